This design comes from an exercise in tuning for small area on the open sky130 flow, not from production work.
Function was checked by simulation only, so behaviour that the tests miss may differ from the original.
Order is by start time. A run may have started before the one above it ended, and the first run may already hold edits.
The series may have gaps, and a smaller design here may also do less where the tests do not look.
Power figures rest on the tool's default switching activity, not on a simulated workload.

**flow/design.v**
```verilog
module wb_regfile_sb #(
   parameter int XLEN   = 32,
   parameter int PEND_W = 2
) (
   input  logic            clk,
   input  logic            rst,
   input  logic [4:0]      rs1_addr,
   input  logic [4:0]      rs2_addr,
   output logic [XLEN-1:0] rs1_data,
   output logic [XLEN-1:0] rs2_data,
   output logic            rs1_busy,
   output logic            rs2_busy,
   input  logic            wb_we,
   input  logic [4:0]      wb_rd,
   input  logic [XLEN-1:0] wb_data,
   input  logic            iss_valid,
   input  logic            iss_we,
   input  logic [4:0]      iss_rd,
   output logic            iss_ready,
   input  logic            flush
);
   localparam logic [PEND_W-1:0] CNT_MAX = {PEND_W{1'b1}};
   localparam logic [PEND_W-1:0] CNT_ONE = PEND_W'(1);
   logic [XLEN-1:0]   regs     [32];
   logic [PEND_W-1:0] cnt      [32];
   logic [PEND_W-1:0] cnt_next [32];
   logic [31:0]       inc_hit;
   logic [31:0]       dec_hit;
   logic              inc;
   logic              dec;
   assign iss_ready = (iss_rd == 5'd0) | (cnt[iss_rd] != CNT_MAX);
   assign inc       = iss_valid & iss_we & iss_ready & (iss_rd != 5'd0);
   assign dec       = wb_we & (wb_rd != 5'd0);
   generate
      for (genvar gi = 0; gi < 32; gi++) begin : g_hit
         assign inc_hit[gi] = inc & (iss_rd == 5'(gi));
         assign dec_hit[gi] = dec & (wb_rd == 5'(gi));
      end
   endgenerate
   always_ff @(posedge clk or posedge rst) begin
      if (rst) begin
         for (int i = 0; i < 32; i++) regs[i] <= '0;
      end else if (dec) begin
         regs[wb_rd] <= wb_data;
      end
   end
   always_comb begin
      for (int i = 0; i < 32; i++) begin
         cnt_next[i] = cnt[i];
         if (flush) begin
            cnt_next[i] = '0;
         end else if (inc_hit[i] && !dec_hit[i]) begin
            cnt_next[i] = cnt[i] + CNT_ONE;
         end else if (dec_hit[i] && !inc_hit[i] && cnt[i] != '0) begin
            cnt_next[i] = cnt[i] - CNT_ONE;
         end
      end
   end
   always_ff @(posedge clk or posedge rst) begin
      if (rst) begin
         for (int i = 0; i < 32; i++) cnt[i] <= '0;
      end else begin
         for (int i = 1; i < 32; i++) cnt[i] <= cnt_next[i];
         cnt[0] <= '0;
      end
   end
   always_comb begin
      rs1_data = (rs1_addr == 5'd0) ? '0 : regs[rs1_addr];
      rs2_data = (rs2_addr == 5'd0) ? '0 : regs[rs2_addr];
      rs1_busy = (cnt[rs1_addr] != '0);
      rs2_busy = (cnt[rs2_addr] != '0);
      if (dec && wb_rd == rs1_addr) begin
         rs1_data = wb_data;
         if (cnt[rs1_addr] == CNT_ONE) rs1_busy = 1'b0;
      end
      if (dec && wb_rd == rs2_addr) begin
         rs2_data = wb_data;
         if (cnt[rs2_addr] == CNT_ONE) rs2_busy = 1'b0;
      end
   end
endmodule
```
**flow/run.sh**
```bash
#!/bin/bash
# synth_recipe.tcl (not shown) runs the flow's synth.tcl, then flattens the netlist and writes it again
# the make line also repeats each setting of config.mk as NAME=value (left out here)
make -C /OpenROAD-flow-scripts/flow DESIGN_CONFIG=/design/flow/config.mk WORK_HOME=/design/flow/orfs CLKGATE_MAP_FILE= SYNTH_SCRIPT=/design/flow/synth_recipe.tcl finish
```
**flow/config.mk**
```make
export PLATFORM = sky130hd
export DESIGN_NAME = wb_regfile_sb
export DESIGN_NICKNAME = wb_regfile_sb
export VERILOG_FILES = /design/flow/design.v
export SDC_FILE = /design/flow/constraint.sdc
export NUM_CORES = 4
export LEC_CHECK = 0
export CAP_MARGIN = 20
export CORE_MARGIN = 2
export CORE_UTILIZATION = 30
export SLEW_MARGIN = 20
```
**flow/constraint.sdc**
```tcl
create_clock -name core_clock -period 8.0 [get_ports {clk}]
set_input_delay 1.6000 -clock core_clock [delete_from_list [all_inputs] [get_ports {clk}]]
set_output_delay 1.6000 -clock core_clock [all_outputs]
set_load 0.01 [all_outputs]
```
==> run summary, run 1 <==
outcome timing/DRC/antenna clean; FFs w/ async S/R, synth 100%; drt via density 6.90; largest net degree at the start of global routing 156; fin crit period 7.53 ns; DR DRC count 0; f_max 133 MHz; DR vias 49839; H-tree Lvls 3; RSZ-0062 raised after global routing no; maxcap violations 0; Initial Util 30.3%; vias in the first global route 47517; Cells after DPL 7005; TritonRoute pass-1 iters 13; die height 426 um; Synth top area share 49.3%; Core Rows 154; Post-CTS Setup Inserts 0; #FFs+latches synth 1054; total track usage 29.6%; normalized max-slew margin 13.3%; Worst EP arrival 5.93 ns; r2r endpoint cnt[11][0]; Setup Crit Path Kind in -> out; Ys Warns 4; required time worst endpoint 6.40 ns; routability congestion estimate 0.979; clock buffer depth 3; Tightest Pin Transition 1.30 ns; post-route cell area 62700 um^2; worst path bufs/invs 3; Tcrit/Tclk final 94.1%; Die Area 182000 um^2; antenna violations before repair 17; Worst Hold Class reg -> reg; top-level port count 125; nets@finish 4843; nature of the critical path startpoint input port; maximum vdd drop 0.152 mV; Post-Synthesis Cells 4780; Crit path largest cell delay 1.15 ns; Critical Path Most Common Cell clkdlybuf4s50_1; Sink Count 1054; Final Hold Viols 0; reg2reg path depth 10; Post-CTS Hold Buffers 0; DRT Wirelength 276 mm; Non-Filler Instances 7226; fraction of layout cells with a size suffix above 1 29.8%; DR WL/cell 38.2 um; CTS clk-pin slew, worst paths 0.06 ns; IO Port Bufs 124; Seq/Total Area, Yosys 49.3%; met3 Resource Use GR 12.1%; Core Area 177000 um^2; post-synth top area cell dfrtp_1; Final setup viols 0; clk latency of the worst-skew pair 0.76 ns; DR iter-0 viols 10255; post-CTS sizing 0; most frequent cells after synthesis 1054 x dfrtp_1, 902 x mux2_2, 468 x a22oi_1, 421 x clkbuf_1, 393 x nand2_1; clk root buf clkbuf_16; crit-path cells clkdlybuf4s50_1 > nand2b_1 > nor2_4 > buf_12 > a22o_1 > a221oi_1 > nand4_1 > nor3_1 > o31ai_1 > clkdlybuf4s50_1; Syn Nets 4838; first-pass GRT wire length 382 mm; ys flop type dfrtp_1; LEAKAGE 26.5 nW; placed instance area 58800 um^2; die width 426 um; hold_sp regs[5][16]; reg-to-reg slack, setup 4.27 ns; Clock Skews 0.0105 ns; top cells by area in the synthesized netlist dfrtp_1 49%, mux2_2 19%, a22oi_1 6.6%; Post-synth EDFFs 0; busiest grt layer met2; RR Startpoint cnt[6][1]; Synth-to-Final Area Change 17.3%; Inserted Clock Buffers 111; met1 Usage GRT 35.8%; GR met2 Demand/Resource 42.0%; total grt overflow 0; Synth cell types 63; CTS tree built; P per Cell Area 239 nW/um^2; most frequent cell after synthesis dfrtp_1; Detailed Place HPWL 159 mm; Syn Std Cell Area 53500 um^2; family with the most delay on the worst path simple AND/OR/NAND/NOR gates; Avg Synthesized Cell Area 11.2 um^2; Hold Crit Endpoint regs[5][16]; hold path cells 2; Max FO, Critical Path 20; count of pins over their slew limit 0; endpoint class of the critical path output pin; DRT antenna net count 0; slowest CP cell nor2_4
report_power, final:
group / leakage (nW) / switching, mW / internal, mW / total, mW
clock network: 1.89 / 2.35 / 3.22 / 5.56
logic: 11.0 / 1.07 / 1.05 / 2.12
registers: 13.6 / 0.995 / 6.31 / 7.31
total: 26.5 / 4.41 / 10.6 / 15.0
kinds of logic (layout without fill, tap and decap cells):
family | after synthesis | count (layout) | synth area share [%]
AO/OA/AOI/OAI | 1329 | 1329 | 18.9
XOR/XNOR | 14 | 14 | 0.229
buffers and inverters | 478 | 570 | 3.42
flip-flops | 1054 | 1054 | 49.3
multiplexers | 910 | 910 | 19.1
other | 0 | 14 | 0
AND/OR/NAND/NOR | 995 | 995 | 9.01
worst min-delay path: cells and delay by family (launching register included):
kind | cells | cell delay, ns
DFF | 1 | 0.37
and+or+nand+nor | 2 | 0.11
through the flow:
stage / hold WS, ns / utilization, % / setup TNS, ns / power, mW / setup slack (ns)
finish: 0.511 / 35.5 / 0 / 15.0 / 0.472
global route: 0.526 / 35.5 / 0 / 15.4 / 0.447
CTS: 0.505 / 35.5 / 0 / 14.9 / 0.654
detailed placement: 0.494 / 33.3 / 0 / 9.38 / 0.680
global placement: 0.488 / 33.3 / 0 / 9.31 / 0.636
floorplan: 0.467 / - / -8572.77 / 8.33 / -8.13
state kept, by name, summed over array words and instances (netlist names):
signal  flops
regs      992
cnt        62
how the worst max path moves through the flow:
| stage | end | cells after the start | slack (ns) | startpoint |
|---|---|---|---|---|
| 2_1_floorplan | cnt[10][0] | 1 | -8.13 | rst |
| 3_3_place_gp | rs2_data[13] | 9 | 0.64 | rs2_addr[4] |
| 3_5_place_dp | rs2_data[13] | 9 | 0.68 | rs2_addr[4] |
| 4_1_cts | rs2_data[13] | 9 | 0.65 | rs2_addr[4] |
| 5_1_grt | rs2_data[11] | 10 | 0.45 | rs2_addr[4] |
| 6_report | rs2_data[13] | 10 | 0.47 | rs2_addr[4] |
placed cells by master (no fill, tap or decap), drive strengths merged, types with 144 or more instances in the layout:
master  count
clkbuf    155
mux2      903
a21oi     144
dfrtp    1054
buf       253
a221oi    215
nand4     155
nand2     393
a22o      215
a22oi     468
cell type report:
| type | count | area (um^2) |
|---|---|---|
| Fill cell | 17182 | 114000 |
| Sequential cell | 1054 | 26400 |
| Multi-Input combinational cell | 3248 | 26000 |
| Timing Repair Buffer | 361 | 3560 |
| Clock buffer | 155 | 3220 |
| Tap cell | 2340 | 2930 |
| Clock inverter | 45 | 607 |
| Inverter | 9 | 38.8 |
| Antenna cell | 14 | 35.0 |
layer usage:
layer,vias to the layer above,part of all wire [%]
met3,1642,15
met5,-,0.037
met1,24782,35
li1,18523,-
met2,4874,41
met4,18,9.4
==> run 2: changes to the inputs <==
==> flow/design.v (replaced) <==
module wb_regfile_sb #(
   parameter int XLEN   = 32,
   parameter int PEND_W = 2
) (
   input  logic            clk,
   input  logic            rst,
   input  logic [4:0]      rs1_addr,
   input  logic [4:0]      rs2_addr,
   output logic [XLEN-1:0] rs1_data,
   output logic [XLEN-1:0] rs2_data,
   output logic            rs1_busy,
   output logic            rs2_busy,
   input  logic            wb_we,
   input  logic [4:0]      wb_rd,
   input  logic [XLEN-1:0] wb_data,
   input  logic            iss_valid,
   input  logic            iss_we,
   input  logic [4:0]      iss_rd,
   output logic            iss_ready,
   input  logic            flush
);
   localparam bit BYPASS = 1'b1;
   localparam logic [PEND_W-1:0] CNT_MAX = {PEND_W{1'b1}};
   localparam logic [PEND_W-1:0] CNT_ONE = PEND_W'(1);
   logic [XLEN-1:0]   regs  [32];
   logic [31:0]       valid;
   logic [PEND_W-1:0] cnt   [32];
   logic [31:0]       inc_hit;
   logic [31:0]       dec_hit;
   logic [31:0]       sel1, sel2;
   logic              inc, dec, byp1, byp2;
   assign dec  = wb_we & (wb_rd != 5'd0);
   assign byp1 = BYPASS & dec & (wb_rd == rs1_addr);
   assign byp2 = BYPASS & dec & (wb_rd == rs2_addr);
   generate
      for (genvar gi = 0; gi < 32; gi++) begin : g_hit
         assign dec_hit[gi] = dec & (wb_rd == 5'(gi));
         assign inc_hit[gi] = inc & (iss_rd == 5'(gi));
         assign sel1[gi]    = (rs1_addr == 5'(gi)) & valid[gi] & ~byp1;
         assign sel2[gi]    = (rs2_addr == 5'(gi)) & valid[gi] & ~byp2;
      end
   endgenerate
   always_ff @(posedge clk) begin
      for (int i = 1; i < 32; i++)
         if (dec_hit[i]) regs[i] <= wb_data;
   end
   assign regs[0] = '0;
   always_ff @(posedge clk or posedge rst) begin
      if (rst) begin
         valid <= '0;
      end else begin
         valid <= (valid | dec_hit) & 32'hFFFF_FFFE;
      end
   end
   assign iss_ready = (iss_rd == 5'd0) | (cnt[iss_rd] != CNT_MAX);
   assign inc       = iss_valid & iss_we & iss_ready & (iss_rd != 5'd0);
   always_ff @(posedge clk or posedge rst) begin
      if (rst) begin
         for (int i = 0; i < 32; i++) cnt[i] <= '0;
      end else begin
         cnt[0] <= '0;
         for (int i = 1; i < 32; i++) begin
            if (flush)
               cnt[i] <= '0;
            else if (inc_hit[i] && !dec_hit[i])
               cnt[i] <= cnt[i] + CNT_ONE;
            else if (dec_hit[i] && !inc_hit[i] && cnt[i] != '0)
               cnt[i] <= cnt[i] - CNT_ONE;
         end
      end
   end
   logic [XLEN-1:0] t [32];
   logic [31:0]     s1, s2;
   logic [XLEN-1:0] g1 [11];
   logic [XLEN-1:0] g2 [11];
   always_comb begin
      for (int i = 1; i < 32; i++) t[i-1] = regs[i];
      t[31] = wb_data;
      s1 = {byp1, sel1[31:1]};
      s2 = {byp2, sel2[31:1]};
   end
   generate
      for (genvar b = 0; b < XLEN; b++) begin : g_bit
         for (genvar k = 0; k < 10; k++) begin : g_grp
            wb_regfile_sb_aoi222 u_r1 (
               .a0(t[3*k][b]), .b0(s1[3*k]), .a1(t[3*k+1][b]), .b1(s1[3*k+1]),
               .a2(t[3*k+2][b]), .b2(s1[3*k+2]), .y(g1[k][b]));
            wb_regfile_sb_aoi222 u_r2 (
               .a0(t[3*k][b]), .b0(s2[3*k]), .a1(t[3*k+1][b]), .b1(s2[3*k+1]),
               .a2(t[3*k+2][b]), .b2(s2[3*k+2]), .y(g2[k][b]));
         end
         wb_regfile_sb_aoi22 u_r1l (
            .a0(t[30][b]), .b0(s1[30]), .a1(t[31][b]), .b1(s1[31]), .y(g1[10][b]));
         wb_regfile_sb_aoi22 u_r2l (
            .a0(t[30][b]), .b0(s2[30]), .a1(t[31][b]), .b1(s2[31]), .y(g2[10][b]));
         wb_regfile_sb_nand11 u_o1 (
            .a({g1[10][b], g1[9][b], g1[8][b], g1[7][b], g1[6][b], g1[5][b],
                g1[4][b], g1[3][b], g1[2][b], g1[1][b], g1[0][b]}),
            .y(rs1_data[b]));
         wb_regfile_sb_nand11 u_o2 (
            .a({g2[10][b], g2[9][b], g2[8][b], g2[7][b], g2[6][b], g2[5][b],
                g2[4][b], g2[3][b], g2[2][b], g2[1][b], g2[0][b]}),
            .y(rs2_data[b]));
      end
   endgenerate
   assign rs1_busy = (cnt[rs1_addr] != '0) & ~(byp1 & (cnt[rs1_addr] == CNT_ONE));
   assign rs2_busy = (cnt[rs2_addr] != '0) & ~(byp2 & (cnt[rs2_addr] == CNT_ONE));
endmodule
module wb_regfile_sb_aoi222 (
   input  logic a0, b0, a1, b1, a2, b2,
   output logic y
);
   assign y = ~((a0 & b0) | (a1 & b1) | (a2 & b2));
endmodule
module wb_regfile_sb_aoi22 (
   input  logic a0, b0, a1, b1,
   output logic y
);
   assign y = ~((a0 & b0) | (a1 & b1));
endmodule
module wb_regfile_sb_nand11 (
   input  logic [10:0] a,
   output logic        y
);
   assign y = ~(&a);
endmodule
--- a/flow/config.mk
+++ b/flow/config.mk
@@ -7,5 +7,7 @@
 export LEC_CHECK = 0
 export CAP_MARGIN = 20
 export CORE_MARGIN = 2
-export CORE_UTILIZATION = 30
+export CORE_UTILIZATION = 40
 export SLEW_MARGIN = 20
+export SYNTH_HIERARCHICAL = 1
+export SYNTH_MINIMUM_KEEP_SIZE = 0
==> run 2 against run 1 <==
Critical path depth up 1; via count down 28%; worst setup slack worse by 0.37 ns; synthesized cell count down 40%; highest routed layer is now met4; critical path type unchanged; area after synthesis down 14%; final area down 13%; worst hold slack worse by 0.032 ns; still clean; non-clock buffer count down 57; core utilization up 12 points; power down 17%.
==> run summary, run 2 <==
Die Area 118000 um^2; Final Hold Viols 0; Core Rows 124; Max FO, Critical Path 25; top cells by area in the synthesized netlist edfxtp_1 64%, a222oi_1 14%, dfrtp_1 5.0%; clock buffer depth 3; most frequent cell after synthesis edfxtp_1; Setup TNS 0 ns; slowest CP cell clkdlybuf4s50_1; Syn Nets 2941; clk root buf clkbuf_16; top-level port count 125; Design Power 12.5 mW; endpoint class of the critical path output pin; Setup Crit Path Kind in -> out; Post-CTS Hold Buffers 0; max FFs per register 992; ys flop type edfxtp_1; count of pins over their slew limit 0; Fill cells 9834; drt via density 7.41; f_max 127 MHz; nets@finish 3292; #FFs+latches synth 1085; Clock Skews 0.0523 ns; routability congestion estimate 0.964; most flop-heavy register regs; CTS tree built; vias in the first global route 35553; Synth-to-Final Area Change 17.7%; maximum vdd drop 0.203 mV; Cells after DPL 4633; Seq/Total Area, Yosys 69.4%; final worst slack 0.0993 ns; total track usage 30.3%; most frequent cells in the layout 992 x edfxtp_1, 644 x a222oi_1, 162 x buf_4, 139 x nand4_1, 122 x clkdlybuf4s50_1; TritonRoute pass-1 iters 14; Sink Count 1085; CP startpoint wb_rd[3]; fraction of layout cells with a size suffix above 1 15.6%; DR DRC count 0; P per Cell Area 229 nW/um^2; flip-flop and latch area 32100 um^2; Avg Synthesized Cell Area 16.0 um^2; DR WL/cell 38.0 um; Synth cell types 75; reg-to-reg slack, setup 4.70 ns; RSZ-0062 raised after global routing no; DR vias 35926; outcome timing/DRC/antenna clean; Tightest Pin Transition 1.18 ns; Inserted Clock Buffers 111; family with the most delay on the worst path simple AND/OR/NAND/NOR gates; reg2reg path depth 9; Detailed Place HPWL 111 mm; nature of the critical path startpoint input port; clk latency of the worst-skew pair 0.70 ns; CP Capture Point rs1_data[7]; IO Port Bufs 124; Final setup viols 0; most common cell after layout, fill and taps aside edfxtp_1; DRT Wirelength 184 mm; required time worst endpoint 6.40 ns; Ys Warns 17; Syn Std Cell Area 46200 um^2; largest net degree at the start of global routing 48; maxcap violations 0; dpl ws 0.118 ns; die height 344 um; LEAKAGE 17.7 nW; worst path bufs/invs 4; die width 344 um; CTS clk-pin slew, worst paths 0.05 ns; Initial Util 40.4%; Regs by FF count regs x992, cnt x62, valid x31; Crit path largest cell delay 0.61 ns; post-synth top area cell edfxtp_1; most frequent cells after synthesis 992 x edfxtp_1, 644 x a222oi_1, 139 x nand4_1, 95 x nand3_1, 93 x dfrtp_1; DR iter-0 viols 8151; normalized max-slew margin 21.3%; Core Area 115000 um^2; Worst EP arrival 6.30 ns; DRT antenna net count 0; antenna violations before repair 0; total grt overflow 0; Non-Filler Instances 4846; crit-path cells clkdlybuf4s50_1 > o21ai_0 > nor4_4 > nor2_1 > buf_4 > and3_2 > buf_4 > a222oi_1 > nand4_1 > or3_1 > clkdlybuf4s50_1; Synth top area share 64.4%; fin crit period 7.90 ns; Post-synth EDFFs 992; r2r endpoint cnt[15][0]; Worst Hold Class reg -> reg; H-tree Lvls 3; RR Startpoint cnt[5][1]; Post-Synthesis Cells 2883; first-pass GRT wire length 257 mm; FFs w/ async S/R, synth 8.57%; Tcrit/Tclk final 98.8%; Multi-input gate area 13800 um^2; WP depth 11
-- run 2: logic make-up after synthesis --
| kind of cell | count (synthesis) | synth area share, % |
|---|---|---|
| mux | 36 | 0.871 |
| compound gates | 1000 | 20.4 |
| simple gates | 629 | 7.69 |
| buf+inv | 102 | 1.05 |
| xor+xnor | 31 | 0.587 |
| flops | 1085 | 69.4 |
-- run 2: metrics by stage --
step	hold WS, ns	area [um^2]	utilization [%]
floorplan	0.440	46300	-
global placement	0.456	50700	44.3
detailed placement	0.462	50800	44.3
CTS	0.478	54400	47.5
global route	0.498	54400	47.5
finish	0.479	54400	47.5
-- run 2: area by class of cell --
type	instances	share of cell area, %
diodes	5	0.0230
clock buffers	131	5.30
clock inverters	77	1.42
inverters	36	0.257
multi-input cells	1696	25.4
flip-flops and latches	1085	59.0
well taps	1512	3.48
repair buffers	304	5.17
-- run 2: metal layers --
layer | track usage (%) | part of all wire [%] | vias up
li1 | - | - | 14242
met1 | 39.0 | 35 | 17988
met2 | 47.6 | 46 | 3119
met3 | 6.83 | 13 | 577
met4 | 16.5 | 6.4 | 0
met5 | 0 | 0 | -
-- run 2: how the worst min path moves through the flow --
stage,from,to,slack (ns),depth (start not counted)
floorplan,valid[10],valid[10],0.44,1
global placement,valid[17],valid[17],0.46,1
detailed placement,valid[26],valid[26],0.46,1
CTS,valid[26],valid[26],0.48,1
global route,valid[23],valid[23],0.50,1
finish,valid[13],valid[13],0.48,1
-- run 2: worst register-to-register path, stage by stage, from the launching register on --
cell and delay [ns]:
dfrtp_1 0.51, mux2_2 0.33, a22o_1 0.23, nand3_1 0.10, nand4_1 0.21, or2_2 0.35
buf_4 0.31, o2bb2ai_4 0.61, a221oi_1 0.23, a311oi_1 0.29
-- run 2: report_power, final --
part           switching [mW]  total [mW]  internal, mW
combinational           0.626       0.947         0.321
sequential             0.0561        6.35          6.29
clock                    2.25        5.19          2.94
total                    2.93        12.5          9.55
-- run 2: modules after synthesis (local to each module, per instance) --
module / flops+latches / cell area, um^2 / times used
wb_regfile_sb_aoi222: 0 / 10.0 / 640
wb_regfile_sb_nand11: 0 / 23.8 / 64
wb_regfile_sb: 1085 / 37500 / 1
wb_regfile_sb_aoi22: 0 / 12.5 / 64
-- run 2: repair_timing --
item	in CTS	in global routing
hold endpoints to repair	0	0
gates resized for setup	0	0
setup endpoints to repair	0	1
setup buffers	0	0
==> run 3: changes to the inputs <==
==> flow/design.v (replaced) <==
module wb_regfile_sb #(
   parameter int XLEN   = 32,
   parameter int PEND_W = 2
) (
   input  logic            clk,
   input  logic            rst,
   input  logic [4:0]      rs1_addr,
   input  logic [4:0]      rs2_addr,
   output logic [XLEN-1:0] rs1_data,
   output logic [XLEN-1:0] rs2_data,
   output logic            rs1_busy,
   output logic            rs2_busy,
   input  logic            wb_we,
   input  logic [4:0]      wb_rd,
   input  logic [XLEN-1:0] wb_data,
   input  logic            iss_valid,
   input  logic            iss_we,
   input  logic [4:0]      iss_rd,
   output logic            iss_ready,
   input  logic            flush
);
   localparam bit BYPASS = 1'b1;
   logic [XLEN-1:0] regs [1:31];
   logic [31:1]     valid, cnt1, cnt0;
   logic [31:1]     valid_next, cnt1_next, cnt0_next;
   logic [4:0]  wr_n;
   logic [3:0]  wlo_n;
   logic [7:0]  whi_n;
   logic [31:1] dh;
   logic        wz3, wnz, dec;
   generate
      for (genvar b = 0; b < 5; b++) begin : g_wr_n
         wb_regfile_sb_inv u_i (.a(wb_rd[b]), .y(wr_n[b]));
      end
      for (genvar j = 0; j < 4; j++) begin : g_wlo
         wb_regfile_sb_nand3 u_n (.a(wb_we),
            .b(j[1] ? wb_rd[1] : wr_n[1]), .c(j[0] ? wb_rd[0] : wr_n[0]),
            .y(wlo_n[j]));
      end
      for (genvar k = 0; k < 8; k++) begin : g_whi
         wb_regfile_sb_nand3 u_n (.a(k[2] ? wb_rd[4] : wr_n[4]),
            .b(k[1] ? wb_rd[3] : wr_n[3]), .c(k[0] ? wb_rd[2] : wr_n[2]),
            .y(whi_n[k]));
      end
      for (genvar i = 1; i < 32; i++) begin : g_dh
         wb_regfile_sb_nor2 u_n (.a(wlo_n[i%4]), .b(whi_n[i/4]), .y(dh[i]));
      end
   endgenerate
   wb_regfile_sb_and3 u_wz3 (.a(wr_n[0]), .b(wr_n[1]), .c(wr_n[2]), .y(wz3));
   wb_regfile_sb_nand3 u_wnz (.a(wz3), .b(wr_n[3]), .c(wr_n[4]), .y(wnz));
   wb_regfile_sb_and2 u_dec (.a(wb_we), .b(wnz), .y(dec));
   logic [4:0]  ir_n;
   logic [3:0]  ilo_n, iul_n;
   logic [7:0]  ihi_n;
   logic [31:1] idec, iu;
   logic        ie;
   wb_regfile_sb_and2 u_ie (.a(iss_valid), .b(iss_we), .y(ie));
   generate
      for (genvar b = 0; b < 5; b++) begin : g_ir_n
         wb_regfile_sb_inv u_i (.a(iss_rd[b]), .y(ir_n[b]));
      end
      for (genvar j = 0; j < 4; j++) begin : g_ilo
         wb_regfile_sb_nand2 u_n (
            .a(j[1] ? iss_rd[1] : ir_n[1]), .b(j[0] ? iss_rd[0] : ir_n[0]),
            .y(ilo_n[j]));
         wb_regfile_sb_nand3 u_u (.a(ie),
            .b(j[1] ? iss_rd[1] : ir_n[1]), .c(j[0] ? iss_rd[0] : ir_n[0]),
            .y(iul_n[j]));
      end
      for (genvar k = 0; k < 8; k++) begin : g_ihi
         wb_regfile_sb_nand3 u_n (.a(k[2] ? iss_rd[4] : ir_n[4]),
            .b(k[1] ? iss_rd[3] : ir_n[3]), .c(k[0] ? iss_rd[2] : ir_n[2]),
            .y(ihi_n[k]));
      end
      for (genvar i = 1; i < 32; i++) begin : g_idec
         wb_regfile_sb_nor2 u_d (.a(ilo_n[i%4]), .b(ihi_n[i/4]), .y(idec[i]));
         wb_regfile_sb_nor2 u_u (.a(iul_n[i%4]), .b(ihi_n[i/4]), .y(iu[i]));
      end
   endgenerate
   logic [32*XLEN-1:0] rflat;
   assign rflat[XLEN-1:0] = '0;
   generate
      for (genvar i = 1; i < 32; i++) begin : g_rflat
         assign rflat[i*XLEN +: XLEN] = regs[i];
      end
   endgenerate
   wb_regfile_sb_rport #(.XLEN(XLEN), .BYPASS(BYPASS)) u_rp1 (
      .addr(rs1_addr), .wb_rd, .dec, .wb_data, .regs(rflat), .valid, .cnt1, .cnt0,
      .data(rs1_data), .busy(rs1_busy));
   wb_regfile_sb_rport #(.XLEN(XLEN), .BYPASS(BYPASS)) u_rp2 (
      .addr(rs2_addr), .wb_rd, .dec, .wb_data, .regs(rflat), .valid, .cnt1, .cnt0,
      .data(rs2_data), .busy(rs2_busy));
   logic ci1, ci0, cd1, cd0;
   wb_regfile_sb_or31 u_ci1 (.s(idec), .d(cnt1), .y(ci1));
   wb_regfile_sb_or31 u_ci0 (.s(idec), .d(cnt0), .y(ci0));
   wb_regfile_sb_or31 u_cd1 (.s(dh),   .d(cnt1), .y(cd1));
   wb_regfile_sb_or31 u_cd0 (.s(dh),   .d(cnt0), .y(cd0));
   wb_regfile_sb_nand2 u_rdy (.a(ci1), .b(ci0), .y(iss_ready));
   logic [4:0] xs;
   logic       sa, same_i_n, same_d;
   generate
      for (genvar b = 0; b < 5; b++) begin : g_xs
         wb_regfile_sb_xnor2 u_x (.a(iss_rd[b]), .b(wb_rd[b]), .y(xs[b]));
      end
   endgenerate
   wb_regfile_sb_and3  u_sa  (.a(xs[0]), .b(xs[1]), .c(xs[2]), .y(sa));
   wb_regfile_sb_nand4 u_sin (.a(sa), .b(xs[3]), .c(xs[4]), .d(dec), .y(same_i_n));
   wb_regfile_sb_and4  u_sd  (.a(sa), .b(xs[3]), .c(xs[4]), .d(ie), .y(same_d));
   logic ni1, ni0, ci0_n, ki;
   wb_regfile_sb_a21o u_ni1 (.a(ci0), .b(same_i_n), .c(ci1), .y(ni1));
   wb_regfile_sb_inv  u_ci0n (.a(ci0), .y(ci0_n));
   wb_regfile_sb_nor2 u_ki  (.a(ci0_n), .b(ci1), .y(ki));
   wb_regfile_sb_xor2 u_ni0 (.a(same_i_n), .b(ki), .y(ni0));
   logic nd1, nd0, xd_n, sd_n;
   wb_regfile_sb_o21a  u_nd1 (.a(same_d), .b(cd0), .c(cd1), .y(nd1));
   wb_regfile_sb_xnor2 u_xd  (.a(cd0), .b(cd1), .y(xd_n));
   wb_regfile_sb_xnor2 u_sdx (.a(same_d), .b(cd1), .y(sd_n));
   wb_regfile_sb_nor2  u_nd0 (.a(xd_n), .b(sd_n), .y(nd0));
   generate
      for (genvar i = 1; i < 32; i++) begin : g_cnt
         logic h, y1, y0;
         wb_regfile_sb_nor2 u_h (.a(iu[i]), .b(dh[i]), .y(h));
         wb_regfile_sb_aoi222 u_a1 (.a0(iu[i]), .b0(ni1), .a1(dh[i]), .b1(nd1),
            .a2(h), .b2(cnt1[i]), .y(y1));
         wb_regfile_sb_aoi222 u_a0 (.a0(iu[i]), .b0(ni0), .a1(dh[i]), .b1(nd0),
            .a2(h), .b2(cnt0[i]), .y(y0));
         wb_regfile_sb_nor2 u_n1 (.a(y1), .b(flush), .y(cnt1_next[i]));
         wb_regfile_sb_nor2 u_n0 (.a(y0), .b(flush), .y(cnt0_next[i]));
         wb_regfile_sb_or2 u_v (.a(valid[i]), .b(dh[i]), .y(valid_next[i]));
      end
   endgenerate
   always_ff @(posedge clk) begin
      for (int i = 1; i < 32; i++)
         if (dh[i]) regs[i] <= wb_data;
   end
   always_ff @(posedge clk or posedge rst) begin
      if (rst) begin
         valid <= '0;
         cnt1  <= '0;
         cnt0  <= '0;
      end else begin
         valid <= valid_next;
         cnt1  <= cnt1_next;
         cnt0  <= cnt0_next;
      end
   end
endmodule
module wb_regfile_sb_rport #(
   parameter int XLEN   = 32,
   parameter bit BYPASS = 1'b1
) (
   input  logic [4:0]      addr,
   input  logic [4:0]      wb_rd,
   input  logic            dec,
   input  logic [XLEN-1:0] wb_data,
   input  logic [32*XLEN-1:0] regs,   
   input  logic [31:1]     valid,
   input  logic [31:1]     cnt1,
   input  logic [31:1]     cnt0,
   output logic [XLEN-1:0] data,
   output logic            busy
);
   logic [4:0]  a_n, x;
   logic [3:0]  rlo_n, rlom;
   logic [7:0]  rhi_n, rhi;
   logic [31:1] rdec, sel;
   logic        e3, byp_n, byp, m1, m0;
   generate
      for (genvar b = 0; b < 5; b++) begin : g_x
         wb_regfile_sb_inv   u_i (.a(addr[b]), .y(a_n[b]));
         wb_regfile_sb_xnor2 u_x (.a(addr[b]), .b(wb_rd[b]), .y(x[b]));
      end
   endgenerate
   if (BYPASS) begin : g_byp
      wb_regfile_sb_and3  u_e3 (.a(x[0]), .b(x[1]), .c(x[2]), .y(e3));
      wb_regfile_sb_nand4 u_bn (.a(e3), .b(x[3]), .c(x[4]), .d(dec), .y(byp_n));
      wb_regfile_sb_inv   u_b  (.a(byp_n), .y(byp));
   end else begin : g_nobyp
      assign e3    = 1'b0;
      assign byp_n = 1'b1;
      assign byp   = 1'b0;
   end
   generate
      for (genvar j = 0; j < 4; j++) begin : g_lo
         wb_regfile_sb_nand2 u_n (.a(j[1] ? addr[1] : a_n[1]),
            .b(j[0] ? addr[0] : a_n[0]), .y(rlo_n[j]));
         wb_regfile_sb_and3 u_m (.a(byp_n), .b(j[1] ? addr[1] : a_n[1]),
            .c(j[0] ? addr[0] : a_n[0]), .y(rlom[j]));
      end
      for (genvar k = 0; k < 8; k++) begin : g_hi
         wb_regfile_sb_nand3 u_n (.a(k[2] ? addr[4] : a_n[4]),
            .b(k[1] ? addr[3] : a_n[3]), .c(k[0] ? addr[2] : a_n[2]),
            .y(rhi_n[k]));
         wb_regfile_sb_inv u_i (.a(rhi_n[k]), .y(rhi[k]));
      end
      for (genvar i = 1; i < 32; i++) begin : g_dec
         wb_regfile_sb_nor2 u_d (.a(rlo_n[i%4]), .b(rhi_n[i/4]), .y(rdec[i]));
         wb_regfile_sb_and3 u_s (.a(rlom[i%4]), .b(rhi[i/4]), .c(valid[i]),
            .y(sel[i]));
      end
   endgenerate
   generate
      for (genvar b = 0; b < XLEN; b++) begin : g_bit
         logic [9:0] g;
         logic       p0, p1, p2, o;
         for (genvar k = 0; k < 10; k++) begin : g_grp
            wb_regfile_sb_aoi222 u_g (
               .a0(regs[(3*k+1)*XLEN+b]), .b0(sel[3*k+1]),
               .a1(regs[(3*k+2)*XLEN+b]), .b1(sel[3*k+2]),
               .a2(regs[(3*k+3)*XLEN+b]), .b2(sel[3*k+3]), .y(g[k]));
         end
         wb_regfile_sb_nand4 u_p0 (.a(g[0]), .b(g[1]), .c(g[2]), .d(g[3]), .y(p0));
         wb_regfile_sb_nand4 u_p1 (.a(g[4]), .b(g[5]), .c(g[6]), .d(g[7]), .y(p1));
         wb_regfile_sb_nand2 u_p2 (.a(g[8]), .b(g[9]), .y(p2));
         wb_regfile_sb_or3   u_o  (.a(p0), .b(p1), .c(p2), .y(o));
         wb_regfile_sb_a221o u_y  (.a(regs[31*XLEN+b]), .b(sel[31]),
            .c(wb_data[b]), .d(byp), .e(o), .y(data[b]));
      end
   endgenerate
   wb_regfile_sb_or31 u_m1 (.s(rdec), .d(cnt1), .y(m1));
   wb_regfile_sb_or31 u_m0 (.s(rdec), .d(cnt0), .y(m0));
   wb_regfile_sb_a21o u_bz (.a(m0), .b(byp_n), .c(m1), .y(busy));
endmodule
module wb_regfile_sb_or31 (
   input  logic [31:1] s,
   input  logic [31:1] d,
   output logic        y
);
   logic [9:0] g;
   logic       p0, p1, p2;
   generate
      for (genvar k = 0; k < 10; k++) begin : g_grp
         wb_regfile_sb_aoi222 u_g (
            .a0(d[3*k+1]), .b0(s[3*k+1]), .a1(d[3*k+2]), .b1(s[3*k+2]),
            .a2(d[3*k+3]), .b2(s[3*k+3]), .y(g[k]));
      end
   endgenerate
   wb_regfile_sb_nand4  u_p0 (.a(g[0]), .b(g[1]), .c(g[2]), .d(g[3]), .y(p0));
   wb_regfile_sb_nand4  u_p1 (.a(g[4]), .b(g[5]), .c(g[6]), .d(g[7]), .y(p1));
   wb_regfile_sb_nand2  u_p2 (.a(g[8]), .b(g[9]), .y(p2));
   wb_regfile_sb_a2111o u_y  (.a(d[31]), .b(s[31]), .c(p0), .d(p1), .e(p2), .y(y));
endmodule
module wb_regfile_sb_inv (input logic a, output logic y);
   assign y = ~a;
endmodule
module wb_regfile_sb_nand2 (input logic a, b, output logic y);
   assign y = ~(a & b);
endmodule
module wb_regfile_sb_nand3 (input logic a, b, c, output logic y);
   assign y = ~(a & b & c);
endmodule
module wb_regfile_sb_nand4 (input logic a, b, c, d, output logic y);
   assign y = ~(a & b & c & d);
endmodule
module wb_regfile_sb_nor2 (input logic a, b, output logic y);
   assign y = ~(a | b);
endmodule
module wb_regfile_sb_and2 (input logic a, b, output logic y);
   assign y = a & b;
endmodule
module wb_regfile_sb_and3 (input logic a, b, c, output logic y);
   assign y = a & b & c;
endmodule
module wb_regfile_sb_and4 (input logic a, b, c, d, output logic y);
   assign y = a & b & c & d;
endmodule
module wb_regfile_sb_or2 (input logic a, b, output logic y);
   assign y = a | b;
endmodule
module wb_regfile_sb_or3 (input logic a, b, c, output logic y);
   assign y = a | b | c;
endmodule
module wb_regfile_sb_xor2 (input logic a, b, output logic y);
   assign y = a ^ b;
endmodule
module wb_regfile_sb_xnor2 (input logic a, b, output logic y);
   assign y = ~(a ^ b);
endmodule
module wb_regfile_sb_a21o (input logic a, b, c, output logic y);
   assign y = (a & b) | c;
endmodule
module wb_regfile_sb_o21a (input logic a, b, c, output logic y);
   assign y = (a | b) & c;
endmodule
module wb_regfile_sb_a221o (input logic a, b, c, d, e, output logic y);
   assign y = (a & b) | (c & d) | e;
endmodule
module wb_regfile_sb_a2111o (input logic a, b, c, d, e, output logic y);
   assign y = (a & b) | c | d | e;
endmodule
module wb_regfile_sb_aoi222 (input logic a0, b0, a1, b1, a2, b2, output logic y);
   assign y = ~((a0 & b0) | (a1 & b1) | (a2 & b2));
endmodule
--- a/flow/config.mk
+++ b/flow/config.mk
@@ -7,7 +7,7 @@
 export LEC_CHECK = 0
 export CAP_MARGIN = 20
 export CORE_MARGIN = 2
-export CORE_UTILIZATION = 40
+export CORE_UTILIZATION = 45
 export SLEW_MARGIN = 20
 export SYNTH_HIERARCHICAL = 1
 export SYNTH_MINIMUM_KEEP_SIZE = 0
==> run 3 against run 2 <==
Critical path type unchanged; first-iteration DRC count increased by 11%; count of clock-buffer cells in the layout increased by 14; critical endpoint is now rs1_data[13]; largest power group unchanged; largest cell class unchanged; combinational power down 2.3%; sequential share of layout area is 2.2 points higher; via count decreased by 2.1%; die area fell by 14%; still clean on timing, DRC and antenna.
==> run summary, run 3 <==
outcome timing/DRC/antenna clean; clk root buf clkbuf_16; Detailed Place HPWL 98.8 mm; vias in the first global route 34498; Initial Util 45.3%; maxcap violations 0; most common cell after layout, fill and taps aside edfxtp_1; Non-Filler Instances 4456; top-level port count 125; H-tree Lvls 3; total track usage 33.0%; Avg Synthesized Cell Area 16.5 um^2; DR iter-0 viols 9040; Int Pwr 9.85 mW; hold path cells 1; Design Power 12.7 mW; most flop-heavy register regs; normalized max-slew margin 23.7%; Final setup viols 0; DR WL/cell 38.8 um; reg2reg path depth 7; Syn Nets 2754; RSZ-0062 raised after global routing no; flip-flop and latch area 32100 um^2; dpl ws 0.336 ns; LEAKAGE 17.5 nW; TritonRoute pass-1 iters 14; Post-CTS Setup Inserts 0; post-CTS sizing 0; die height 318 um; nature of the critical path startpoint input port; Multi-input gate area 12500 um^2; Ys Warns 8; routability congestion estimate 0.973; fraction of layout cells with a size suffix above 1 10.6%; Syn Std Cell Area 44500 um^2; Post-CTS Hold Buffers 0; Tightest Pin Transition 1.14 ns; Sink Count 1085; Synth-to-Final Area Change 17.9%; CTS tree built; count of pins over their slew limit 0; Inserted Clock Buffers 113; drt via density 7.89; Post-Synthesis Cells 2696; Worst EP arrival 6.22 ns; max FFs per register 992; Setup Crit Path Kind in -> out; final worst slack 0.182 ns; required time worst endpoint 6.40 ns; endpoint class of the critical path output pin; Combinational Power Share 7.3%; Setup TNS 0 ns; Tcrit/Tclk final 97.7%; Max FO, Critical Path 32; first-pass GRT wire length 242 mm; maximum vdd drop 0.186 mV; total grt overflow 0; hold_sp valid[25]; Worst Hold Class reg -> reg; DRT Wirelength 173 mm; DR vias 35155; Core Rows 115; antenna violations before repair 1; Reg power frac 50.0%; clock buffer depth 3; Sw Share 22.5%; f_max 128 MHz; Core Area 98100 um^2; DR DRC count 0; DRT antenna net count 0; nets@finish 3126; Hold Crit Endpoint valid[25]; clk latency of the worst-skew pair 0.69 ns; Clock Skews 0.0114 ns; r2r endpoint cnt0[6]; die width 318 um; largest net degree at the start of global routing 66; P per Cell Area 242 nW/um^2; Die Area 101000 um^2; IO Port Bufs 124; reg-to-reg slack, setup 4.54 ns; Fill cells 7931; Cells after DPL 4240; sw power 2.85 mW; fin crit period 7.82 ns; Final Hold Viols 0; most frequent cells in the layout 992 x edfxtp_1, 782 x a222oi_1, 218 x nor2_1, 147 x nand4_1, 134 x buf_4; CTS clk-pin slew, worst paths 0.06 ns; Clk network pwr share 42.7%; RR Startpoint cnt1[13]
-- run 3: layout make-up --
| type | count | share of cell area [%] |
|---|---|---|
| Clock inverter | 63 | 1.57 |
| Timing Repair Buffer | 257 | 4.25 |
| Multi-Input combinational cell | 1571 | 23.8 |
| Inverter | 40 | 0.289 |
| Sequential cell | 1085 | 61.2 |
| Clock buffer | 145 | 5.74 |
| Antenna cell | 8 | 0.0382 |
| Tap cell | 1287 | 3.07 |
-- run 3: power by group through the flow --
stage	sequential, mW	combinational [mW]	clock (mW)
4_1_cts	6.35	0.900	5.47
3_3_place_gp	6.46	0.885	0
3_5_place_dp	6.46	0.895	0
6_report	6.35	0.925	5.42
2_1_floorplan	6.45	0.344	0
5_1_grt	6.36	0.948	5.72
-- run 3: per-stage QoR --
step | util [%] | hold slack (ns) | instance area, um^2
5_1_grt | 53.4 | 0.498 | 52400
3_5_place_dp | 49.5 | 0.462 | 48600
2_1_floorplan | - | 0.439 | 44500
3_3_place_gp | 49.5 | 0.455 | 48600
6_report | 53.4 | 0.482 | 52400
4_1_cts | 53.4 | 0.480 | 52400
-- run 3: how the worst max path moves through the flow --
stage | to | cells after the start | slack, ns | from
after global routing | rs2_data[18] | 14 | 0.12 | wb_rd[0]
final | rs1_data[13] | 14 | 0.18 | wb_rd[0]
after global placement | rs2_data[21] | 14 | 0.46 | wb_rd[0]
after CTS | rs2_data[14] | 14 | 0.32 | wb_rd[0]
after detailed placement | rs2_data[5] | 14 | 0.34 | wb_rd[0]
after floorplan | rs1_data[0] | 11 | 2.38 | wb_rd[2]
-- run 3: worst max-delay path, stage by stage --
cell and delay (ns):
clkdlybuf4s50_1 0.64, inv_1 0.12, and3_1 0.18, nand3_1 0.07, and2_1 0.19, nand4_1 0.27
and3_1 0.39, and3_1 0.21, buf_4 0.32, a222oi_1 0.47, nand4_1 0.35, or3_1 0.46
a221o_1 0.38, clkdlybuf4s50_1 0.52
-- run 3: routing by layer --
layer  vias to the layer above  GRT usage (%)  wire [um]
li1                      13799              -          -
met2                      3240           51.4      78300
met5                         -              0          0
met4                         0           21.1      12700
met3                       580           6.60      21500
met1                     17536           42.3      60500
==> run 4: changes to the inputs <==
==> flow/flow/run.sh (new file) <==
#!/bin/bash
# Layout flow: the standard ORFS layout (standard.sh, unchanged synthesis,
# floorplan, power grid and tap cells), with two layout options changed:
#  * port buffers use the small sky130_fd_sc_hd__buf_1 cell (every input and
#    output port still gets its own buffer), and
#  * clock tree synthesis clusters up to 24 flip-flops per leaf buffer and
#    inserts no dummy loads.
# Each tool's full output stays in the ORFS log folder (orfs/logs/...); the
# output of the whole run is also written to run.log here.
set -euo pipefail
export BUFFER_PORTS_ARGS="-buffer_cell sky130_fd_sc_hd__buf_1"
export CTS_ARGS="-sink_clustering_enable -repair_clock_nets -dont_use_dummy_load -sink_clustering_size 24 -sink_clustering_max_diameter 120"
bash standard.sh finish > run.log 2>&1
==> flow/standard.sh (new file) <==
#!/bin/bash
# synth_recipe.tcl (not shown) runs the flow's synth.tcl, then flattens the netlist and writes it again
# the make line also repeats each setting of config.mk as NAME=value (left out here)
make -C /OpenROAD-flow-scripts/flow DESIGN_CONFIG=/design/flow/config.mk WORK_HOME=/design/flow/orfs CLKGATE_MAP_FILE= SYNTH_SCRIPT=/design/flow/synth_recipe.tcl "${@:-finish}"
removed: flow/run.sh
==> run 4 against run 3 <==
Core utilization is 3.4 points lower; power decreased by 21%; die area unchanged; critical path depth fell by 1; highest routed layer is now met5; combinational power is 9.6% lower; sequential power is essentially flat; final cell count down 3.8%; non-clock buffer count decreased by 5; fmax is 4.0% higher; final area is 6.4% lower; critical path type unchanged; clock power down 47%; largest power group unchanged.
==> run summary, run 4 <==
RR Startpoint cnt1[13]; clk latency of the worst-skew pair 0.67 ns; DR vias 34916; most frequent cells in the layout 992 x edfxtp_1, 782 x a222oi_1, 218 x nor2_1, 147 x nand4_1, 128 x buf_4; Inserted Clock Buffers 51; flip-flop and latch area 32100 um^2; Syn Nets 2754; Core Area 98100 um^2; LEAKAGE 16.0 nW; Detailed Place HPWL 101 mm; CP Capture Point rs1_data[9]; count of pins over their slew limit 0; CTS tree built; required time worst endpoint 6.40 ns; antenna violations before repair 4; H-tree Lvls 2; CP startpoint wb_rd[2]; DR iter-0 viols 9532; Non-Filler Instances 4288; DRT Wirelength 176 mm; clock buffer depth 3; TritonRoute pass-1 iters 14; total track usage 33.3%; Tightest Pin Transition 1.14 ns; final worst slack 0.480 ns; die height 318 um; Tcrit/Tclk final 94.0%; P per Cell Area 204 nW/um^2; Worst EP arrival 5.92 ns; fraction of layout cells with a size suffix above 1 7.27%; die width 318 um; Initial Util 45.3%; Avg Synthesized Cell Area 16.5 um^2; maximum vdd drop 0.160 mV; Cells after DPL 4235; largest net degree at the start of global routing 65; Ys Warns 8; RSZ-0062 raised after global routing no; Setup TNS 0 ns; Die Area 101000 um^2; most common cell after layout, fill and taps aside edfxtp_1; outcome timing/DRC/antenna clean; reg-to-reg slack, setup 4.42 ns; max FFs per register 992; nets@finish 3059; Syn Std Cell Area 44500 um^2; fin crit period 7.52 ns; Clock Skews 0.0371 ns; DRT antenna net count 0; vias in the first global route 34204; dpl ws 0.671 ns; DR WL/cell 41.0 um; first-pass GRT wire length 244 mm; Fill cells 8228; Post-CTS Setup Inserts 0; top-level port count 125; routability congestion estimate 0.956; Setup Crit Path Kind in -> out; Worst Hold Class reg -> reg; IO Port Bufs 124; endpoint class of the critical path output pin; Final setup viols 0; Multi-input gate area 12500 um^2; Post-Synthesis Cells 2696; r2r endpoint cnt0[23]; hold_sp valid[3]; DR DRC count 0; most flop-heavy register regs; reg2reg path depth 7; CTS clk-pin slew, worst paths 0.08 ns; nature of the critical path startpoint input port; total grt overflow 0; Post-CTS Hold Buffers 0; f_max 133 MHz; normalized max-slew margin 24.0%; maxcap violations 0; clk root buf clkbuf_16; Sink Count 1085; Final Hold Viols 0; Core Rows 115; drt via density 8.14; Max FO, Critical Path 11; Synth-to-Final Area Change 10.3%; post-CTS sizing 0
==> run 4: cell type report <==
cell class                      instances  share of cell area [%]
Sequential cell                      1085                    65.5
Antenna cell                            2                  0.0102
Multi-Input combinational cell       1571                    25.4
Clock buffer                           51                    2.60
Tap cell                             1287                    3.28
Timing Repair Buffer                  252                    2.91
Inverter                               40                   0.309
==> run 4: how the worst min path moves through the flow <==
| stage | endpoint | slack (ns) | cells after the start |
|---|---|---|---|
| 2_1_floorplan | valid[10] | 0.44 | 1 |
| 6_report | valid[3] | 0.48 | 1 |
| 4_1_cts | valid[3] | 0.48 | 1 |
| 3_5_place_dp | valid[26] | 0.46 | 1 |
| 5_1_grt | valid[1] | 0.50 | 1 |
| 3_3_place_gp | valid[31] | 0.45 | 1 |
==> run 4: report_power, final <==
group,internal (mW),switching [mW]
clock,1.14,1.71
combinational,0.225,0.611
sequential,6.28,0.0558
==> run 4: per-stage QoR <==
stage	hold WS (ns)	util (%)	power, mW	area [um^2]
6_report	0.478	50.0	10.0	49100
5_1_grt	0.500	50.0	10.3	49100
4_1_cts	0.483	50.0	10.0	49100
3_5_place_dp	0.461	48.7	7.26	47800
3_3_place_gp	0.453	48.7	7.25	47800
2_1_floorplan	0.439	-	6.79	44500
==> run 4: per-layer routing <==
layer / GRT usage (%) / vias to the layer above / wire length, um
met3: 7.95 / 554 / 22700
met4: 19.8 / 2 / 12200
met2: 52.2 / 3253 / 79900
met1: 42.2 / 17576 / 60900
li1: - / 13531 / -
met5: 0 / - / 12
==> run 4: critical path: stages <==
cell and delay (ns):
buf_1 0.31, inv_1 0.17, and3_1 0.21, nand3_1 0.06
and2_1 0.18, nand4_1 0.27, and3_1 0.41, and3_1 0.48
a222oi_1 0.72, nand4_1 0.55, or3_1 0.52, a221o_1 0.28
buf_1 0.14
==> run 5: changes to the inputs <==
--- a/flow/design.v
+++ b/flow/design.v
@@ -50,9 +50,9 @@
    wb_regfile_sb_nand3 u_wnz (.a(wz3), .b(wr_n[3]), .c(wr_n[4]), .y(wnz));
    wb_regfile_sb_and2 u_dec (.a(wb_we), .b(wnz), .y(dec));
    logic [4:0]  ir_n;
-   logic [3:0]  ilo_n, iul_n;
+   logic [3:0]  ilo_n;
    logic [7:0]  ihi_n;
-   logic [31:1] idec, iu;
+   logic [31:1] idec;
    logic        ie;
    wb_regfile_sb_and2 u_ie (.a(iss_valid), .b(iss_we), .y(ie));
    generate
@@ -63,9 +63,6 @@
          wb_regfile_sb_nand2 u_n (
             .a(j[1] ? iss_rd[1] : ir_n[1]), .b(j[0] ? iss_rd[0] : ir_n[0]),
             .y(ilo_n[j]));
-         wb_regfile_sb_nand3 u_u (.a(ie),
-            .b(j[1] ? iss_rd[1] : ir_n[1]), .c(j[0] ? iss_rd[0] : ir_n[0]),
-            .y(iul_n[j]));
       end
       for (genvar k = 0; k < 8; k++) begin : g_ihi
          wb_regfile_sb_nand3 u_n (.a(k[2] ? iss_rd[4] : ir_n[4]),
@@ -74,7 +71,6 @@
       end
       for (genvar i = 1; i < 32; i++) begin : g_idec
          wb_regfile_sb_nor2 u_d (.a(ilo_n[i%4]), .b(ihi_n[i/4]), .y(idec[i]));
-         wb_regfile_sb_nor2 u_u (.a(iul_n[i%4]), .b(ihi_n[i/4]), .y(iu[i]));
       end
    endgenerate
    logic [32*XLEN-1:0] rflat;
@@ -85,10 +81,10 @@
       end
    endgenerate
    wb_regfile_sb_rport #(.XLEN(XLEN), .BYPASS(BYPASS)) u_rp1 (
-      .addr(rs1_addr), .wb_rd, .dec, .wb_data, .regs(rflat), .valid, .cnt1, .cnt0,
+      .addr(rs1_addr), .wb_rd, .wb_we, .wb_data, .regs(rflat), .valid, .cnt1, .cnt0,
       .data(rs1_data), .busy(rs1_busy));
    wb_regfile_sb_rport #(.XLEN(XLEN), .BYPASS(BYPASS)) u_rp2 (
-      .addr(rs2_addr), .wb_rd, .dec, .wb_data, .regs(rflat), .valid, .cnt1, .cnt0,
+      .addr(rs2_addr), .wb_rd, .wb_we, .wb_data, .regs(rflat), .valid, .cnt1, .cnt0,
       .data(rs2_data), .busy(rs2_busy));
    logic ci1, ci0, cd1, cd0;
    wb_regfile_sb_or31 u_ci1 (.s(idec), .d(cnt1), .y(ci1));
@@ -106,11 +102,10 @@
    wb_regfile_sb_and3  u_sa  (.a(xs[0]), .b(xs[1]), .c(xs[2]), .y(sa));
    wb_regfile_sb_nand4 u_sin (.a(sa), .b(xs[3]), .c(xs[4]), .d(dec), .y(same_i_n));
    wb_regfile_sb_and4  u_sd  (.a(sa), .b(xs[3]), .c(xs[4]), .d(ie), .y(same_d));
-   logic ni1, ni0, ci0_n, ki;
-   wb_regfile_sb_a21o u_ni1 (.a(ci0), .b(same_i_n), .c(ci1), .y(ni1));
-   wb_regfile_sb_inv  u_ci0n (.a(ci0), .y(ci0_n));
-   wb_regfile_sb_nor2 u_ki  (.a(ci0_n), .b(ci1), .y(ki));
-   wb_regfile_sb_xor2 u_ni0 (.a(same_i_n), .b(ki), .y(ni0));
+   logic ni1, ni0, same_i;
+   wb_regfile_sb_inv u_sii (.a(same_i_n), .y(same_i));
+   wb_regfile_sb_nexti u_ni (.c1(ci1), .c0(ci0), .ie, .dec(same_i),
+      .n1(ni1), .n0(ni0));
    logic nd1, nd0, xd_n, sd_n;
    wb_regfile_sb_o21a  u_nd1 (.a(same_d), .b(cd0), .c(cd1), .y(nd1));
    wb_regfile_sb_xnor2 u_xd  (.a(cd0), .b(cd1), .y(xd_n));
@@ -119,10 +114,10 @@
    generate
       for (genvar i = 1; i < 32; i++) begin : g_cnt
          logic h, y1, y0;
-         wb_regfile_sb_nor2 u_h (.a(iu[i]), .b(dh[i]), .y(h));
-         wb_regfile_sb_aoi222 u_a1 (.a0(iu[i]), .b0(ni1), .a1(dh[i]), .b1(nd1),
+         wb_regfile_sb_nor2 u_h (.a(idec[i]), .b(dh[i]), .y(h));
+         wb_regfile_sb_aoi222 u_a1 (.a0(idec[i]), .b0(ni1), .a1(dh[i]), .b1(nd1),
             .a2(h), .b2(cnt1[i]), .y(y1));
-         wb_regfile_sb_aoi222 u_a0 (.a0(iu[i]), .b0(ni0), .a1(dh[i]), .b1(nd0),
+         wb_regfile_sb_aoi222 u_a0 (.a0(idec[i]), .b0(ni0), .a1(dh[i]), .b1(nd0),
             .a2(h), .b2(cnt0[i]), .y(y0));
          wb_regfile_sb_nor2 u_n1 (.a(y1), .b(flush), .y(cnt1_next[i]));
          wb_regfile_sb_nor2 u_n0 (.a(y0), .b(flush), .y(cnt0_next[i]));
@@ -151,7 +146,7 @@
 ) (
    input  logic [4:0]      addr,
    input  logic [4:0]      wb_rd,
-   input  logic            dec,
+   input  logic            wb_we,
    input  logic [XLEN-1:0] wb_data,
    input  logic [32*XLEN-1:0] regs,   
    input  logic [31:1]     valid,
@@ -164,7 +159,7 @@
    logic [3:0]  rlo_n, rlom;
    logic [7:0]  rhi_n, rhi;
    logic [31:1] rdec, sel;
-   logic        e3, byp_n, byp, m1, m0;
+   logic        e3, byp_n, byp, az, m1, m0;
    generate
       for (genvar b = 0; b < 5; b++) begin : g_x
          wb_regfile_sb_inv   u_i (.a(addr[b]), .y(a_n[b]));
@@ -173,11 +168,13 @@
    endgenerate
    if (BYPASS) begin : g_byp
       wb_regfile_sb_and3  u_e3 (.a(x[0]), .b(x[1]), .c(x[2]), .y(e3));
-      wb_regfile_sb_nand4 u_bn (.a(e3), .b(x[3]), .c(x[4]), .d(dec), .y(byp_n));
-      wb_regfile_sb_inv   u_b  (.a(byp_n), .y(byp));
+      wb_regfile_sb_nand4 u_bn (.a(e3), .b(x[3]), .c(x[4]), .d(wb_we), .y(byp_n));
+      wb_regfile_sb_nor2  u_az (.a(rlo_n[0]), .b(rhi_n[0]), .y(az));
+      wb_regfile_sb_nor2  u_b  (.a(byp_n), .b(az), .y(byp));
    end else begin : g_nobyp
       assign e3    = 1'b0;
       assign byp_n = 1'b1;
+      assign az    = 1'b0;
       assign byp   = 1'b0;
    end
    generate
@@ -240,6 +237,23 @@
    wb_regfile_sb_nand2  u_p2 (.a(g[8]), .b(g[9]), .y(p2));
    wb_regfile_sb_a2111o u_y  (.a(d[31]), .b(s[31]), .c(p0), .d(p1), .e(p2), .y(y));
 endmodule
+module wb_regfile_sb_nexti (
+   input  logic c1, c0, ie, dec,
+   output logic n1, n0
+);
+   logic inc;
+   assign inc = ie & ~(c1 & c0);
+   always_comb begin
+      {n1, n0} = {c1, c0};
+      if (inc && !dec) begin
+         n1 = c1 | c0;
+         n0 = ~c0;
+      end else if (dec && !inc && (c1 || c0)) begin
+         n1 = c1 & c0;
+         n0 = ~c0;
+      end
+   end
+endmodule
 module wb_regfile_sb_inv (input logic a, output logic y);
    assign y = ~a;
 endmodule
@@ -270,9 +284,6 @@
 module wb_regfile_sb_or3 (input logic a, b, c, output logic y);
    assign y = a | b | c;
 endmodule
-module wb_regfile_sb_xor2 (input logic a, b, output logic y);
-   assign y = a ^ b;
-endmodule
 module wb_regfile_sb_xnor2 (input logic a, b, output logic y);
    assign y = ~(a ^ b);
 endmodule
==> flow/flow/run.sh (replaced) <==
#!/bin/bash
# Layout flow: the standard ORFS layout (standard.sh: the unchanged
# standard synthesis, floorplan, power grid, tap cells, placement, routing),
# with two layout options changed through the ORFS variables it reads:
#  * BUFFER_PORTS_ARGS: port buffers use the small sky130_fd_sc_hd__buf_1
#    cell (every input and output port still gets its own buffer);
#  * CTS_ARGS: the clock tree uses sky130_fd_sc_hd__clkbuf_8 buffers, each
#    leaf driving up to 16 flip-flops, and inserts no dummy loads.
# Each tool's full output is in the ORFS log folder (orfs/logs/...); the
# output of the whole run is also written to run.log here.
set -euo pipefail
export BUFFER_PORTS_ARGS="-buffer_cell sky130_fd_sc_hd__buf_1"
export CTS_ARGS="-sink_clustering_enable -repair_clock_nets -dont_use_dummy_load -sink_clustering_size 16 -sink_clustering_max_diameter 100 -buf_list sky130_fd_sc_hd__clkbuf_8"
bash standard.sh finish > run.log 2>&1
==> run 5 against run 4 <==
Final area shrank 0.53%; sequential share of layout area is 0.35 points higher; die area down 0.19%; flip-flop and latch count is the same; final cell count rose by 0.14%; clock skew down 0.011 ns.
==> run summary, run 5 <==
CTS clk-pin slew, worst paths 0.07 ns; Reg power frac 64.8%; reg2reg path depth 8; RR Startpoint cnt1[4]; Syn Nets 2728; Post-Synthesis Cells 2670; CP startpoint wb_rd[2]; max FFs per register 992; nature of the critical path startpoint input port; RSZ-0062 raised after global routing no; DRT Wirelength 172 mm; Ys Warns 9; die width 318 um; fin crit period 7.39 ns; most common cell after layout, fill and taps aside edfxtp_1; Setup TNS 0 ns; DR vias 34954; Final Hold Viols 0; clk root buf clkbuf_8; Non-Filler Instances 4294; Worst EP arrival 5.79 ns; Worst Hold Class reg -> reg; endpoint class of the critical path output pin; Initial Util 45.2%; outcome timing/DRC/antenna clean; Finished Core Util 49.7%; post-CTS sizing 0; Clk network pwr share 26.7%; P per Cell Area 200 nW/um^2; top-level port count 125; f_max 135 MHz; count of pins over their slew limit 0; Sw Share 24.5%; dpl ws 0.833 ns; DR WL/cell 40.1 um; IO Port Bufs 124; normalized max-slew margin 20.5%; H-tree Lvls 3; Post-CTS Setup Inserts 0; vias in the first global route 33740; first-pass GRT wire length 241 mm; Cells after DPL 4210; routability congestion estimate 0.945; maximum vdd drop 0.123 mV; Tcrit/Tclk final 92.4%; largest net degree at the start of global routing 63; Inserted Clock Buffers 78; die height 318 um; most frequent cells in the layout 992 x edfxtp_1, 782 x a222oi_1, 188 x nor2_1, 147 x nand4_1, 129 x buf_4; Core Area 98100 um^2; drt via density 8.14; Design Power 9.78 mW; final worst slack 0.606 ns; Synth-to-Final Area Change 9.93%; placed instance area 47700 um^2; Combinational Power Share 8.5%; Hold Crit Endpoint valid[8]; post-route cell area 48800 um^2; Die Area 101000 um^2; Sink Count 1085; sw power 2.39 mW; required time worst endpoint 6.40 ns; total grt overflow 0; r2r endpoint cnt0[4]; clk latency of the worst-skew pair 0.73 ns; reg-to-reg slack, setup 4.59 ns; Clock Skews 0.0260 ns; hold path cells 1; Core Rows 115; Avg Synthesized Cell Area 16.6 um^2; Max FO, Critical Path 18; Syn Std Cell Area 44400 um^2; CTS tree built; DR iter-0 viols 10225; Tightest Pin Transition 1.19 ns; antenna violations before repair 6; Post-CTS Hold Buffers 0; maxcap violations 0; LEAKAGE 15.9 nW; Final setup viols 0; DRT antenna net count 0; clock buffer depth 3; DR DRC count 0; total track usage 32.8%; fraction of layout cells with a size suffix above 1 8.26%; most flop-heavy register regs; hold_sp valid[8]; Detailed Place HPWL 98.8 mm; nets@finish 3062; Int Pwr 7.39 mW; worst hold slack 0.487 ns; Setup Crit Path Kind in -> out; TritonRoute pass-1 iters 15
==> run 5: worst max-delay path by stage <==
stage	to	slack, ns	depth (start not counted)
6_report	rs2_data[1]	0.61	12
5_1_grt	rs2_data[1]	0.54	12
4_1_cts	rs2_data[26]	0.82	12
3_5_place_dp	rs2_data[26]	0.83	12
3_3_place_gp	rs2_data[26]	0.87	12
2_1_floorplan	cnt0[31]	2.44	10
==> run 5: critical path, stage by stage <==
cell,delay [ns]
buf_1,0.32
xnor2_1,0.17
and3_1,0.17
nand4_1,0.29
and3_1,0.42
and3_1,0.54
buf_4,0.42
a222oi_1,0.55
nand4_1,0.42
or3_1,0.47
a221o_1,0.27
buf_1,0.13
==> run 5: power by group through the flow <==
stage               sequential, mW  combinational (mW)  clock [mW]
floorplan                     6.45               0.345           0
CTS                           6.33               0.795        2.63
finish                        6.34               0.830        2.61
global placement              6.46               0.782           0
detailed placement            6.46               0.792           0
global route                  6.35               0.843        2.83
==> run 5: metal layers <==
layer | global-route usage [%] | share of wire, %
met1 | 43.1 | 35
met2 | 50.6 | 45
met3 | 7.30 | 14
met4 | 18.6 | 6.6
met5 | 0 | 0.0041
==> run 5: area by class of cell <==
class | instances | area (um^2)
Fill cell | 8297 | 49300
Sequential cell | 1085 | 32100
Multi-Input combinational cell | 1546 | 12400
Tap cell | 1287 | 1610
Timing Repair Buffer | 254 | 1450
Clock buffer | 78 | 1070
Inverter | 39 | 148
Antenna cell | 5 | 12.5
==> run 6: changes to the inputs <==
--- a/flow/design.v
+++ b/flow/design.v
@@ -198,20 +198,20 @@
    endgenerate
    generate
       for (genvar b = 0; b < XLEN; b++) begin : g_bit
-         logic [9:0] g;
-         logic       p0, p1, p2, o;
+         logic [10:0] g;
+         logic        p0, p1, p2;
          for (genvar k = 0; k < 10; k++) begin : g_grp
             wb_regfile_sb_aoi222 u_g (
                .a0(regs[(3*k+1)*XLEN+b]), .b0(sel[3*k+1]),
                .a1(regs[(3*k+2)*XLEN+b]), .b1(sel[3*k+2]),
                .a2(regs[(3*k+3)*XLEN+b]), .b2(sel[3*k+3]), .y(g[k]));
          end
+         wb_regfile_sb_nand2 u_g10 (.a(regs[31*XLEN+b]), .b(sel[31]), .y(g[10]));
          wb_regfile_sb_nand4 u_p0 (.a(g[0]), .b(g[1]), .c(g[2]), .d(g[3]), .y(p0));
          wb_regfile_sb_nand4 u_p1 (.a(g[4]), .b(g[5]), .c(g[6]), .d(g[7]), .y(p1));
-         wb_regfile_sb_nand2 u_p2 (.a(g[8]), .b(g[9]), .y(p2));
-         wb_regfile_sb_or3   u_o  (.a(p0), .b(p1), .c(p2), .y(o));
-         wb_regfile_sb_a221o u_y  (.a(regs[31*XLEN+b]), .b(sel[31]),
-            .c(wb_data[b]), .d(byp), .e(o), .y(data[b]));
+         wb_regfile_sb_nand3 u_p2 (.a(g[8]), .b(g[9]), .c(g[10]), .y(p2));
+         wb_regfile_sb_a2111o u_y (.a(wb_data[b]), .b(byp),
+            .c(p0), .d(p1), .e(p2), .y(data[b]));
       end
    endgenerate
    wb_regfile_sb_or31 u_m1 (.s(rdec), .d(cnt1), .y(m1));
--- a/flow/flow/run.sh
+++ b/flow/flow/run.sh
@@ -5,10 +5,13 @@
 #  * BUFFER_PORTS_ARGS: port buffers use the small sky130_fd_sc_hd__buf_1
 #    cell (every input and output port still gets its own buffer);
 #  * CTS_ARGS: the clock tree uses sky130_fd_sc_hd__clkbuf_8 buffers, each
-#    leaf driving up to 16 flip-flops, and inserts no dummy loads.
+#    leaf driving up to 16 flip-flops, and inserts no dummy loads;
+#  * RECOVER_POWER: after global routing, ORFS's power recovery downsizes
+#    cells on paths that have slack to spare.
 # Each tool's full output is in the ORFS log folder (orfs/logs/...); the
 # output of the whole run is also written to run.log here.
 set -euo pipefail
 export BUFFER_PORTS_ARGS="-buffer_cell sky130_fd_sc_hd__buf_1"
 export CTS_ARGS="-sink_clustering_enable -repair_clock_nets -dont_use_dummy_load -sink_clustering_size 16 -sink_clustering_max_diameter 100 -buf_list sky130_fd_sc_hd__clkbuf_8"
+export RECOVER_POWER=100
 bash standard.sh finish > run.log 2>&1
==> run 6 against run 5 <==
Worst setup slack improved by 0.14 ns; sequential power barely moved; routed wire length fell by 0.79%; clock skew rose by 0.023 ns; now fails the layout checks on capacitance limit, slew limit; sequential share of layout area rose by 0.79 points; die area did not move; global-route usage fell by 0.40 points.
==> run summary, run 6 <==
outcome failed layout checks; Failed Checks capacitance limit, slew limit; family with the most delay on the worst path simple AND/OR/NAND/NOR gates; maximum vdd drop 0.128 mV; Post-CTS Hold Buffers 0; CTS clk-pin slew, worst paths 0.10 ns; Detailed Place HPWL 98.4 mm; DR WL/cell 40.3 um; Core Rows 115; top-level port count 125; endpoint class of the critical path output pin; Ys Warns 9; most flop-heavy register regs; Post-CTS Setup Inserts 0; slowest CP cell and3_1; Critical Path Most Common Cell and3_1; LEAKAGE 15.3 nW; maxcap violations 40; f_max 138 MHz; fraction of layout cells with a size suffix above 1 6.53%; Initial Util 45.2%; drt via density 8.12; nature of the critical path startpoint input port; Setup Crit Path Kind in -> out; TritonRoute pass-1 iters 17; most common cell after layout, fill and taps aside edfxtp_1; worst path bufs/invs 2; DR DRC count 0; clk root buf clkbuf_8; Final setup viols 0; clock buffer depth 3; Avg Synthesized Cell Area 16.6 um^2; die height 318 um; first-pass GRT wire length 237 mm; count of pins over their slew limit 1394; total track usage 32.4%; nets@finish 3017; worst hold slack 0.483 ns; Synth-to-Final Area Change 8.62%; max FFs per register 992; most frequent cells in the layout 992 x edfxtp_1, 782 x a222oi_1, 200 x nor2_1, 147 x nand4_1, 109 x buf_1; clk latency of the worst-skew pair 0.73 ns; Setup TNS 0 ns; Tightest Pin Transition 3.72 ns; post-CTS sizing 0; P per Cell Area 200 nW/um^2; vias in the first global route 34027; Core Area 98100 um^2; Die Area 101000 um^2; largest net degree at the start of global routing 63; total grt overflow 0; Crit path largest cell delay 1.52 ns; DR vias 34482; required time worst endpoint 6.40 ns; Clock Skews 0.0491 ns; H-tree Lvls 3; Worst EP arrival 5.65 ns; RSZ-0062 raised after global routing no; Inserted Clock Buffers 78; Final Hold Viols 0; die width 318 um; antenna violations before repair 6; DR iter-0 viols 8879; Tcrit/Tclk final 90.6%; normalized max-slew margin -148%; routability congestion estimate 0.932; CTS tree built; crit-path cells clkbuf_1 > xnor2_1 > and3_1 > nand4_1 > and3_1 > and3_1 > a222oi_1 > nand4_1 > a2111o_1 > buf_1; Syn Std Cell Area 44400 um^2; Sink Count 1085; Post-Synthesis Cells 2670; Max FO, Critical Path 32; fin crit period 7.25 ns; IO Port Bufs 124; DRT antenna net count 0; Syn Nets 2728; DRT Wirelength 171 mm; Worst Hold Class reg -> reg
## run 6: final cells by class
| class | count | area (um^2) |
|---|---|---|
| Sequential cell | 1085 | 32100 |
| Fill cell | 8271 | 49900 |
| Multi-Input combinational cell | 1546 | 12400 |
| Clock buffer | 78 | 1070 |
| Inverter | 39 | 148 |
| Timing Repair Buffer | 209 | 888 |
| Tap cell | 1287 | 1610 |
| Antenna cell | 5 | 12.5 |
## run 6: final timing paths
| kind | from | end | slack, ns | cells past startpoint |
|---|---|---|---|---|
| max | wb_rd[2] | rs2_data[16] | 0.75 | 10 |
| min | valid[30] | valid[30] | 0.48 | 1 |
| max reg2reg | cnt1[16] | cnt1[24] | 4.60 | 7 |
| min reg2reg | valid[30] | valid[30] | 0.48 | 1 |
| max in group asynchronous | rst | valid[16] | 2.96 | 3 |
| min in group asynchronous | rst | cnt1[27] | 1.38 | 2 |
## run 6: worst reg2reg max path, stage by stage, from the launching register on
cell and delay, ns:
dfrtp_1 0.46, a222oi_1 0.46, nand4_1 0.32, a2111o_1 0.57
o21ai_0 0.25, nand2_2 0.51, a222oi_1 0.55, nor2_1 0.11
## run 6: routing by layer
layer | up-vias | global-route usage [%] | share of wire [%]
li1 | 13419 | - | -
met1 | 17122 | 41.8 | 35
met2 | 3294 | 50.6 | 45
met3 | 639 | 8.61 | 14
met4 | 8 | 16.6 | 5.5
met5 | - | 0 | 0.034
## run 6: power breakdown
part | switching, mW | internal (mW)
combinational | 0.511 | 0.187
sequential | 0.0561 | 6.29
clock | 1.70 | 0.878
## run 6: through the flow
| step | power, mW | std cells | utilization (%) | cell area (um^2) | setup slack [ns] |
|---|---|---|---|---|---|
| after detailed placement | 7.15 | 4165 | 48.3 | 47400 | 1.26 |
| after floorplan | 6.76 | 2670 | - | 44400 | 2.44 |
| after CTS | 9.64 | 4243 | 49.4 | 48500 | 1.25 |
| after global routing | 9.89 | 4246 | 49.1 | 48200 | 0.686 |
| after global placement | 7.13 | 4165 | 48.3 | 47400 | 1.30 |
| final | 9.63 | 4249 | 49.1 | 48200 | 0.750 |
==> run 7: changes to the inputs <==
==> flow/flow/run.sh (replaced) <==
#!/bin/bash
# Layout flow: the standard ORFS layout (standard.sh: the unchanged
# standard synthesis, floorplan, power grid, tap cells, placement, routing),
# with two layout options changed through the ORFS variables it reads:
#  * BUFFER_PORTS_ARGS: port buffers use the small sky130_fd_sc_hd__buf_1
#    cell (every input and output port still gets its own buffer);
#  * CTS_ARGS: the clock tree uses sky130_fd_sc_hd__clkbuf_8 buffers, each
#    leaf driving up to 16 flip-flops, and inserts no dummy loads.
# Each tool's full output is in the ORFS log folder (orfs/logs/...); the
# output of the whole run is also written to run.log here.
set -euo pipefail
export BUFFER_PORTS_ARGS="-buffer_cell sky130_fd_sc_hd__buf_1"
export CTS_ARGS="-sink_clustering_enable -repair_clock_nets -dont_use_dummy_load -sink_clustering_size 16 -sink_clustering_max_diameter 100 -buf_list sky130_fd_sc_hd__clkbuf_8"
bash standard.sh finish > run.log 2>&1
==> run 7 against run 6 <==
The run now finishes clean; sequential share of layout area is 0.44 points lower; routed wire length is 0.23% lower; flip-flop and latch count stayed put; sequential power hardly changed; first-iteration DRC count hardly changed; largest cell class unchanged; count of clock-buffer cells in the layout stayed put; register-to-register slack better by 0.02 ns; critical endpoint is now rs1_data[16]; worst setup slack better by 0.29 ns; via count hardly changed; combinational power is 1% higher.
==> run summary, run 7 <==
outcome timing/DRC/antenna clean; most frequent cells in the layout 992 x edfxtp_1, 782 x a222oi_1, 188 x nor2_1, 147 x nand4_1, 115 x buf_1; Setup Crit Path Kind in -> out; largest net degree at the start of global routing 63; post-route cell area 48500 um^2; CTS clk-pin slew, worst paths 0.10 ns; met1 Usage GRT 41.8%; DRT Wirelength 171 mm; Syn Std Cell Area 44400 um^2; Setup TNS 0 ns; count of pins over their slew limit 0; TritonRoute pass-1 iters 14; clk root buf clkbuf_8; clock buffer depth 3; routability congestion estimate 0.932; Reg power frac 65.8%; Clk network pwr share 26.8%; Worst Hold Class reg -> reg; Post-CTS Hold Buffers 0; hold_sp valid[30]; RSZ-0062 raised after global routing no; Avg Synthesized Cell Area 16.6 um^2; Finished Core Util 49.5%; Core Area 98100 um^2; RR Startpoint cnt1[16]; first-pass GRT wire length 237 mm; total grt overflow 0; drt via density 8.12; dpl ws 1.26 ns; Final Hold Viols 0; busiest grt layer met2; Sw Share 23.6%; CTS tree built; Tightest Pin Transition 1.28 ns; Initial Util 45.2%; Post-CTS Setup Inserts 0; Design Power 9.63 mW; most flop-heavy register regs; top-level port count 125; nets@finish 3017; die width 318 um; Non-Filler Instances 4246; DRT antenna net count 0; fin crit period 6.96 ns; die height 318 um; normalized max-slew margin 14.5%; Synth-to-Final Area Change 9.34%; Combinational Power Share 7.4%; Clock Skews 0.0476 ns; Inserted Clock Buffers 78; maxcap violations 0; Max FO, Critical Path 32; post-CTS sizing 0; DR vias 34492; vias in the first global route 34027; DR WL/cell 40.2 um; Sink Count 1085; Final setup viols 0; clk latency of the worst-skew pair 0.72 ns; IO Port Bufs 124; Detailed Place HPWL 98.4 mm; Int Pwr 7.35 mW; required time worst endpoint 6.40 ns; DR DRC count 0; met3 Resource Use GR 8.61%; H-tree Lvls 3; Post-Synthesis Cells 2670; Syn Nets 2728; placed instance area 47400 um^2; Die Area 101000 um^2; Ys Warns 9; nature of the critical path startpoint input port; Core Rows 115; total track usage 32.4%; most common cell after layout, fill and taps aside edfxtp_1; LEAKAGE 15.6 nW; P per Cell Area 198 nW/um^2; GR met2 Demand/Resource 50.6%; fraction of layout cells with a size suffix above 1 9.20%; Worst EP arrival 5.36 ns; f_max 144 MHz; endpoint class of the critical path output pin; CP startpoint wb_rd[2]; DR iter-0 viols 8872; Cells after DPL 4165; sw power 2.27 mW; max FFs per register 992; final worst slack 1.04 ns; Tcrit/Tclk final 87.0%; antenna violations before repair 6; maximum vdd drop 0.128 mV; worst hold slack 0.485 ns
==> run 7: power by group through the flow <==
| stage | clock network, mW | registers, mW | logic, mW |
|---|---|---|---|
| floorplan | 0 | 6.45 | 0.315 |
| global placement | 0 | 6.46 | 0.673 |
| detailed placement | 0 | 6.46 | 0.685 |
| CTS | 2.62 | 6.33 | 0.687 |
| global route | 2.81 | 6.35 | 0.734 |
| finish | 2.58 | 6.34 | 0.708 |
==> run 7: critical path, stage by stage <==
cell	delay (ns)
buf_1	0.32
xnor2_1	0.19
and3_1	0.20
nand4_1	0.36
and3_1	0.44
and3_2	0.65
a222oi_1	0.54
nand4_1	0.34
a2111o_1	0.55
buf_1	0.16
==> run 7: per-layer routing <==
metal | vias up | share of wire, %
met3 | 600 | 14
met2 | 3271 | 46
met5 | - | 0.040
met4 | 10 | 5.0
met1 | 17198 | 35
li1 | 13413 | -
==> run 7: path summary, 6_finish.rpt <==
path / endpoint / slack [ns] / cells after the start
worst max-delay path: rs1_data[16] / 1.04 / 10
worst min-delay path: valid[30] / 0.48 / 1
worst max register to register: cnt1[24] / 4.62 / 7
worst min register to register: valid[30] / 0.48 / 1
max in group asynchronous: valid[16] / 5.74 / 3
min in group asynchronous: cnt1[27] / 0.98 / 2
==> run 7: area by class of cell <==
| cell class | count | area, um^2 |
|---|---|---|
| diodes | 2 | 5.00 |
| clock buffers | 78 | 1070 |
| fillers | 8211 | 49600 |
| inverters | 39 | 148 |
| multi-input cells | 1546 | 12500 |
| flip-flops and latches | 1085 | 32100 |
| well taps | 1287 | 1610 |
| repair buffers | 209 | 1120 |

[what the ideal ports hide]
Ports are ideal in the flow. The routed layouts listed here were re-timed in OpenROAD. Step 1: set_driving_cell puts a clkbuf_16 on clk and a buf_2 on each other input, an assumption about the parent block. Step 2 also shifts input and output timing later by t, the mid clock arrival at the registers, as if the neighbouring blocks saw the same clock. Three values: no drivers, after step 1, after step 2; two values: the first two.
| run | shift t [ns] | setup WS [ns] | pins driven straight from the clock port |
|---|---|---|---|
| run 1 | 0.845 | 0.472 / 0.442 / 0.442 | 1 |
| run 2 | 0.764 | 0.099 / 0.074 / 0.074 | 1 |
| run 3 | 0.765 | 0.182 / 0.155 / 0.155 | 1 |
| run 4 | 0.724 | 0.480 / 0.456 / 0.456 | 1 |
| run 5 | 0.806 | 0.606 / 0.570 / 0.570 | 1 |
| run 6 | 0.772 | 0.750 / 0.721 / 0.110 | 1 |
| run 7 | 0.766 | 1.040 / 1.015 / 1.015 | 1 |
For run 6, which loses most, drivers alone change the setup slack by -0.029 ns; drivers and shift together by -0.640 ns.
